This is an optimization exercise on Yosys and OpenROAD, whose aim is small area, not a production implementation.
Function was checked by simulation only, so behaviour that the tests miss may differ from the original.
Order is by start time. A run may have started before the one above it ended, and the first run may already hold edits.
Not every run is shown, and edits may drop behaviour that the tests do not exercise.
No activity file was given, so power comes from the tool's default toggle rates.

--- design/flow/run.sh ---
#!/bin/bash
# synth_recipe.tcl (not shown) runs the flow's synth.tcl, then flattens the netlist and writes it again
# the make line also repeats each setting of config.mk as NAME=value (left out here)
make -C /OpenROAD-flow-scripts/flow DESIGN_CONFIG=/design/flow/config.mk WORK_HOME=/design/flow/orfs CLKGATE_MAP_FILE= SYNTH_SCRIPT=/design/flow/synth_recipe.tcl finish
--- design/flow/config.mk ---
export PLATFORM = sky130hd
export DESIGN_NAME = register_bank
export DESIGN_NICKNAME = register_bank
export VERILOG_FILES = /design/flow/design.v
export SDC_FILE = /design/flow/constraint.sdc
export NUM_CORES = 4
export LEC_CHECK = 0
export CAP_MARGIN = 20
export CORE_MARGIN = 2
export CORE_UTILIZATION = 45
export PLACE_DENSITY = 0.6
export SLEW_MARGIN = 20
--- design/flow/constraint.sdc ---
create_clock -name core_clock -period 7.0 [get_ports {clock}]
set_input_delay 1.4000 -clock core_clock [delete_from_list [all_inputs] [get_ports {clock}]]
set_output_delay 1.4000 -clock core_clock [all_outputs]
set_load 0.01 [all_outputs]
--- design/flow/design.v ---
package core_pkg;
  localparam int unsigned DATA_WIDTH = 32;
  localparam int unsigned ADDR_WIDTH = 5;
  localparam int unsigned REG_ZERO   = 0;
  localparam logic [5:0] OP_OUT = 6'b011100;
  localparam logic [5:0] OP_MOV = 6'b011101;
endpackage
module sat_counter #(
  parameter int unsigned WIDTH = 8
) (
  input  logic             clock,
  input  logic             reset,
  input  logic             increment,
  input  logic             clear,
  output logic [WIDTH-1:0] count
);
  logic [WIDTH-1:0] count_q;
  always_ff @(posedge clock) begin
    if (!reset) begin
      count_q <= '0;
    end else if (increment) begin
      if (clear) begin
        count_q <= WIDTH'(1);
      end else if (count_q != {WIDTH{1'b1}}) begin
        count_q <= count_q + WIDTH'(1);
      end
    end else if (clear) begin
      count_q <= '0;
    end
  end
  assign count = count_q;
endmodule
module register_bank #(
  parameter int unsigned DATA_WIDTH    = core_pkg::DATA_WIDTH,
  parameter int unsigned ADDR_WIDTH    = core_pkg::ADDR_WIDTH,
  parameter int unsigned ERR_CNT_WIDTH = 8
) (
  input  logic                     clock,
  input  logic                     reset,
  input  logic [ADDR_WIDTH-1:0]    readAddrA,
  input  logic [ADDR_WIDTH-1:0]    readAddrB,
  output logic [DATA_WIDTH-1:0]    dataA,
  output logic [DATA_WIDTH-1:0]    dataB,
  input  logic                     writeEnable,
  input  logic [ADDR_WIDTH-1:0]    writeAddr,
  input  logic [DATA_WIDTH-1:0]    writeData,
  input  logic                     aluError,
  input  logic                     outEnable,
  output logic [DATA_WIDTH-1:0]    outData,
  input  logic                     errorClear,
  output logic                     errorFlag,
  output logic [ERR_CNT_WIDTH-1:0] errorCount
);
  localparam int unsigned NumRegs = 2 ** ADDR_WIDTH;
  localparam logic [ADDR_WIDTH-1:0] ZeroAddr = ADDR_WIDTH'(core_pkg::REG_ZERO);
  logic [DATA_WIDTH-1:0] regs_q [NumRegs];
  logic [DATA_WIDTH-1:0] out_q;
  logic                  flag_q;
  logic                  commit;
  logic                  suppress;
  assign commit   = writeEnable && !aluError && (writeAddr != ZeroAddr);
  assign suppress = writeEnable && aluError;
  always_ff @(posedge clock) begin
    if (!reset) begin
      for (int i = 0; i < NumRegs; i++) begin
        regs_q[i] <= '0;
      end
    end else if (commit) begin
      regs_q[writeAddr] <= writeData;
    end
  end
  always_ff @(posedge clock) begin
    if (!reset) begin
      out_q  <= '0;
      flag_q <= 1'b0;
    end else begin
      if (outEnable) begin
        out_q <= writeData;
      end
      if (suppress) begin
        flag_q <= 1'b1;
      end else if (errorClear) begin
        flag_q <= 1'b0;
      end
    end
  end
  sat_counter #(
    .WIDTH (ERR_CNT_WIDTH)
  ) u_err_cnt (
    .clock     (clock),
    .reset     (reset),
    .increment (suppress),
    .clear     (errorClear),
    .count     (errorCount)
  );
  always_comb begin
    dataA = '0;
    dataB = '0;
    if (reset) begin
      if (readAddrA == ZeroAddr) begin
        dataA = '0;
      end else if (commit && (writeAddr == readAddrA)) begin
        dataA = writeData;
      end else begin
        dataA = regs_q[readAddrA];
      end
      if (readAddrB == ZeroAddr) begin
        dataB = '0;
      end else if (commit && (writeAddr == readAddrB)) begin
        dataB = writeData;
      end else begin
        dataB = regs_q[readAddrB];
      end
    end
  end
  assign outData   = out_q;
  assign errorFlag = flag_q;
endmodule
==> impl_metrics.tcl, run 1 <==
set metrics [dict create \
    reg2reg_slack_ns 5.08 \
    areaGrowthSynthToFinish_pct 14.61 \
    powerDensity_nw_per_um2 240.5 \
    detail-route-antenna-nets 0 \
    total_wirelength_mm 214.9 \
    synth_edf_count 1024 \
    detailedRoute.firstPassIterationCount 7 \
    average_cell_area_after_synthesis_um2 14.04 \
    finalClockSkew_ns 0.01480 \
    grt_setup_unrepaired "false" \
    hold_end "flag_q$_SDFFE_PN0P_" \
    ir_worst_vdd_v 0.0001879 \
    die_y_um 359.6 \
    grtUsageTotal_pct 32.79 \
    kind_of_end_point_of_the_critical_path "output port" \
    drt_first_iter_violations 5914 \
    run_status "no timing/DRC/antenna violations" \
    finalInstanceArea_um2 65210 \
    total_leakage_power_nw 22.99 \
    port_buffers 157 \
    core.rowCount 130 \
    hpwlAfterDp_mm 132.2 \
    cts-hold-fix-buffers 0 \
    core_box_area_um2 125600 \
    ys_seq_elements 1065 \
    overflow 0 \
    period_share_pct 93.71 \
    cts-htree-levels 3 \
    cell_type_contributing_the_most_total_cell_area_after_synthesis "sky130_fd_sc_hd__edfxtp_1" \
    r2r_cells 6 \
    synthTopCellsByArea "sky130_fd_sc_hd__edfxtp_1 (54%), sky130_fd_sc_hd__mux4_2 (15%), sky130_fd_sc_hd__and2_1 (11%)" \
    hold_path_class "flop to flop" \
    insertion_delay_ns 0.75 \
    layout-drive-gt1-share_pct 20.12 \
    cts_root_buf "sky130_fd_sc_hd__clkbuf_16" \
    synth_flop_cell "sky130_fd_sc_hd__edfxtp_1" \
    fmax_mhz 152.4 \
    netlist-cell-type-count 62 \
    initial_core_util_pct 45.31 \
    dpl_cell_area_um2 61460 \
    via_count 39080 \
    cts.sink_count 1065 \
    critPathArrivalTime_ns 5.16 \
    synth.top_cell.area_share_pct 54.04 \
    reg2reg_end "u_err_cnt.count_q[4]$_SDFFE_PN0P_" \
    ys_seq_area_share_pct 55.48 \
    first_pass_grt_wire_length_mm 297.4 \
    yosysWarnings 2 \
    grt_max_degree 55 \
    timing.max_slew.rel_slack_pct 22.92 \
    path_clk_slew_ns 0.06 \
    crit-reg2reg-launch "u_err_cnt.count_q[0]$_SDFFE_PN0P_" \
    numCtsBuffers 118 \
    postCtsSetupBuffers 0 \
    finalHoldViolations 0 \
    die_w_um 359.6 \
    post_placement_cell_count 5669 \
    layout_min_cycle_time_ns 6.560 \
    async_flop_share_pct 0 \
    avgViaCountPerCell 6.624 \
    most_common_cell_after_layout_fill_and_taps_aside "sky130_fd_sc_hd__edfxtp_1" \
    startpoint_type "input port" \
    cts_tree "done" \
    final_report_setup_violation_count 0 \
    cp.required_ns 5.60 \
    final_max_slew_viol_count 0 \
    post_cts.resized_instances 0 \
    timing.setup.tns_ns 0 \
    layout.cells.most_common_list "sky130_fd_sc_hd__edfxtp_1 (1024), sky130_fd_sc_hd__and2_1 (996), sky130_fd_sc_hd__mux4_2 (370)" \
    timing.hold.worst.start "flag_q$_SDFFE_PN0P_" \
    holdPathStages 2 \
    post_layout_nonfiller_instances 5900 \
    nets 4196 \
    remaining_drc_errors 0 \
    crit_fanout 21 \
    number_of_global_route_vias_before_repair 38250 \
    fp.dieArea_um2 129300 \
    detail_route.wl_per_cell_um 36.42 \
    final_core_util_pct 51.93 \
    antenna_found_initial 23 \
    synthCells 4053 \
    cts.path.max_buffers 3 \
    io-pin-count 158 \
    post_synth_instance_area_um2 56900 \
    timing_worst_slew_pin_value_ns 1.153 \
    drv_cap 0 \
    timing.setup.critical_path_class "input port to output port" \
    routability_cong 0.9074 \
]
critical path, cell delays in order:
cell and delay [ns]:
sky130_fd_sc_hd__buf_4 0.44, sky130_fd_sc_hd__nor2_4 0.33, sky130_fd_sc_hd__buf_4 0.33, sky130_fd_sc_hd__a221oi_1 0.55, sky130_fd_sc_hd__o21ai_0 0.32, sky130_fd_sc_hd__a211o_1 0.45
sky130_fd_sc_hd__a21oi_1 0.62, sky130_fd_sc_hd__clkdlybuf4s50_1 0.67
report_power, final:
part,leakage [nW],internal (mW),switching (mW)
clock,1.80,3.44,2.64
combinational,11.1,0.823,1.30
sequential,10.1,7.32,0.170
worst max path at each step:
stage | depth (start not counted) | end | from
after floorplan | 5 | regs_q[15][0]$_SDFFCE_PN0P_ | reset
after global placement | 8 | dataA[30] | readAddrA[2]
after detailed placement | 8 | dataA[20] | readAddrA[2]
after CTS | 8 | dataA[20] | readAddrA[2]
after global routing | 8 | dataA[20] | readAddrA[2]
final | 8 | dataA[30] | readAddrA[2]
Yosys cell counts, drive strengths merged (2+ instances only):
library cell and number:
o21a 3, nand2b 11, a221oi 59, o221ai 62
and3 22, mux2 6, o311ai 2, xor2 5
clkbuf 305, nand3 14, o22ai 42, inv 8
o211ai 10, mux2i 358, nor3b 2, a22oi 34
o21ai 74, a22o 5, nor3 74, dfxtp 41
a221o 45, edfxtp 1024, or3b 2, a31oi 5
nand4 7, nand2 59, nor2b 9, a21oi 99
o31ai 6, a211oi 17, o211a 4, xnor2 10
and2 998, a211o 20, nand3b 5, nor2 79
o221a 2, nor4 15, or2 3, buf 127
mux4 370
cell families after synthesis:
| group | after synthesis | share of synthesized area [%] |
|---|---|---|
| and+or+nand+nor | 1302 | 13.56 |
| DFF | 1065 | 55.48 |
| muxes | 734 | 21.06 |
| AOI/OAI and AO/OA | 495 | 6.311 |
| buffers and inverters | 440 | 3.325 |
| xor gates and xnor gates | 15 | 0.2309 |
| adders and majority gates | 1 | 0.02199 |
| other | 1 | 0.006590 |
routing by layer:
layer | up-vias | part of all wire (%) | GRT usage [%] | wire [um]
met1 | 20000 | 38 | 43.92 | 81200
met2 | 2786 | 44 | 49.20 | 95250
met3 | 527 | 14 | 10.92 | 29280
met4 | 12 | 4.2 | 13.29 | 9085
li1 | 15760 | - | - | -
met5 | - | 0.036 | 0 | 77
state kept, by name, summed over array words and instances (netlist names):
signal,count
regs_q,1024
out_q,32
u_err_cnt.count_q,8
flag_q,1
metrics by stage:
| stage | hold slack [ns] | total power [mW] | setup slack [ns] |
|---|---|---|---|
| floorplan | 0.4934 | 8.722 | 1.965 |
| global placement | 0.4601 | 9.650 | 0.6652 |
| detailed placement | 0.4653 | 9.665 | 0.6908 |
| CTS | 0.4732 | 15.64 | 0.6957 |
| global route | 0.5133 | 16.04 | 0.5296 |
| finish | 0.4718 | 15.68 | 0.4404 |
area by class of cell:
type | count | area [um^2]
fillers | 10470 | 60360
flip-flops and latches | 1065 | 31570
multi-input cells | 2579 | 24190
repair buffers | 370 | 3649
clock buffers | 160 | 3203
well taps | 1650 | 2064
clock inverters | 62 | 488.0
inverters | 8 | 35.03
diodes | 6 | 15.01
==> inputs of run 2 (changes only) <==
--- a/design/flow/design.v
+++ b/design/flow/design.v
@@ -54,18 +54,41 @@
   localparam int unsigned NumRegs = 2 ** ADDR_WIDTH;
-  localparam logic [ADDR_WIDTH-1:0] ZeroAddr = ADDR_WIDTH'(core_pkg::REG_ZERO);
-  logic [DATA_WIDTH-1:0] regs_q [NumRegs];
+  logic                  commit;
+  logic                  suppress;
+  logic [DATA_WIDTH-1:0] wdata;       
+  logic [NumRegs-1:1]    wsel;        
+  logic [NumRegs-1:1]    wen;         
+  logic [NumRegs-1:1]    decA, decB;      
+  logic [NumRegs-1:1]    rselA, rselB;
+  logic                  bypA, bypB;
   logic [DATA_WIDTH-1:0] out_q;
   logic                  flag_q;
-  logic                  commit;
-  logic                  suppress;
-  assign commit   = writeEnable && !aluError && (writeAddr != ZeroAddr);
+  assign commit   = writeEnable && !aluError;
   assign suppress = writeEnable && aluError;
+  assign wdata    = writeData & {DATA_WIDTH{reset}};
+  for (genvar i = 1; i < NumRegs; i++) begin : g_dec
+    assign wsel[i]  = commit && (writeAddr == ADDR_WIDTH'(i));
+    assign wen[i]   = wsel[i] || !reset;
+    assign decA[i]  = (readAddrA == ADDR_WIDTH'(i));
+    assign decB[i]  = (readAddrB == ADDR_WIDTH'(i));
+    assign rselA[i] = reset && decA[i] && !wsel[i];
+    assign rselB[i] = reset && decB[i] && !wsel[i];
+  end
+  assign bypA = |(wsel & decA);
+  assign bypB = |(wsel & decB);
+  logic [DATA_WIDTH-1:0] regs_q [NumRegs-1:1];
+  logic [(NumRegs-1)*DATA_WIDTH-1:0] regs_flat;   
+  for (genvar i = 1; i < NumRegs; i++) begin : g_reg
+    always_ff @(posedge clock) begin
+      if (wen[i]) regs_q[i] <= wdata;
+    end
+    assign regs_flat[(i-1)*DATA_WIDTH +: DATA_WIDTH] = regs_q[i];
+  end
+  rb_read_port #(.WIDTH(DATA_WIDTH)) u_rdA (
+    .sel (rselA), .regs_flat (regs_flat), .byp (bypA), .wdata (wdata), .data (dataA)
+  );
+  rb_read_port #(.WIDTH(DATA_WIDTH)) u_rdB (
+    .sel (rselB), .regs_flat (regs_flat), .byp (bypB), .wdata (wdata), .data (dataB)
+  );
   always_ff @(posedge clock) begin
-    if (!reset) begin
-      for (int i = 0; i < NumRegs; i++) begin
-        regs_q[i] <= '0;
-      end
-    end else if (commit) begin
-      regs_q[writeAddr] <= writeData;
-    end
+    if (outEnable || !reset) out_q <= wdata;
   end
@@ -73,13 +96,7 @@
     if (!reset) begin
-      out_q  <= '0;
       flag_q <= 1'b0;
-    end else begin
-      if (outEnable) begin
-        out_q <= writeData;
-      end
-      if (suppress) begin
-        flag_q <= 1'b1;
-      end else if (errorClear) begin
-        flag_q <= 1'b0;
-      end
+    end else if (suppress) begin
+      flag_q <= 1'b1;
+    end else if (errorClear) begin
+      flag_q <= 1'b0;
     end
@@ -95,22 +112,2 @@
   );
-  always_comb begin
-    dataA = '0;
-    dataB = '0;
-    if (reset) begin
-      if (readAddrA == ZeroAddr) begin
-        dataA = '0;
-      end else if (commit && (writeAddr == readAddrA)) begin
-        dataA = writeData;
-      end else begin
-        dataA = regs_q[readAddrA];
-      end
-      if (readAddrB == ZeroAddr) begin
-        dataB = '0;
-      end else if (commit && (writeAddr == readAddrB)) begin
-        dataB = writeData;
-      end else begin
-        dataB = regs_q[readAddrB];
-      end
-    end
-  end
   assign outData   = out_q;
@@ -118 +115,70 @@
 endmodule
+module rb_read_port #(
+  parameter int unsigned WIDTH = 32
+) (
+  input  logic [31:1]          sel,
+  input  logic [31*WIDTH-1:0]  regs_flat,
+  input  logic                 byp,
+  input  logic [WIDTH-1:0]     wdata,
+  output logic [WIDTH-1:0]     data
+);
+  for (genvar b = 0; b < WIDTH; b++) begin : g_bit
+    logic [31:0] d;
+    for (genvar i = 1; i < 32; i++) begin : g_d
+      assign d[i] = regs_flat[(i-1)*WIDTH + b];
+    end
+    assign d[0] = wdata[b];
+    rb_sel32 u_sel (.s ({sel, byp}), .d (d), .y (data[b]));
+  end
+endmodule
+module rb_sel32 (
+  input  logic [31:0] s,
+  input  logic [31:0] d,
+  output logic        y
+);
+  logic [10:0] n;
+  logic [2:0]  p;
+  for (genvar g = 0; g < 10; g++) begin : g_ao
+    rb_aoi222 u_aoi (
+      .a1 (s[3*g]),   .a2 (d[3*g]),
+      .b1 (s[3*g+1]), .b2 (d[3*g+1]),
+      .c1 (s[3*g+2]), .c2 (d[3*g+2]),
+      .y  (n[g])
+    );
+  end
+  rb_aoi22 u_aoi_last (.a1 (s[30]), .a2 (d[30]), .b1 (s[31]), .b2 (d[31]), .y (n[10]));
+  rb_nand4 u_p0 (.a (n[0]), .b (n[1]), .c (n[2]),  .d (n[3]), .y (p[0]));
+  rb_nand4 u_p1 (.a (n[4]), .b (n[5]), .c (n[6]),  .d (n[7]), .y (p[1]));
+  rb_nand3 u_p2 (.a (n[8]), .b (n[9]), .c (n[10]),            .y (p[2]));
+  rb_or3   u_y  (.a (p[0]), .b (p[1]), .c (p[2]),             .y (y));
+endmodule
+module rb_aoi222 (
+  input  logic a1, a2, b1, b2, c1, c2,
+  output logic y
+);
+  assign y = ~((a1 & a2) | (b1 & b2) | (c1 & c2));
+endmodule
+module rb_aoi22 (
+  input  logic a1, a2, b1, b2,
+  output logic y
+);
+  assign y = ~((a1 & a2) | (b1 & b2));
+endmodule
+module rb_nand4 (
+  input  logic a, b, c, d,
+  output logic y
+);
+  assign y = ~(a & b & c & d);
+endmodule
+module rb_nand3 (
+  input  logic a, b, c,
+  output logic y
+);
+  assign y = ~(a & b & c);
+endmodule
+module rb_or3 (
+  input  logic a, b, c,
+  output logic y
+);
+  assign y = a | b | c;
+endmodule
--- a/design/flow/config.mk
+++ b/design/flow/config.mk
@@ -12 +12,2 @@
 export SLEW_MARGIN = 20
+export SYNTH_HIERARCHICAL = 1
==> impl_metrics.tcl, run 2 <==
set metrics [dict create \
    core.rowCount 111 \
    ys_seq_elements 1033 \
    first_pass_grt_wire_length_mm 226.7 \
    timing.setup.critical_path_class "input port to output port" \
    detail_route.wl_per_cell_um 39.96 \
    layout.cells.most_common_list "sky130_fd_sc_hd__edfxtp_1 (1024), sky130_fd_sc_hd__a222oi_1 (640), sky130_fd_sc_hd__buf_4 (184)" \
    drt_first_iter_violations 8710 \
    run_status "no timing/DRC/antenna violations" \
    final_max_slew_viol_count 0 \
    multi_input_comb_area_um2 11320 \
    initial_core_util_pct 45.42 \
    average_cell_area_after_synthesis_um2 17.86 \
    nets 2833 \
    total_power_mw 14.29 \
    finalClockSkew_ns 0.003215 \
    dpl_cell_area_um2 47400 \
    insertion_delay_ns 0.67 \
    most_common_cell_after_layout_fill_and_taps_aside "sky130_fd_sc_hd__edfxtp_1" \
    fillCellCount 7109 \
    cts.path.max_buffers 3 \
    total_leakage_power_nw 16.44 \
    numCtsBuffers 105 \
    cts_tree "done" \
    cp.required_ns 5.60 \
    critical-path-top-delay-family "simple AND/OR/NAND/NOR gates" \
    cell_types_with_the_highest_counts_after_synthesis "sky130_fd_sc_hd__edfxtp_1 (1024), sky130_fd_sc_hd__a222oi_1 (640), sky130_fd_sc_hd__nand4_1 (138), sky130_fd_sc_hd__or3_1 (72), sky130_fd_sc_hd__nand3_1 (71)" \
    postCtsSetupBuffers 0 \
    path_clk_slew_ns 0.06 \
    timing.max_slew.rel_slack_pct 18.03 \
    hpwlAfterDp_mm 96.76 \
    cell_at_the_slowest_stage_of_the_critical_path "sky130_fd_sc_hd__clkdlybuf4s50_1" \
    timing_worst_slew_pin_value_ns 1.223 \
    dp_slack_ns 0.03658 \
    fp.dieArea_um2 95100 \
    detailedRoute.firstPassIterationCount 13 \
    yosysWarnings 9 \
    crit_fanout 32 \
    io-pin-count 158 \
    core_box_area_um2 91800 \
    synth_flop_cell "sky130_fd_sc_hd__edfxtp_1" \
    largest_reg_by_ff_count "regs_q" \
    synth.top_cell.area_share_pct 73.75 \
    drv_cap 0 \
    detail-route-antenna-nets 0 \
    ys_seq_area_share_pct 74.18 \
    antenna_found_initial 21 \
    die_y_um 308.4 \
    hold_path_class "flop to flop" \
    number_of_global_route_vias_before_repair 31430 \
    cell_type_contributing_the_most_total_cell_area_after_synthesis "sky130_fd_sc_hd__edfxtp_1" \
    cts-htree-levels 3 \
    routability_cong 0.9106 \
    crit_path_frequent_cell "sky130_fd_sc_hd__clkdlybuf4s50_1" \
    fmax_mhz 144.8 \
    remaining_drc_errors 0 \
    setup_ws_ns 0.09297 \
    crit_path_cell_trace "clkdlybuf4s50_1, nor2b_1, nand2_1, o22ai_1, a211o_1, or4_1, buf_12, a222oi_1, nand4_1, or3_1, clkdlybuf4s50_1" \
    synthTopCellsByArea "sky130_fd_sc_hd__edfxtp_1 (74%), sky130_fd_sc_hd__a222oi_1 (15%), sky130_fd_sc_hd__nand4_1 (2.1%)" \
    startpoint_type "input port" \
    areaGrowthSynthToFinish_pct 22.01 \
    cts_root_buf "sky130_fd_sc_hd__clkbuf_16" \
    final.hold.worst_slack_ns 0.5463 \
    synth_most_common_cell "sky130_fd_sc_hd__edfxtp_1" \
    synth_edf_count 1024 \
    synthCells 2335 \
    avgViaCountPerCell 7.877 \
    kind_of_end_point_of_the_critical_path "output port" \
    cp_slowest_stage_delay_ns 0.59 \
    layout-drive-gt1-share_pct 18.92 \
    finalHoldViolations 0 \
    ir_worst_vdd_v 0.0002414 \
    critPathBufInv 3 \
    total_wirelength_mm 164.3 \
    port_buffers 157 \
    layout_min_cycle_time_ns 6.907 \
    die_w_um 308.4 \
    final_report_setup_violation_count 0 \
    powerDensity_nw_per_um2 280.8 \
    grtUsageTotal_pct 33.72 \
    period_share_pct 98.67 \
    async_flop_share_pct 0 \
    grt_max_degree 38 \
    post_synth_instance_area_um2 41690 \
    via_count 32380 \
    finalInstanceArea_um2 50870 \
    largest_register_ffs 992 \
    critPathArrivalTime_ns 5.51 \
    cts.sink_count 1033 \
    netlist-cell-type-count 65 \
    regArea_um2 30930 \
    overflow 0 \
    registers_with_the_most_flip_flops "regs_q (992), out_q (32), u_err_cnt.count_q (8)" \
]
## run 2: Yosys stat by module (local to each module, per instance), excerpt
module         cell area, um^2  cells
rb_aoi22                 12.51      1
register_bank            32490   1318
rb_or3                   6.256      1
rb_nand3                 5.005      1
rb_aoi222                10.01      1
rb_nand4                 6.256      1
## run 2: worst min-delay path: cells and delay by family (launching register included)
family           cells  cell delay, ns
DFF                  1            0.36
muxes                1            0.06
and+or+nand+nor      1            0.08
## run 2: final timing paths
path,cells past startpoint,slack [ns],startpoint,to
max,11,0.09,readAddrB[2],dataB[30]
min,2,0.55,u_err_cnt.count_q[1]$_SDFFE_PN0P_,u_err_cnt.count_q[1]$_SDFFE_PN0P_
max reg2reg,4,5.48,u_err_cnt.count_q[0]$_SDFFE_PN0P_,u_err_cnt.count_q[0]$_SDFFE_PN0P_
min reg2reg,2,0.55,u_err_cnt.count_q[1]$_SDFFE_PN0P_,u_err_cnt.count_q[1]$_SDFFE_PN0P_
## run 2: what timing repair did
action / in CTS / in global routing
setup endpoints to repair: 0 / 19
gates resized for setup: 0 / 15
hold buffers: 0 / 0
## run 2: cell type report
type	instances	share of cell area [%]
flip-flops and latches	1033	60.80
multi-input cells	1259	22.25
repair buffers	373	7.128
clock buffers	117	5.296
well taps	1243	3.057
clock inverters	75	1.397
inverters	7	0.05165
diodes	4	0.01968
## run 2: through the flow
step | setup TNS (ns) | utilization, % | std cells
floorplan | 0 | - | 2335
global placement | 0 | 51.61 | 3915
detailed placement | 0 | 51.63 | 3915
CTS | 0 | 55.34 | 4107
global route | -0.003564 | 55.40 | 4107
finish | 0 | 55.41 | 4111
## run 2: where the power goes
group | internal [mW] | switching, mW | leakage, nW
Sequential | 7.39 | 0.269 | 9.99
Combinational | 0.342 | 0.707 | 4.79
Clock | 3.21 | 2.38 | 1.66
## run 2: cells by family after synthesis
group	Yosys count	share of synthesized area, %
buf+inv	43	0.4531
simple gates	478	6.815
mux	2	0.04802
flops	1033	74.18
xor+xnor	6	0.1260
fa+ha+maj	1	0.03000
compound gates	772	18.34
## run 2: metal layers
metal / routed length, um / up-vias / global-route usage, %
li1: - / 12410 / -
met1: 56930 / 16170 / 44.83
met3: 25050 / 552 / 9.008
met5: 114 / - / 0.3101
met2: 74070 / 3232 / 51.48
met4: 8130 / 14 / 16.39
==> inputs of run 3 (changes only) <==
--- a/design/flow/design.v
+++ b/design/flow/design.v
@@ -57,5 +57,3 @@
   logic [DATA_WIDTH-1:0] wdata;       
-  logic [NumRegs-1:1]    wsel;        
   logic [NumRegs-1:1]    wen;         
-  logic [NumRegs-1:1]    decA, decB;      
   logic [NumRegs-1:1]    rselA, rselB;
@@ -67,12 +65,24 @@
   assign wdata    = writeData & {DATA_WIDTH{reset}};
+  logic       hitA, hitB;        
+  logic [3:0] wlo, alo, blo;     
+  logic [7:0] whi, ahi, bhi;     
+  assign hitA = commit && (writeAddr == readAddrA);
+  assign hitB = commit && (writeAddr == readAddrB);
+  for (genvar k = 0; k < 4; k++) begin : g_lo
+    assign wlo[k] = (writeAddr[1:0] == 2'(k));
+    assign alo[k] = (readAddrA[1:0] == 2'(k));
+    assign blo[k] = (readAddrB[1:0] == 2'(k));
+  end
+  for (genvar j = 0; j < 8; j++) begin : g_hi
+    assign whi[j] = commit && (writeAddr[4:2] == 3'(j));
+    assign ahi[j] = reset && !hitA && (readAddrA[4:2] == 3'(j));
+    assign bhi[j] = reset && !hitB && (readAddrB[4:2] == 3'(j));
+  end
   for (genvar i = 1; i < NumRegs; i++) begin : g_dec
-    assign wsel[i]  = commit && (writeAddr == ADDR_WIDTH'(i));
-    assign wen[i]   = wsel[i] || !reset;
-    assign decA[i]  = (readAddrA == ADDR_WIDTH'(i));
-    assign decB[i]  = (readAddrB == ADDR_WIDTH'(i));
-    assign rselA[i] = reset && decA[i] && !wsel[i];
-    assign rselB[i] = reset && decB[i] && !wsel[i];
+    assign wen[i]   = (whi[i/4] || !reset) && (wlo[i%4] || !reset);
+    assign rselA[i] = ahi[i/4] && alo[i%4];
+    assign rselB[i] = bhi[i/4] && blo[i%4];
   end
-  assign bypA = |(wsel & decA);
-  assign bypB = |(wsel & decB);
+  assign bypA = hitA && (readAddrA != '0);
+  assign bypB = hitB && (readAddrB != '0);
   logic [DATA_WIDTH-1:0] regs_q [NumRegs-1:1];
==> design/flow/flow/run.sh (new file) <==
#!/bin/bash
# Standard ORFS layout (standard.sh, synthesis unchanged) with two layout
# settings changed: ports are buffered with a small buffer instead of the
# default pick, and CTS builds its tree from small clock buffers without
# dummy loads.
set -euo pipefail
bash standard.sh \
  "BUFFER_PORTS_ARGS=-buffer_cell sky130_fd_sc_hd__buf_1" \
  "CTS_ARGS=-sink_clustering_enable -repair_clock_nets -dont_use_dummy_load -buf_list {sky130_fd_sc_hd__clkbuf_4 sky130_fd_sc_hd__clkbuf_8} -sink_clustering_size 16 -sink_clustering_max_diameter 45" \
  finish > standard.log 2>&1
==> design/flow/standard.sh (new file) <==
#!/bin/bash
# synth_recipe.tcl (not shown) runs the flow's synth.tcl, then flattens the netlist and writes it again
# the make line also repeats each setting of config.mk as NAME=value (left out here)
make -C /OpenROAD-flow-scripts/flow DESIGN_CONFIG=/design/flow/config.mk WORK_HOME=/design/flow/orfs CLKGATE_MAP_FILE= SYNTH_SCRIPT=/design/flow/synth_recipe.tcl "${@:-finish}"
removed: design/flow/run.sh
==> impl_metrics.tcl, run 3 <==
set metrics [dict create \
    average_cell_area_after_synthesis_um2 18.08 \
    final_report_setup_violation_count 0 \
    nets 2736 \
    registers_with_the_most_flip_flops "regs_q (992), out_q (32), u_err_cnt.count_q (8)" \
    post_synth_instance_area_um2 41540 \
    cell_types_with_the_highest_counts_after_synthesis "sky130_fd_sc_hd__edfxtp_1 (1024), sky130_fd_sc_hd__a222oi_1 (640), sky130_fd_sc_hd__nand4_1 (134), sky130_fd_sc_hd__nand3_1 (69)" \
    synthCells 2298 \
    avgViaCountPerCell 8.319 \
    path_clk_slew_ns 0.08 \
    detailedRoute.firstPassIterationCount 17 \
    cts.path.max_buffers 3 \
    swShare_pct 25.27 \
    overflow 0 \
    period_share_pct 92.55 \
    total_wirelength_mm 172.1 \
    cts_tree "done" \
    timing_worst_slew_pin_value_ns 1.337 \
    synthTopCellsByArea "sky130_fd_sc_hd__edfxtp_1 (74%), sky130_fd_sc_hd__a222oi_1 (15%), sky130_fd_sc_hd__nand4_1 (2.0%)" \
    layout_min_cycle_time_ns 6.478 \
    ir_worst_vdd_v 0.0001391 \
    fillCellCount 7387 \
    run_status "no timing/DRC/antenna violations" \
    synth_most_common_cell "sky130_fd_sc_hd__edfxtp_1" \
    core.rowCount 111 \
    most_common_cell_after_layout_fill_and_taps_aside "sky130_fd_sc_hd__edfxtp_1" \
    cell_at_the_slowest_stage_of_the_critical_path "sky130_fd_sc_hd__nor2_4" \
    fmax_mhz 154.4 \
    cp.required_ns 5.60 \
    ys_seq_elements 1033 \
    cts_root_buf "sky130_fd_sc_hd__clkbuf_8" \
    grtUsageTotal_pct 35.12 \
    fp.dieArea_um2 94750 \
    detail_route.wl_per_cell_um 44.44 \
    power_frac_seq_pct 64.0 \
    ys_seq_area_share_pct 74.46 \
    first_pass_grt_wire_length_mm 231.5 \
    grt_max_degree 35 \
    final_max_slew_viol_count 0 \
    async_flop_share_pct 0 \
    layout.cells.most_common_list "sky130_fd_sc_hd__edfxtp_1 (1024), sky130_fd_sc_hd__a222oi_1 (640), sky130_fd_sc_hd__buf_1 (156)" \
    timing.setup.critical_path_class "input port to output port" \
    switchingPower_mw 3.057 \
    kind_of_end_point_of_the_critical_path "output port" \
    detail-route-antenna-nets 0 \
    finalClockSkew_ns 0.01688 \
    drt_first_iter_violations 9685 \
    crit_path_cell_trace "buf_1, xor2_1, nor2_4, buf_4, a21oi_4, buf_16, buf_4, a222oi_1, nand4_1, or3_1, buf_1" \
    initial_core_util_pct 45.38 \
    largest_register_ffs 992 \
    numCtsBuffers 108 \
    cts-htree-levels 3 \
    startpoint_type "input port" \
    total_leakage_power_nw 14.13 \
    clkPwrFrac_pct 27.2 \
    remaining_drc_errors 0 \
    total_power_mw 12.10 \
    routability_cong 0.9139 \
    synth.top_cell.area_share_pct 74.03 \
    drv_cap 0 \
    combPwrFrac_pct 8.8 \
    via_count 32210 \
    hpwlAfterDp_mm 96.23 \
    die_w_um 307.8 \
    timing.setup.tns_ns 0 \
    synth_flop_cell "sky130_fd_sc_hd__edfxtp_1" \
    io-pin-count 158 \
    insertion_delay_ns 0.77 \
    number_of_global_route_vias_before_repair 30620 \
    critPathArrivalTime_ns 5.08 \
    finalHoldViolations 0 \
    port_buffers 157 \
    grt_setup_unrepaired "false" \
    hold_path_class "flop to flop" \
    multi_input_comb_area_um2 11320 \
    areaGrowthSynthToFinish_pct 13.46 \
    layout-drive-gt1-share_pct 16.08 \
    timing.max_slew.rel_slack_pct 10.67 \
    cell_type_contributing_the_most_total_cell_area_after_synthesis "sky130_fd_sc_hd__edfxtp_1" \
    core_box_area_um2 91520 \
    postCtsSetupBuffers 0 \
    yosysWarnings 9 \
    regArea_um2 30930 \
    netlist-cell-type-count 53 \
    largest_reg_by_ff_count "regs_q" \
    post_cts.resized_instances 0 \
    crit_fanout 17 \
    cp_slowest_stage_delay_ns 0.57 \
    die_y_um 307.8 \
    antenna_found_initial 12 \
    cts-hold-fix-buffers 0 \
    internal-power_mw 9.042 \
    cts.sink_count 1033 \
    powerDensity_nw_per_um2 256.7 \
    synth_edf_count 1024 \
]
## run 3: per-stage QoR
stage / instance area [um^2] / worst slack, ns / hold slack (ns) / utilization, % / std cells
2_1_floorplan: 41540 / 0.05207 / 0.5228 / - / 2298
3_3_place_gp: 45520 / 0.8367 / 0.5158 / 49.73 / 3754
3_5_place_dp: 45540 / 0.7180 / 0.5645 / 49.76 / 3755
4_1_cts: 47030 / 0.7033 / 0.5758 / 51.39 / 3863
5_1_grt: 47120 / 0.4719 / 0.5857 / 51.48 / 3868
6_report: 47130 / 0.5216 / 0.5654 / 51.49 / 3872
## run 3: cell families (layout without fill, tap and decap cells)
| family | after synthesis | count (layout) | share of synthesized area [%] |
|---|---|---|---|
| flip-flops | 1033 | 1033 | 74.46 |
| AO/OA/AOI/OAI | 791 | 791 | 18.83 |
| AND/OR/NAND/NOR | 419 | 419 | 5.841 |
| buffers and inverters | 42 | 424 | 0.5754 |
| XOR/XNOR | 10 | 10 | 0.2108 |
| multiplexers | 2 | 2 | 0.04820 |
| adder cells (fa/ha/maj) | 1 | 1 | 0.03012 |
| other | 0 | 6 | 0 |
## run 3: per-module statistics from Yosys (local to each module, per instance), excerpt
module | times used | cells | flops+latches
rb_nand3 | 64 | 1 | 0
rb_aoi222 | 640 | 1 | 0
rb_or3 | 64 | 1 | 0
register_bank | 1 | 1281 | 1025
rb_nand4 | 128 | 1 | 0
rb_aoi22 | 64 | 1 | 0
## run 3: area by class of cell
type / instances / share of cell area (%)
clock buffers: 108 / 3.154
diodes: 6 / 0.03186
flip-flops and latches: 1033 / 65.63
well taps: 1186 / 3.149
inverters: 9 / 0.07168
repair buffers: 307 / 3.945
multi-input cells: 1223 / 24.02
## run 3: worst paths after layout
check                                                       start                           endpoint  slack [ns]  cells after the start
worst max-delay path                                 writeAddr[3]                          dataB[27]        0.52                     11
worst max register to register  u_err_cnt.count_q[0]$_SDFFE_PN0P_  u_err_cnt.count_q[1]$_SDFFE_PN0P_        5.44                      4
worst min register to register  u_err_cnt.count_q[1]$_SDFFE_PN0P_  u_err_cnt.count_q[1]$_SDFFE_PN0P_        0.57                      2
worst min-delay path            u_err_cnt.count_q[1]$_SDFFE_PN0P_  u_err_cnt.count_q[1]$_SDFFE_PN0P_        0.57                      2
## run 3: power by group through the flow
stage                     logic (mW)  registers (mW)  clock network, mW
final                           1.06            7.74               3.30
after global routing            1.07            7.78               3.52
after CTS                       1.02            7.72               3.31
after detailed placement        1.02            7.85                  0
after global placement          1.00            7.81                  0
after floorplan                0.443            7.78                  0
## run 3: metal layers
metal	global-route usage [%]	wire (um)	vias to the layer above
li1	-	-	11930
met1	46.81	59220	15940
met2	49.00	70900	3714
met3	14.40	31990	619
met4	18.50	9883	10
met5	0.3101	72	-
## run 3: worst max-delay path, delay by kind of cell
kind            cells  cell delay (ns)
xor+xnor            1             0.17
compound gates      2             0.71
simple gates        3             1.24
buf+inv             5             1.49
==> inputs of run 4 (changes only) <==
--- a/design/flow/config.mk
+++ b/design/flow/config.mk
@@ -9,4 +9,4 @@
 export CORE_MARGIN = 2
-export CORE_UTILIZATION = 45
-export PLACE_DENSITY = 0.6
+export CORE_UTILIZATION = 35
+export PLACE_DENSITY = 0.45
 export SLEW_MARGIN = 20
==> impl_metrics.tcl, run 4 <==
set metrics [dict create \
    kind_of_end_point_of_the_critical_path "output port" \
    first_pass_grt_wire_length_mm 249.7 \
    ys_seq_elements 1033 \
    registers_with_the_most_flip_flops "regs_q (992), out_q (32), u_err_cnt.count_q (8)" \
    cp.required_ns 5.60 \
    critPathArrivalTime_ns 5.17 \
    nets 2789 \
    cts-htree-levels 4 \
    synth_comb_area_leader "compound AO/OA/AOI/OAI gates" \
    number_of_global_route_vias_before_repair 29830 \
    final_report_setup_violation_count 0 \
    core.rowCount 126 \
    die_y_um 348.5 \
    most_common_cell_after_layout_fill_and_taps_aside "sky130_fd_sc_hd__edfxtp_1" \
    final_max_slew_viol_count 0 \
    timing.setup.critical_path_class "input port to output port" \
    finalHoldViolations 0 \
    timing_worst_slew_pin_value_ns 1.298 \
    port_buffers 157 \
    yosys.area_share.xor_xnor_pct 0.2109 \
    synth_flop_cell "sky130_fd_sc_hd__edfxtp_1" \
    fillCellCount 10630 \
    ys_seq_area_share_pct 74.46 \
    io-pin-count 158 \
    via_count 31520 \
    run_status "no timing/DRC/antenna violations" \
    synth-adder-area-share_pct 0.03012 \
    reg2reg_slack_ns 5.46 \
    fmax_mhz 152.3 \
    core_box_area_um2 117900 \
    synth_edf_count 1024 \
    postCtsSetupBuffers 0 \
    timing.hold.worst.start "flag_q$_SDFFE_PN0P_" \
    initial_core_util_pct 35.22 \
    hold_path_class "flop to flop" \
    synth.top_cell.area_share_pct 74.03 \
    timing.max_slew.rel_slack_pct 13.22 \
    dpl_cell_area_um2 46360 \
    layout-drive-gt1-share_pct 17.82 \
    grt_max_degree 35 \
    startpoint_type "input port" \
    crit-reg2reg-launch "u_err_cnt.count_q[1]$_SDFFE_PN0P_" \
    period_share_pct 93.82 \
    cell_at_the_slowest_stage_of_the_critical_path "sky130_fd_sc_hd__nor4bb_1" \
    post_synth_and_or_nand_nor_area_fraction_pct 5.841 \
    path_clk_slew_ns 0.04 \
    crit_path_frequent_cell "sky130_fd_sc_hd__buf_1" \
    post_synthesis_compound_gate_area_fraction_pct 18.83 \
    cts-hold-fix-buffers 0 \
    layout_min_cycle_time_ns 6.567 \
    grt_setup_unrepaired "false" \
    numCtsBuffers 133 \
    post_placement_cell_count 4134 \
    layout.cells.most_common_list "sky130_fd_sc_hd__edfxtp_1 (1024), sky130_fd_sc_hd__a222oi_1 (640), sky130_fd_sc_hd__buf_1 (156), sky130_fd_sc_hd__buf_4 (156), sky130_fd_sc_hd__nand4_1 (134)" \
    total_leakage_power_nw 14.49 \
    largest_reg_by_ff_count "regs_q" \
    routability_cong 0.9175 \
    synth_most_common_cell "sky130_fd_sc_hd__edfxtp_1" \
    hold_end "flag_q$_SDFFE_PN0P_" \
    avgViaCountPerCell 7.372 \
    finalInstanceArea_um2 48270 \
    cp_slowest_stage_delay_ns 0.93 \
    synthCells 2298 \
    cell_type_contributing_the_most_total_cell_area_after_synthesis "sky130_fd_sc_hd__edfxtp_1" \
    cts_tree "done" \
    insertion_delay_ns 0.82 \
    largest_register_ffs 992 \
    holdPathStages 2 \
    detailedRoute.firstPassIterationCount 14 \
    overflow 0 \
    post_cts.resized_instances 0 \
    cts_root_buf "sky130_fd_sc_hd__clkbuf_8" \
    die_w_um 348.5 \
    crit_path_cell_trace "buf_1, nor4bb_1, nand2_1, a21oi_4, buf_4, a222oi_1, nand4_1, or3_1, buf_1" \
    final_core_util_pct 40.94 \
    synthTopCellsByArea "sky130_fd_sc_hd__edfxtp_1 (74%), sky130_fd_sc_hd__a222oi_1 (15%), sky130_fd_sc_hd__nand4_1 (2.0%)" \
    ir_worst_vdd_v 0.0001627 \
    grtUsageTotal_pct 29.96 \
    netlist-cell-type-count 53 \
    finalClockSkew_ns 0.03756 \
    cell_types_with_the_highest_counts_after_synthesis "sky130_fd_sc_hd__edfxtp_1 (1024), sky130_fd_sc_hd__a222oi_1 (640), sky130_fd_sc_hd__nand4_1 (134), sky130_fd_sc_hd__nand3_1 (69)" \
    fp.dieArea_um2 121400 \
    powerDensity_nw_per_um2 261.8 \
    post_layout_nonfiller_instances 4276 \
    drv_cap 0 \
    yosys-mux-area-fraction_pct 0.04820 \
    remaining_drc_errors 0 \
    post_synth_instance_area_um2 41540 \
    cts.sink_count 1033 \
    yosysWarnings 9 \
    detail-route-antenna-nets 0 \
    average_cell_area_after_synthesis_um2 18.08 \
    reg2reg_end "u_err_cnt.count_q[0]$_SDFFE_PN0P_" \
    timing.setup.tns_ns 0 \
    crit_fanout 23 \
    async_flop_share_pct 0 \
    drt_first_iter_violations 7983 \
    total_power_mw 12.64 \
    antenna_found_initial 19 \
    cts.path.max_buffers 3 \
    detail_route.wl_per_cell_um 43.79 \
    r2r_cells 4 \
    total_wirelength_mm 187.3 \
    areaGrowthSynthToFinish_pct 16.22 \
    hpwlAfterDp_mm 114.5 \
]
run 4: cell count changes in the layout (fill, tap and decap cells not counted), moves of 2 or more:
cell                       change
sky130_fd_sc_hd__and3_1        -2
sky130_fd_sc_hd__and3_2        +2
sky130_fd_sc_hd__buf_4        +15
sky130_fd_sc_hd__buf_12       +11
sky130_fd_sc_hd__clkbuf_8     +25
sky130_fd_sc_hd__buf_8         +3
run 4: layer usage:
layer	track usage, %	up-vias	share of wire [%]
met5	0.3201	-	0.061
met4	10.43	12	3.6
met3	10.94	441	15
met2	44.78	2697	44
met1	40.11	16330	38
li1	-	12050	-
run 4: area by class of cell:
cell class | count | area, um^2 | area share, %
Sequential cell | 1033 | 30930 | 64.07
Inverter | 9 | 33.78 | 0.06998
Timing Repair Buffer | 335 | 2210 | 4.577
Antenna cell | 7 | 17.52 | 0.03629
Clock buffer | 133 | 1831 | 3.792
Multi-Input combinational cell | 1223 | 11330 | 23.47
Tap cell | 1536 | 1922 | 3.981
run 4: metrics by stage:
stage	hold slack, ns	worst slack, ns
after floorplan	0.5228	0.05207
after global placement	0.4913	0.6647
after detailed placement	0.5102	0.6118
after CTS	0.5218	0.6090
after global routing	0.5552	0.4027
final	0.5359	0.4329
run 4: worst max-delay path, delay by kind of cell:
family | cells | cell delay (ns)
AOI/OAI and AO/OA | 2 | 1.00
and+or+nand+nor | 4 | 1.77
buffers and inverters | 3 | 0.96
run 4: modules after synthesis, one instance, submodules excluded, a selection:
module	flops+latches	cells inside	cell area (um^2)
rb_aoi222	0	1	10.01
rb_aoi22	0	1	12.51
rb_or3	0	1	6.256
rb_nand3	0	1	5.005
rb_nand4	0	1	6.256
register_bank	1025	1281	32330
run 4: worst max-delay path by stage:
stage,startpoint,endpoint,slack (ns)
2_1_floorplan,readAddrA[1],dataA[0],0.05
3_5_place_dp,readAddrB[1],dataB[17],0.61
5_1_grt,readAddrB[2],dataB[13],0.40
3_3_place_gp,readAddrB[1],dataB[17],0.66
6_report,readAddrB[2],dataB[0],0.43
4_1_cts,readAddrB[1],dataB[17],0.61
run 4: kinds of logic (layout without fill, tap and decap cells):
logic type	count (synthesis)	count (layout)
AO/OA/AOI/OAI	791	791
XOR/XNOR	10	10
adder cells (fa/ha/maj)	1	1
buffers and inverters	42	477
flip-flops	1033	1033
multiplexers	2	2
other	0	7
AND/OR/NAND/NOR	419	419
run 4: report_power, final:
group	switching (mW)	leakage [nW]	internal, mW
Combinational	0.874	4.21	0.250
Sequential	0.293	9.32	7.44
Clock	2.10	0.956	1.68
==> inputs of run 5 (changes only) <==
==> design/flow/flow/run.sh (replaced) <==
#!/bin/bash
# Standard ORFS layout (standard.sh, synthesis unchanged) with two layout
# settings changed: ports are buffered with a small buffer instead of the
# default pick, and CTS builds its tree from clkbuf_8 clusters of up to 16
# sinks without dummy loads. make's output goes to standard.log; each ORFS
# step keeps its own log under orfs/logs/.
set -euo pipefail
bash standard.sh \
  "BUFFER_PORTS_ARGS=-buffer_cell sky130_fd_sc_hd__buf_1" \
  "CTS_ARGS=-sink_clustering_enable -repair_clock_nets -dont_use_dummy_load -buf_list {sky130_fd_sc_hd__clkbuf_8} -sink_clustering_size 16 -sink_clustering_max_diameter 60" \
  finish > standard.log 2>&1
--- a/design/flow/config.mk
+++ b/design/flow/config.mk
@@ -9,4 +9,4 @@
 export CORE_MARGIN = 2
-export CORE_UTILIZATION = 35
-export PLACE_DENSITY = 0.45
+export CORE_UTILIZATION = 45
+export PLACE_DENSITY = 0.6
 export SLEW_MARGIN = 20
==> impl_metrics.tcl, run 5 <==
set metrics [dict create \
    run_status "no timing/DRC/antenna violations" \
    grtUsageTotal_pct 35.09 \
    drt_first_iter_violations 9476 \
    ir_worst_vdd_v 0.0001556 \
    ys_seq_area_share_pct 74.46 \
    synth_flop_cell "sky130_fd_sc_hd__edfxtp_1" \
    detailedRoute.firstPassIterationCount 14 \
    cell_types_with_the_highest_counts_after_synthesis "sky130_fd_sc_hd__edfxtp_1 (1024), sky130_fd_sc_hd__a222oi_1 (640), sky130_fd_sc_hd__nand4_1 (134), sky130_fd_sc_hd__nand3_1 (69)" \
    post_cts.resized_instances 0 \
    detail_route.wl_per_cell_um 44.61 \
    average_cell_area_after_synthesis_um2 18.08 \
    avgViaCountPerCell 8.374 \
    io-pin-count 158 \
    kind_of_end_point_of_the_critical_path "output port" \
    registers_with_the_most_flip_flops "regs_q (992), out_q (32), u_err_cnt.count_q (8)" \
    hold_path_class "flop to flop" \
    cell_type_contributing_the_most_total_cell_area_after_synthesis "sky130_fd_sc_hd__edfxtp_1" \
    final_report_setup_violation_count 0 \
    synthCells 2298 \
    netlist-cell-type-count 53 \
    post_synth_instance_area_um2 41540 \
    insertion_delay_ns 0.71 \
    finalHoldViolations 0 \
    largest_reg_by_ff_count "regs_q" \
    timing.max_slew.rel_slack_pct 11.51 \
    yosysWarnings 9 \
    synth_edf_count 1024 \
    synthTopCellsByArea "sky130_fd_sc_hd__edfxtp_1 (74%), sky130_fd_sc_hd__a222oi_1 (15%), sky130_fd_sc_hd__nand4_1 (2.0%)" \
    layout_min_cycle_time_ns 6.498 \
    dp_slack_ns 0.7180 \
    cts_tree "done" \
    finalInstanceArea_um2 46680 \
    setup_ws_ns 0.5015 \
    timing_worst_slew_pin_value_ns 1.324 \
    grt_max_degree 35 \
    core.rowCount 111 \
    largest_register_ffs 992 \
    number_of_global_route_vias_before_repair 30470 \
    cts-hold-fix-buffers 0 \
    die_y_um 307.8 \
    hpwlAfterDp_mm 96.23 \
    grt_setup_unrepaired "false" \
    nets 2705 \
    core_box_area_um2 91520 \
    total_wirelength_mm 171.4 \
    drv_cap 0 \
    first_pass_grt_wire_length_mm 231.4 \
    die_w_um 307.8 \
    antenna_found_initial 12 \
    postCtsSetupBuffers 0 \
    startpoint_type "input port" \
    period_share_pct 92.84 \
    ys_seq_elements 1033 \
    layout-drive-gt1-share_pct 15.10 \
    detail-route-antenna-nets 0 \
    fmax_mhz 153.9 \
    path_clk_slew_ns 0.10 \
    remaining_drc_errors 0 \
    total_power_mw 11.66 \
    cts_root_buf "sky130_fd_sc_hd__clkbuf_8" \
    timing.setup.critical_path_class "input port to output port" \
    dpl_cell_area_um2 45540 \
    synth.top_cell.area_share_pct 74.03 \
    cp.required_ns 5.60 \
    cts.sink_count 1033 \
    synth_most_common_cell "sky130_fd_sc_hd__edfxtp_1" \
    port_buffers 157 \
    via_count 32180 \
    final_max_slew_viol_count 0 \
    critPathArrivalTime_ns 5.10 \
    areaGrowthSynthToFinish_pct 12.39 \
    layout.cells.most_common_list "sky130_fd_sc_hd__edfxtp_1 (1024), sky130_fd_sc_hd__a222oi_1 (640), sky130_fd_sc_hd__buf_1 (156)" \
    timing.setup.tns_ns 0 \
    finalClockSkew_ns 0.001518 \
    crit_fanout 19 \
    initial_core_util_pct 45.38 \
    cts.path.max_buffers 3 \
    cts-htree-levels 3 \
    most_common_cell_after_layout_fill_and_taps_aside "sky130_fd_sc_hd__edfxtp_1" \
    routability_cong 0.9139 \
    overflow 0 \
    powerDensity_nw_per_um2 249.7 \
    fp.dieArea_um2 94750 \
    total_leakage_power_nw 13.90 \
    final_core_util_pct 51.01 \
    numCtsBuffers 78 \
    async_flop_share_pct 0 \
]
==> run 5: worst paths after layout <==
path	from	endpoint	slack, ns	cells after the start
setup / recovery	writeAddr[3]	dataB[27]	0.50	10
hold / removal	u_err_cnt.count_q[1]$_SDFFE_PN0P_	u_err_cnt.count_q[1]$_SDFFE_PN0P_	0.59	2
setup reg to reg	u_err_cnt.count_q[0]$_SDFFE_PN0P_	u_err_cnt.count_q[1]$_SDFFE_PN0P_	5.43	4
hold reg to reg	u_err_cnt.count_q[1]$_SDFFE_PN0P_	u_err_cnt.count_q[1]$_SDFFE_PN0P_	0.59	2
==> run 5: cell type report <==
| type | instances | area [um^2] |
|---|---|---|
| multi-input cells | 1223 | 11320 |
| clock buffers | 78 | 1074 |
| diodes | 8 | 20.02 |
| flip-flops and latches | 1033 | 30930 |
| inverters | 9 | 33.78 |
| fillers | 7438 | 44840 |
| repair buffers | 306 | 1819 |
| well taps | 1186 | 1484 |
==> run 5: logic make-up after synthesis <==
kind of cell               synth area share, %
adders and majority gates              0.03012
AOI/OAI and AO/OA                        18.83
xor gates and xnor gates                0.2108
DFF                                      74.46
and+or+nand+nor                          5.841
muxes                                  0.04820
buffers and inverters                   0.5754
==> run 5: per-layer routing <==
metal  vias to the layer above  global-route usage (%)  share of wire [%]
met5                         -                  0.8269              0.090
met4                        12                   18.37                5.9
met3                       636                   14.29                 18
met2                      3664                   48.90                 41
met1                     16010                   46.90                 35
li1                      11860                       -                  -
==> run 5: Yosys stat by module, one instance, submodules excluded, a selection <==
module         area [um^2]  times used  flip-flops and latches  cells
rb_nand3             5.005          64                       0      1
rb_nand4             6.256         128                       0      1
rb_or3               6.256          64                       0      1
register_bank        32330           1                    1025   1281
rb_aoi222            10.01         640                       0      1
rb_aoi22             12.51          64                       0      1
==> run 5: report_power, final <==
part / internal [mW] / switching [mW]
Clock: 1.00 / 1.86
Sequential: 7.44 / 0.297
Combinational: 0.238 / 0.823
Total: 8.68 / 2.98
==> run 5: through the flow <==
stage	hold WS [ns]	std cells
floorplan	0.5228	2298
global placement	0.5158	3754
detailed placement	0.5645	3755
CTS	0.5796	3833
global route	0.5892	3837
finish	0.5909	3843
==> run 5: critical path, cell delays in order <==
cell and delay, ns:
sky130_fd_sc_hd__buf_1 0.30, sky130_fd_sc_hd__xor2_1 0.17, sky130_fd_sc_hd__nor2_4 0.58, sky130_fd_sc_hd__buf_4 0.52, sky130_fd_sc_hd__a21oi_4 0.36, sky130_fd_sc_hd__buf_4 0.39
sky130_fd_sc_hd__a222oi_1 0.42, sky130_fd_sc_hd__nand4_1 0.19, sky130_fd_sc_hd__or3_1 0.48, sky130_fd_sc_hd__buf_1 0.17
==> inputs of run 6 (changes only) <==
--- a/design/flow/design.v
+++ b/design/flow/design.v
@@ -17,14 +17,8 @@
   logic [WIDTH-1:0] count_q;
+  logic             load;
+  logic [WIDTH-1:0] next;
+  assign load = !reset || clear || (increment && (count_q != {WIDTH{1'b1}}));
+  assign next = (reset && increment) ? (clear ? WIDTH'(1) : count_q + WIDTH'(1)) : '0;
   always_ff @(posedge clock) begin
-    if (!reset) begin
-      count_q <= '0;
-    end else if (increment) begin
-      if (clear) begin
-        count_q <= WIDTH'(1);
-      end else if (count_q != {WIDTH{1'b1}}) begin
-        count_q <= count_q + WIDTH'(1);
-      end
-    end else if (clear) begin
-      count_q <= '0;
-    end
+    if (load) count_q <= next;
   end
@@ -148,4 +142,5 @@
 );
-  logic [10:0] n;
-  logic [2:0]  p;
+  logic [9:0] n;
+  logic       t;
+  logic [2:0] p;
   for (genvar g = 0; g < 10; g++) begin : g_ao
@@ -158,6 +153,6 @@
   end
-  rb_aoi22 u_aoi_last (.a1 (s[30]), .a2 (d[30]), .b1 (s[31]), .b2 (d[31]), .y (n[10]));
+  rb_ao22  u_ao_last (.a1 (s[30]), .a2 (d[30]), .b1 (s[31]), .b2 (d[31]), .y (t));
   rb_nand4 u_p0 (.a (n[0]), .b (n[1]), .c (n[2]),  .d (n[3]), .y (p[0]));
   rb_nand4 u_p1 (.a (n[4]), .b (n[5]), .c (n[6]),  .d (n[7]), .y (p[1]));
-  rb_nand3 u_p2 (.a (n[8]), .b (n[9]), .c (n[10]),            .y (p[2]));
+  rb_nand3b u_p2 (.a_n (t), .b (n[8]), .c (n[9]),             .y (p[2]));
   rb_or3   u_y  (.a (p[0]), .b (p[1]), .c (p[2]),             .y (y));
@@ -170,3 +165,3 @@
 endmodule
-module rb_aoi22 (
+module rb_ao22 (
   input  logic a1, a2, b1, b2,
@@ -174,3 +169,9 @@
 );
-  assign y = ~((a1 & a2) | (b1 & b2));
+  assign y = (a1 & a2) | (b1 & b2);
+endmodule
+module rb_nand3b (
+  input  logic a_n, b, c,
+  output logic y
+);
+  assign y = ~(!a_n & b & c);
 endmodule
@@ -182,8 +183,2 @@
 endmodule
-module rb_nand3 (
-  input  logic a, b, c,
-  output logic y
-);
-  assign y = ~(a & b & c);
-endmodule
 module rb_or3 (
==> impl_metrics.tcl, run 6 <==
set metrics [dict create \
    run_status "no timing/DRC/antenna violations" \
    via_count 31250 \
    port_buffers 157 \
    number_of_global_route_vias_before_repair 29600 \
    largest_reg_by_ff_count "regs_q" \
    post_synth_instance_area_um2 41390 \
    reg2reg_end "u_err_cnt.count_q[6]$_SDFFCE_PP0P_" \
    hold_end "flag_q$_SDFFE_PN0P_" \
    remaining_drc_errors 0 \
    fillCellCount 7448 \
    holdPathStages 2 \
    drt_first_iter_violations 9161 \
    ys_seq_elements 1033 \
    most_common_cell_after_layout_fill_and_taps_aside "sky130_fd_sc_hd__edfxtp_1" \
    yosysWarnings 9 \
    period_share_pct 93.48 \
    cts-hold-fix-buffers 0 \
    cts-htree-levels 3 \
    first_pass_grt_wire_length_mm 224.7 \
    path_clk_slew_ns 0.09 \
    dpl_cell_area_um2 45810 \
    drv_cap 0 \
    finalHoldViolations 0 \
    timing_worst_slew_pin_value_ns 1.281 \
    cts_tree "done" \
    core.rowCount 111 \
    hpwlAfterDp_mm 98.93 \
    total_leakage_power_nw 14.19 \
    finalClockSkew_ns 0.03839 \
    grt_max_degree 35 \
    timing.hold.worst.start "flag_q$_SDFFE_PN0P_" \
    initial_core_util_pct 45.29 \
    routability_cong 0.9302 \
    crit_fanout 32 \
    avgViaCountPerCell 8.095 \
    synthCells 2280 \
    detail-route-antenna-nets 0 \
    r2r_cells 4 \
    synth_most_common_cell "sky130_fd_sc_hd__edfxtp_1" \
    fp.dieArea_um2 94420 \
    numCtsBuffers 82 \
    io-pin-count 158 \
    fmax_mhz 152.8 \
    grt_setup_unrepaired "false" \
    cts.sink_count 1033 \
    reg2reg_slack_ns 5.27 \
    postCtsSetupBuffers 0 \
    layout_min_cycle_time_ns 6.544 \
    ir_worst_vdd_v 0.0001602 \
    insertion_delay_ns 0.73 \
    cts.path.max_buffers 3 \
    cp.required_ns 5.60 \
    largest_register_ffs 992 \
    detail_route.wl_per_cell_um 42.88 \
    areaGrowthSynthToFinish_pct 13.55 \
    crit-reg2reg-launch "u_err_cnt.count_q[0]$_SDFFCE_PN0P_" \
    cell_types_with_the_highest_counts_after_synthesis "sky130_fd_sc_hd__edfxtp_1 (1032), sky130_fd_sc_hd__a222oi_1 (640), sky130_fd_sc_hd__nand4_1 (131), sky130_fd_sc_hd__or3_1 (67), sky130_fd_sc_hd__nand3b_1 (66)" \
    hold_path_class "flop to flop" \
    detailedRoute.firstPassIterationCount 13 \
    kind_of_end_point_of_the_critical_path "output port" \
    die_w_um 307.3 \
    average_cell_area_after_synthesis_um2 18.15 \
    registers_with_the_most_flip_flops "regs_q (992), out_q (32), u_err_cnt.count_q (8)" \
    timing.setup.tns_ns 0 \
    cts_root_buf "sky130_fd_sc_hd__clkbuf_8" \
    overflow 0 \
    netlist-cell-type-count 47 \
    synth_edf_count 1032 \
    cell_type_contributing_the_most_total_cell_area_after_synthesis "sky130_fd_sc_hd__edfxtp_1" \
    final_report_setup_violation_count 0 \
    timing.max_slew.rel_slack_pct 14.40 \
    die_y_um 307.3 \
    finalInstanceArea_um2 47000 \
    ys_seq_area_share_pct 74.92 \
    regArea_um2 31010 \
    synth_flop_cell "sky130_fd_sc_hd__edfxtp_1" \
    layout-drive-gt1-share_pct 13.73 \
    grtUsageTotal_pct 33.97 \
    multi_input_comb_area_um2 11140 \
    timing.setup.critical_path_class "input port to output port" \
    synth.top_cell.area_share_pct 74.87 \
    critPathArrivalTime_ns 5.14 \
    total_wirelength_mm 165.5 \
    antenna_found_initial 27 \
    nets 2722 \
    post_cts.resized_instances 0 \
    final_max_slew_viol_count 0 \
    async_flop_share_pct 0 \
    startpoint_type "input port" \
    core_box_area_um2 91390 \
    layout.cells.most_common_list "sky130_fd_sc_hd__edfxtp_1 (1032), sky130_fd_sc_hd__a222oi_1 (640), sky130_fd_sc_hd__buf_1 (156)" \
    powerDensity_nw_per_um2 249.9 \
    synthTopCellsByArea "sky130_fd_sc_hd__edfxtp_1 (75%), sky130_fd_sc_hd__a222oi_1 (15%), sky130_fd_sc_hd__nand4_1 (2.0%)" \
]
==> run 6: changes by cell type after synthesis, moves of 3 or more <==
cell	before	now
sky130_fd_sc_hd__or3_1	64	67
sky130_fd_sc_hd__edfxtp_1	1024	1032
sky130_fd_sc_hd__a22o_1	0	64
sky130_fd_sc_hd__nor3_1	5	2
sky130_fd_sc_hd__dfxtp_1	9	1
sky130_fd_sc_hd__nor2_1	35	39
sky130_fd_sc_hd__nand2b_1	7	4
sky130_fd_sc_hd__a22oi_2	64	0
sky130_fd_sc_hd__nand4_1	134	131
sky130_fd_sc_hd__nand3_1	69	6
sky130_fd_sc_hd__nand2_1	39	36
sky130_fd_sc_hd__nand3b_1	2	66
sky130_fd_sc_hd__o21ai_0	1	4
==> run 6: metal layers <==
| layer | GRT usage, % | vias up | wire length (um) |
|---|---|---|---|
| li1 | - | 11880 | - |
| met1 | 46.53 | 15750 | 59030 |
| met2 | 48.75 | 3112 | 69740 |
| met3 | 12.57 | 493 | 28810 |
| met4 | 14.41 | 16 | 7776 |
| met5 | 0 | - | 158 |
==> run 6: cell type report <==
class / instances / area share (%)
flip-flops and latches: 1033 / 65.98
multi-input cells: 1210 / 23.70
repair buffers: 333 / 4.656
well taps: 1186 / 3.157
clock buffers: 82 / 2.401
inverters: 8 / 0.06389
diodes: 8 / 0.04259
==> run 6: how the worst max path moves through the flow <==
stage	depth (start not counted)	start	end
3_3_place_gp	10	reset	dataB[9]
4_1_cts	10	reset	dataB[21]
3_5_place_dp	10	reset	dataB[21]
2_1_floorplan	8	readAddrA[1]	dataA[0]
5_1_grt	11	readAddrA[1]	dataA[19]
6_report	11	readAddrA[1]	dataA[19]
==> run 6: per-module statistics from Yosys, one instance, submodules excluded, excerpt <==
module / flip-flops and latches / cells
register_bank: 1025 / 1281
rb_aoi222: 0 / 1
rb_ao22: 0 / 1
rb_nand3b: 0 / 1
rb_nand4: 0 / 1
rb_or3: 0 / 1
==> run 6: worst max-delay path: stages <==
cell and delay [ns]:
sky130_fd_sc_hd__buf_1 0.44, sky130_fd_sc_hd__xor2_1 0.19, sky130_fd_sc_hd__nor4_4 0.35, sky130_fd_sc_hd__buf_12 0.33
sky130_fd_sc_hd__a211oi_4 0.11, sky130_fd_sc_hd__buf_4 0.29, sky130_fd_sc_hd__buf_4 0.28, sky130_fd_sc_hd__a222oi_1 0.43
sky130_fd_sc_hd__nand4_1 0.58, sky130_fd_sc_hd__or3_1 0.56, sky130_fd_sc_hd__buf_1 0.14
==> run 6: cells by family (layout without fill, tap and decap cells) <==
kind of cell    Yosys count  after routing  synth area share, %
buf+inv                  37            423               0.4897
simple gates            409            409                6.091
other cells               0              8                    0
fa+ha+maj                 1              1              0.03022
flops                  1033           1033                74.92
xor+xnor                 13             13               0.2751
compound gates          787            787                18.20
==> run 6: power breakdown <==
group | switching, mW | leakage [nW] | total (mW) | internal [mW]
combinational | 0.834 | 4.25 | 1.08 | 0.248
sequential | 0.281 | 9.35 | 7.72 | 7.44
clock | 1.89 | 0.590 | 2.94 | 1.05
==> run 6: stage by stage <==
step,power (mW),util [%],hold WS [ns],worst slack [ns],cells
floorplan,8.223,-,0.5258,1.088,2280
global placement,8.831,49.84,0.4877,0.7223,3754
finish,11.75,51.43,0.5091,0.4562,3860
detailed placement,8.891,50.13,0.4878,0.6768,3767
CTS,11.71,51.36,0.5118,0.6698,3849
global route,12.04,51.42,0.5358,0.4036,3855
==> inputs of run 7 (changes only) <==
--- a/design/flow/design.v
+++ b/design/flow/design.v
@@ -17,8 +17,14 @@
   logic [WIDTH-1:0] count_q;
-  logic             load;
-  logic [WIDTH-1:0] next;
-  assign load = !reset || clear || (increment && (count_q != {WIDTH{1'b1}}));
-  assign next = (reset && increment) ? (clear ? WIDTH'(1) : count_q + WIDTH'(1)) : '0;
   always_ff @(posedge clock) begin
-    if (load) count_q <= next;
+    if (!reset) begin
+      count_q <= '0;
+    end else if (increment) begin
+      if (clear) begin
+        count_q <= WIDTH'(1);
+      end else if (count_q != {WIDTH{1'b1}}) begin
+        count_q <= count_q + WIDTH'(1);
+      end
+    end else if (clear) begin
+      count_q <= '0;
+    end
   end
@@ -60,4 +66,4 @@
   logic       hitA, hitB;        
-  logic [3:0] wlo, alo, blo;     
-  logic [7:0] whi, ahi, bhi;     
+  logic [3:0] wlo_n, alo_n, blo_n;     
+  logic [7:0] whi_n, ahi_n, bhi_n;     
   assign hitA = commit && (writeAddr == readAddrA);
@@ -65,15 +71,15 @@
   for (genvar k = 0; k < 4; k++) begin : g_lo
-    assign wlo[k] = (writeAddr[1:0] == 2'(k));
-    assign alo[k] = (readAddrA[1:0] == 2'(k));
-    assign blo[k] = (readAddrB[1:0] == 2'(k));
+    assign wlo_n[k] = reset && (writeAddr[1:0] != 2'(k));
+    assign alo_n[k] = (readAddrA[1:0] != 2'(k));
+    assign blo_n[k] = (readAddrB[1:0] != 2'(k));
   end
   for (genvar j = 0; j < 8; j++) begin : g_hi
-    assign whi[j] = commit && (writeAddr[4:2] == 3'(j));
-    assign ahi[j] = reset && !hitA && (readAddrA[4:2] == 3'(j));
-    assign bhi[j] = reset && !hitB && (readAddrB[4:2] == 3'(j));
+    assign whi_n[j] = reset && !(commit && (writeAddr[4:2] == 3'(j)));
+    assign ahi_n[j] = !(reset && !hitA && (readAddrA[4:2] == 3'(j)));
+    assign bhi_n[j] = !(reset && !hitB && (readAddrB[4:2] == 3'(j)));
   end
   for (genvar i = 1; i < NumRegs; i++) begin : g_dec
-    assign wen[i]   = (whi[i/4] || !reset) && (wlo[i%4] || !reset);
-    assign rselA[i] = ahi[i/4] && alo[i%4];
-    assign rselB[i] = bhi[i/4] && blo[i%4];
+    rb_nor2 u_wen  (.a (whi_n[i/4]), .b (wlo_n[i%4]), .y (wen[i]));
+    rb_nor2 u_selA (.a (ahi_n[i/4]), .b (alo_n[i%4]), .y (rselA[i]));
+    rb_nor2 u_selB (.a (bhi_n[i/4]), .b (blo_n[i%4]), .y (rselB[i]));
   end
@@ -142,5 +148,4 @@
 );
-  logic [9:0] n;
-  logic       t;
-  logic [2:0] p;
+  logic [10:0] n;
+  logic [2:0]  p;
   for (genvar g = 0; g < 10; g++) begin : g_ao
@@ -153,6 +158,6 @@
   end
-  rb_ao22  u_ao_last (.a1 (s[30]), .a2 (d[30]), .b1 (s[31]), .b2 (d[31]), .y (t));
+  rb_aoi22 u_aoi_last (.a1 (s[30]), .a2 (d[30]), .b1 (s[31]), .b2 (d[31]), .y (n[10]));
   rb_nand4 u_p0 (.a (n[0]), .b (n[1]), .c (n[2]),  .d (n[3]), .y (p[0]));
   rb_nand4 u_p1 (.a (n[4]), .b (n[5]), .c (n[6]),  .d (n[7]), .y (p[1]));
-  rb_nand3b u_p2 (.a_n (t), .b (n[8]), .c (n[9]),             .y (p[2]));
+  rb_nand3 u_p2 (.a (n[8]), .b (n[9]), .c (n[10]),            .y (p[2]));
   rb_or3   u_y  (.a (p[0]), .b (p[1]), .c (p[2]),             .y (y));
@@ -165,3 +170,3 @@
 endmodule
-module rb_ao22 (
+module rb_aoi22 (
   input  logic a1, a2, b1, b2,
@@ -169,9 +174,3 @@
 );
-  assign y = (a1 & a2) | (b1 & b2);
-endmodule
-module rb_nand3b (
-  input  logic a_n, b, c,
-  output logic y
-);
-  assign y = ~(!a_n & b & c);
+  assign y = ~((a1 & a2) | (b1 & b2));
 endmodule
@@ -183,2 +182,8 @@
 endmodule
+module rb_nand3 (
+  input  logic a, b, c,
+  output logic y
+);
+  assign y = ~(a & b & c);
+endmodule
 module rb_or3 (
@@ -189 +194,7 @@
 endmodule
+module rb_nor2 (
+  input  logic a, b,
+  output logic y
+);
+  assign y = ~(a | b);
+endmodule
==> design/flow/flow/run.sh (replaced) <==
#!/bin/bash
# Standard ORFS layout (standard.sh, synthesis unchanged) with three layout
# settings changed: ports are buffered with a small buffer instead of the
# default pick, CTS builds its tree from clkbuf_8 clusters of up to 18 sinks
# without dummy loads, and global routing runs ORFS's power recovery
# (downsizing gates off the critical paths). make's output goes to
# standard.log; each ORFS step keeps its own log under orfs/logs/.
set -euo pipefail
bash standard.sh \
  "BUFFER_PORTS_ARGS=-buffer_cell sky130_fd_sc_hd__buf_1" \
  "CTS_ARGS=-sink_clustering_enable -repair_clock_nets -dont_use_dummy_load -buf_list {sky130_fd_sc_hd__clkbuf_8} -sink_clustering_size 18 -sink_clustering_max_diameter 70" \
  "RECOVER_POWER=100" \
  finish > standard.log 2>&1
==> impl_metrics.tcl, run 7 <==
set metrics [dict create \
    average_cell_area_after_synthesis_um2 18.22 \
    numCtsBuffers 71 \
    io-pin-count 158 \
    largest_register_ffs 992 \
    drt_first_iter_violations 8769 \
    cell_type_contributing_the_most_total_cell_area_after_synthesis "sky130_fd_sc_hd__edfxtp_1" \
    most_common_cell_after_layout_fill_and_taps_aside "sky130_fd_sc_hd__edfxtp_1" \
    insertion_delay_ns 0.70 \
    detailedRoute.firstPassIterationCount 13 \
    layout-drive-gt1-share_pct 12.76 \
    crit_fanout 10 \
    drv_cap 52 \
    path_clk_slew_ns 0.11 \
    synth_flop_cell "sky130_fd_sc_hd__edfxtp_1" \
    cell_at_the_slowest_stage_of_the_critical_path "sky130_fd_sc_hd__or3_1" \
    critPathBufInv 4 \
    finalClockSkew_ns 0.009293 \
    timing.max_slew.rel_slack_pct -135.0 \
    synth_edf_count 1024 \
    final.hold.worst_slack_ns 0.5573 \
    crit_path_frequent_cell "sky130_fd_sc_hd__clkbuf_1" \
    holdPathStages 2 \
    layout.cells.most_common_list "sky130_fd_sc_hd__edfxtp_1 (1024), sky130_fd_sc_hd__a222oi_1 (640), sky130_fd_sc_hd__buf_1 (155)" \
    synth_most_common_cell "sky130_fd_sc_hd__edfxtp_1" \
    cts_root_buf "sky130_fd_sc_hd__clkbuf_8" \
    core_box_area_um2 90290 \
    timing.setup.tns_ns 0 \
    layout_min_cycle_time_ns 6.451 \
    post_cts.resized_instances 0 \
    switchingPower_mw 2.896 \
    post_synth_instance_area_um2 41160 \
    cts-hold-fix-buffers 0 \
    critical-path-top-delay-family "simple AND/OR/NAND/NOR gates" \
    nets 2690 \
    timing_worst_slew_pin_value_ns 3.525 \
    ys_seq_area_share_pct 75.14 \
    final_report_setup_violation_count 0 \
    core.rowCount 110 \
    netlist-cell-type-count 45 \
    routability_cong 0.8800 \
    hold_path_class "flop to flop" \
    yosysWarnings 9 \
    combPwrFrac_pct 8.5 \
    checkFailReasons "capacitance limit, slew limit" \
    grtUsageTotal_pct 33.68 \
    crit_path_cell_trace "clkbuf_1, xnor2_1, nand4_4, o2111ai_1, clkbuf_1, nor2_1, buf_4, a222oi_1, nand4_1, or3_1, buf_1" \
    async_flop_share_pct 0 \
    synth.top_cell.area_share_pct 74.71 \
    total_leakage_power_nw 13.52 \
    detail-route-antenna-nets 0 \
    cp.required_ns 5.60 \
    clkPwrFrac_pct 24.0 \
    cts-htree-levels 3 \
    critPathArrivalTime_ns 5.05 \
    final_core_util_pct 50.96 \
    period_share_pct 92.16 \
    antenna_found_initial 8 \
    ys_seq_elements 1033 \
    fp.dieArea_um2 93900 \
    synthTopCellsByArea "sky130_fd_sc_hd__edfxtp_1 (75%), sky130_fd_sc_hd__a222oi_1 (16%), sky130_fd_sc_hd__nand4_1 (2.0%)" \
    fillCellCount 7473 \
    hpwlAfterDp_mm 95.69 \
    timing.setup.critical_path_class "input port to output port" \
    areaGrowthSynthToFinish_pct 11.78 \
    port_buffers 157 \
    path_depth 11 \
    powerDensity_nw_per_um2 249.9 \
    swShare_pct 25.19 \
    cp_slowest_stage_delay_ns 0.47 \
    startpoint_type "input port" \
    synthCells 2259 \
    finalHoldViolations 0 \
    grt_setup_unrepaired "false" \
    kind_of_end_point_of_the_critical_path "output port" \
    die_y_um 306.4 \
    number_of_global_route_vias_before_repair 30250 \
    power_frac_seq_pct 67.5 \
    final_max_slew_viol_count 1658 \
    registers_with_the_most_flip_flops "regs_q (992), out_q (32), u_err_cnt.count_q (8)" \
    fmax_mhz 155.0 \
    run_status "complete, but fails checks" \
    cell_types_with_the_highest_counts_after_synthesis "sky130_fd_sc_hd__edfxtp_1 (1024), sky130_fd_sc_hd__a222oi_1 (640), sky130_fd_sc_hd__nand4_1 (133), sky130_fd_sc_hd__nor2_1 (101), sky130_fd_sc_hd__nand3_1 (67)" \
    cts_tree "done" \
    ir_worst_vdd_v 0.0001712 \
    internal-power_mw 8.601 \
    initial_core_util_pct 45.59 \
    cts.sink_count 1033 \
    avgViaCountPerCell 8.162 \
    detail_route.wl_per_cell_um 42.77 \
    first_pass_grt_wire_length_mm 223.3 \
    total_wirelength_mm 163.3 \
    grt_max_degree 35 \
    via_count 31160 \
    die_w_um 306.4 \
    remaining_drc_errors 0 \
    postCtsSetupBuffers 0 \
    largest_reg_by_ff_count "regs_q" \
    cts.path.max_buffers 3 \
    overflow 0 \
    r2r_cells 4 \
]
-- run 7: cell count changes after synthesis, sizes merged, moves of 9 or more --
| cell | previous run | this run |
|---|---|---|
| nand2 | 36 | 14 |
| o2111ai | 0 | 9 |
| a22o | 64 | 0 |
| nor2 | 40 | 101 |
| nand3 | 7 | 67 |
| xor2 | 11 | 0 |
| a21oi | 40 | 3 |
| a22oi | 0 | 64 |
| a211oi | 31 | 4 |
| o21a | 0 | 9 |
| nand3b | 66 | 1 |
| buf | 17 | 8 |
-- run 7: cells by family after synthesis --
logic type / after synthesis / synth area share, %
multiplexers: 2 / 0.04864
XOR/XNOR: 10 / 0.2493
flip-flops: 1033 / 75.14
adder cells (fa/ha/maj): 1 / 0.03039
buffers and inverters: 22 / 0.2705
AO/OA/AOI/OAI: 747 / 18.32
AND/OR/NAND/NOR: 444 / 5.934
-- run 7: layout make-up --
cell class	instances	area, um^2	share of cell area, %
Multi-Input combinational cell	1204	10820	23.52
Timing Repair Buffer	317	1759	3.823
Sequential cell	1033	30930	67.22
Inverter	9	33.78	0.07342
Tap cell	1176	1471	3.198
Antenna cell	7	17.52	0.03807
Clock buffer	71	977.2	2.124
-- run 7: power groups by stage --
| stage | Clock, mW | Combinational (mW) | Sequential (mW) |
|---|---|---|---|
| 6_report | 2.76 | 0.974 | 7.76 |
| 5_1_grt | 2.99 | 0.995 | 7.81 |
| 4_1_cts | 2.78 | 0.967 | 7.71 |
| 3_5_place_dp | 0 | 0.965 | 7.85 |
| 3_3_place_gp | 0 | 0.953 | 7.80 |
| 2_1_floorplan | 0 | 0.429 | 7.78 |
-- run 7: modules after synthesis (local to each module, per instance), excerpt --
module	area, um^2	cells inside	flops+latches	copies in the design
register_bank	31600	1149	1025	1
rb_nand3	5.005	1	0	64
rb_or3	6.256	1	0	64
rb_aoi22	12.51	1	0	64
rb_aoi222	10.01	1	0	640
rb_nor2	3.754	1	0	93
rb_nand4	6.256	1	0	128
-- run 7: layer usage --
metal | part of all wire [%] | up-vias | global-route usage [%]
met4 | 5.5 | 0 | 15.97
li1 | - | 11770 | -
met5 | 0 | - | 0
met1 | 35 | 15520 | 44.00
met3 | 16 | 597 | 11.04
met2 | 44 | 3271 | 51.03
-- run 7: tightest hold or removal path, stage by stage, from the launching register on --
cell                      delay [ns]
sky130_fd_sc_hd__dfxtp_1        0.38
sky130_fd_sc_hd__nand2_1        0.08
sky130_fd_sc_hd__mux2i_1        0.06
-- run 7: path summary, 6_finish.rpt --
path,start,slack [ns],end
setup reg to reg,u_err_cnt.count_q[0]$_SDFFE_PN0P_,5.37,u_err_cnt.count_q[0]$_SDFFE_PN0P_
setup / recovery,writeAddr[4],0.55,dataB[9]
hold reg to reg,u_err_cnt.count_q[1]$_SDFFE_PN0P_,0.56,u_err_cnt.count_q[1]$_SDFFE_PN0P_
hold / removal,u_err_cnt.count_q[1]$_SDFFE_PN0P_,0.56,u_err_cnt.count_q[1]$_SDFFE_PN0P_
-- run 7: stage by stage --
step | cells | setup slack [ns] | total power, mW | cell area, um^2
6_report | 3817 | 0.5488 | 11.50 | 46010
3_3_place_gp | 3737 | 0.9994 | 8.755 | 45230
5_1_grt | 3812 | 0.4508 | 11.80 | 46000
2_1_floorplan | 2259 | 1.244 | 8.211 | 41160
4_1_cts | 3809 | 0.9260 | 11.45 | 46230
3_5_place_dp | 3738 | 0.9324 | 8.812 | 45250
==> inputs of run 8 (changes only) <==
--- a/design/flow/design.v
+++ b/design/flow/design.v
@@ -17,14 +17,8 @@
   logic [WIDTH-1:0] count_q;
+  logic             load;
+  logic [WIDTH-1:0] next;
+  assign load = !reset || clear || (increment && (count_q != {WIDTH{1'b1}}));
+  assign next = (reset && increment) ? (clear ? WIDTH'(1) : count_q + WIDTH'(1)) : '0;
   always_ff @(posedge clock) begin
-    if (!reset) begin
-      count_q <= '0;
-    end else if (increment) begin
-      if (clear) begin
-        count_q <= WIDTH'(1);
-      end else if (count_q != {WIDTH{1'b1}}) begin
-        count_q <= count_q + WIDTH'(1);
-      end
-    end else if (clear) begin
-      count_q <= '0;
-    end
+    if (load) count_q <= next;
   end
@@ -148,4 +142,5 @@
 );
-  logic [10:0] n;
-  logic [2:0]  p;
+  logic [9:0] n;
+  logic       t;
+  logic [2:0] p;
   for (genvar g = 0; g < 10; g++) begin : g_ao
@@ -158,6 +153,6 @@
   end
-  rb_aoi22 u_aoi_last (.a1 (s[30]), .a2 (d[30]), .b1 (s[31]), .b2 (d[31]), .y (n[10]));
+  rb_ao22  u_ao_last (.a1 (s[30]), .a2 (d[30]), .b1 (s[31]), .b2 (d[31]), .y (t));
   rb_nand4 u_p0 (.a (n[0]), .b (n[1]), .c (n[2]),  .d (n[3]), .y (p[0]));
   rb_nand4 u_p1 (.a (n[4]), .b (n[5]), .c (n[6]),  .d (n[7]), .y (p[1]));
-  rb_nand3 u_p2 (.a (n[8]), .b (n[9]), .c (n[10]),            .y (p[2]));
+  rb_nand3b u_p2 (.a_n (t), .b (n[8]), .c (n[9]),             .y (p[2]));
   rb_or3   u_y  (.a (p[0]), .b (p[1]), .c (p[2]),             .y (y));
@@ -170,3 +165,3 @@
 endmodule
-module rb_aoi22 (
+module rb_ao22 (
   input  logic a1, a2, b1, b2,
@@ -174,3 +169,9 @@
 );
-  assign y = ~((a1 & a2) | (b1 & b2));
+  assign y = (a1 & a2) | (b1 & b2);
+endmodule
+module rb_nand3b (
+  input  logic a_n, b, c,
+  output logic y
+);
+  assign y = ~(!a_n & b & c);
 endmodule
@@ -181,8 +182,2 @@
   assign y = ~(a & b & c & d);
-endmodule
-module rb_nand3 (
-  input  logic a, b, c,
-  output logic y
-);
-  assign y = ~(a & b & c);
 endmodule
==> design/flow/flow/run.sh (replaced) <==
#!/bin/bash
# Standard ORFS layout (standard.sh, synthesis unchanged) with two layout
# settings changed: ports are buffered with a small buffer instead of the
# default pick, and CTS builds its tree from clkbuf_8 clusters of up to 17
# sinks without dummy loads. make's output goes to standard.log; each ORFS
# step keeps its own log under orfs/logs/.
set -euo pipefail
bash standard.sh \
  "BUFFER_PORTS_ARGS=-buffer_cell sky130_fd_sc_hd__buf_1" \
  "CTS_ARGS=-sink_clustering_enable -repair_clock_nets -dont_use_dummy_load -buf_list {sky130_fd_sc_hd__clkbuf_8} -sink_clustering_size 17 -sink_clustering_max_diameter 70" \
  finish > standard.log 2>&1
==> impl_metrics.tcl, run 8 <==
set metrics [dict create \
    cts-htree-levels 3 \
    cp.required_ns 5.60 \
    power_frac_seq_pct 66.7 \
    critPathBufInv 4 \
    synth_edf_count 1032 \
    cts_root_buf "sky130_fd_sc_hd__clkbuf_8" \
    areaGrowthSynthToFinish_pct 12.26 \
    finalClockSkew_ns 0.01998 \
    number_of_global_route_vias_before_repair 30150 \
    core_box_area_um2 90150 \
    swShare_pct 25.61 \
    drv_cap 0 \
    kind_of_end_point_of_the_critical_path "output port" \
    cell_types_with_the_highest_counts_after_synthesis "sky130_fd_sc_hd__edfxtp_1 (1032), sky130_fd_sc_hd__a222oi_1 (640), sky130_fd_sc_hd__nand4_1 (130), sky130_fd_sc_hd__nor2_1 (104), sky130_fd_sc_hd__or3_1 (66)" \
    final.hold.worst_slack_ns 0.5854 \
    avgViaCountPerCell 8.299 \
    startpoint_type "input port" \
    internal-power_mw 8.616 \
    period_share_pct 95.59 \
    synth.top_cell.area_share_pct 75.51 \
    registers_with_the_most_flip_flops "regs_q (992), out_q (32), u_err_cnt.count_q (8)" \
    largest_register_ffs 992 \
    finalInstanceArea_um2 46070 \
    final_report_setup_violation_count 0 \
    powerDensity_nw_per_um2 251.4 \
    crit_path_cell_trace "buf_1, xnor2_2, nand4_4, o2111ai_1, buf_4, nor2_2, buf_4, a222oi_1, nand4_1, or3_1, buf_1" \
    final_max_slew_viol_count 0 \
    r2r_cells 4 \
    async_flop_share_pct 0 \
    postCtsSetupBuffers 0 \
    io-pin-count 158 \
    layout_min_cycle_time_ns 6.692 \
    timing.max_slew.rel_slack_pct 15.61 \
    post_cts.resized_instances 0 \
    cts_tree "done" \
    detailedRoute.firstPassIterationCount 13 \
    path_clk_slew_ns 0.07 \
    total_wirelength_mm 172.8 \
    numCtsBuffers 73 \
    timing.hold.worst.start "flag_q$_SDFFE_PN0P_" \
    die_w_um 306 \
    cts.sink_count 1033 \
    clkPwrFrac_pct 24.3 \
    first_pass_grt_wire_length_mm 230.7 \
    ys_seq_elements 1033 \
    grt_setup_unrepaired "false" \
    cts-hold-fix-buffers 0 \
    detail_route.wl_per_cell_um 45.55 \
    core.rowCount 110 \
    timing_worst_slew_pin_value_ns 1.263 \
    initial_core_util_pct 45.53 \
    fp.dieArea_um2 93640 \
    yosysWarnings 9 \
    remaining_drc_errors 0 \
    synthTopCellsByArea "sky130_fd_sc_hd__edfxtp_1 (76%), sky130_fd_sc_hd__a222oi_1 (16%), sky130_fd_sc_hd__nand4_1 (2.0%)" \
    average_cell_area_after_synthesis_um2 18.31 \
    synth_flop_cell "sky130_fd_sc_hd__edfxtp_1" \
    finalHoldViolations 0 \
    total_leakage_power_nw 13.83 \
    antenna_found_initial 12 \
    fillCellCount 7254 \
    cell_at_the_slowest_stage_of_the_critical_path "sky130_fd_sc_hd__a222oi_1" \
    reg2reg_end "u_err_cnt.count_q[2]$_SDFFCE_PP0P_" \
    grt_max_degree 35 \
    most_common_cell_after_layout_fill_and_taps_aside "sky130_fd_sc_hd__edfxtp_1" \
    die_y_um 306 \
    total_power_mw 11.58 \
    reg2reg_slack_ns 5.23 \
    crit_fanout 32 \
    grtUsageTotal_pct 35.58 \
    netlist-cell-type-count 38 \
    layout.cells.most_common_list "sky130_fd_sc_hd__edfxtp_1 (1032), sky130_fd_sc_hd__a222oi_1 (640), sky130_fd_sc_hd__buf_1 (156)" \
    overflow 0 \
    timing.setup.critical_path_class "input port to output port" \
    cts.path.max_buffers 3 \
    switchingPower_mw 2.967 \
    port_buffers 157 \
    cell_type_contributing_the_most_total_cell_area_after_synthesis "sky130_fd_sc_hd__edfxtp_1" \
    synth_most_common_cell "sky130_fd_sc_hd__edfxtp_1" \
    layout-drive-gt1-share_pct 12.73 \
    synthCells 2242 \
    hpwlAfterDp_mm 102.9 \
    cp_slowest_stage_delay_ns 1.13 \
    hold_end "flag_q$_SDFFE_PN0P_" \
    dpl_cell_area_um2 45020 \
    drt_first_iter_violations 9312 \
    fmax_mhz 149.4 \
    post_synth_instance_area_um2 41040 \
    dp_slack_ns 0.6418 \
    detail-route-antenna-nets 0 \
    insertion_delay_ns 0.67 \
    via_count 31480 \
    routability_cong 0.9894 \
    critical-path-top-delay-family "compound AO/OA/AOI/OAI gates" \
    holdPathStages 2 \
    nets 2664 \
    crit-reg2reg-launch "u_err_cnt.count_q[0]$_SDFFCE_PN0P_" \
    hold_path_class "flop to flop" \
    timing.setup.tns_ns 0 \
    ir_worst_vdd_v 0.0001271 \
    run_status "no timing/DRC/antenna violations" \
    setup_ws_ns 0.3084 \
    combPwrFrac_pct 9.0 \
    critPathArrivalTime_ns 5.29 \
    ys_seq_area_share_pct 75.56 \
    largest_reg_by_ff_count "regs_q" \
]
run 8: changes by cell type after synthesis, sizes merged, moves of 3 or more:
| cell | change |
|---|---|
| a22o | +64 |
| a22oi | -64 |
| buf | -4 |
| dfxtp | -8 |
| edfxtp | +8 |
| nand2b | -3 |
| nand3 | -62 |
| nand3b | +65 |
| nand4 | -3 |
| nor2 | +3 |
| nor3 | -3 |
run 8: per-stage QoR:
step	util (%)	cells
finish	51.11	3793
global route	51.09	3785
CTS	51.06	3783
detailed placement	49.94	3710
global placement	49.94	3710
floorplan	-	2242
run 8: cell type report:
| type | instances | area, um^2 | area share, % |
|---|---|---|---|
| clock buffers | 73 | 1005 | 2.181 |
| repair buffers | 302 | 1854 | 4.025 |
| well taps | 1176 | 1471 | 3.194 |
| multi-input cells | 1193 | 10680 | 23.19 |
| flip-flops and latches | 1033 | 31010 | 67.31 |
| inverters | 7 | 26.28 | 0.05703 |
| diodes | 9 | 22.52 | 0.04888 |
run 8: power groups by stage:
stage,combinational (mW),sequential (mW),clock [mW]
floorplan,0.426,7.78,0
global placement,0.974,7.81,0
detailed placement,0.988,7.85,0
CTS,0.988,7.71,2.81
global route,1.04,7.78,3.02
finish,1.04,7.73,2.82
run 8: tightest hold or removal path: stages (launching register included):
cell                      delay, ns
sky130_fd_sc_hd__dfxtp_1       0.33
sky130_fd_sc_hd__nor2b_1       0.12
sky130_fd_sc_hd__o21a_1        0.11
run 8: layer usage:
metal  up-vias  track usage [%]  routed length (um)
met5         -                0                 110
li1      11700                -                   -
met1     15680            43.59               56370
met4        16            21.50               12100
met2      3362            53.30               75940
met3       719            13.91               28260
run 8: modules after synthesis, one instance, submodules excluded, a selection:
module,cell area [um^2],cells,flops+latches,copies in the design
register_bank,31600,1149,1025,1
rb_aoi222,10.01,1,0,640
rb_ao22,8.758,1,0,64
rb_nand3b,7.507,1,0,64
rb_nand4,6.256,1,0,128
rb_or3,6.256,1,0,64
run 8: how the worst max path moves through the flow:
stage / startpoint / end / depth (start not counted)
detailed placement: writeAddr[4] / dataB[6] / 10
floorplan: writeAddr[2] / dataB[0] / 7
global placement: writeAddr[4] / dataB[6] / 10
global route: writeAddr[4] / dataB[23] / 11
CTS: writeAddr[4] / dataB[6] / 10
finish: writeAddr[4] / dataB[23] / 11
run 8: kinds of logic after synthesis:
kind of cell	count (synthesis)	share of synthesized area, %
DFF	1033	75.56
AOI/OAI and AO/OA	742	17.66
and+or+nand+nor	437	6.262
buffers and inverters	16	0.1738
xor gates and xnor gates	13	0.3140
adders and majority gates	1	0.03048
==> inputs of run 9 (changes only) <==
==> design/flow/flow/run.sh (replaced) <==
#!/bin/bash
# Standard ORFS layout (standard.sh, synthesis unchanged) with two layout
# settings changed: ports are buffered with a small buffer instead of the
# default pick, and CTS builds its tree from clkbuf_8 clusters of up to 16
# sinks without dummy loads. make's output goes to standard.log; each ORFS
# step keeps its own log under orfs/logs/.
set -euo pipefail
bash standard.sh \
  "BUFFER_PORTS_ARGS=-buffer_cell sky130_fd_sc_hd__buf_1" \
  "CTS_ARGS=-sink_clustering_enable -repair_clock_nets -dont_use_dummy_load -buf_list {sky130_fd_sc_hd__clkbuf_8} -sink_clustering_size 16 -sink_clustering_max_diameter 60" \
  finish > standard.log 2>&1
==> impl_metrics.tcl, run 9 <==
set metrics [dict create \
    async_flop_share_pct 0 \
    total_leakage_power_nw 13.94 \
    postCtsSetupBuffers 0 \
    total_wirelength_mm 173.2 \
    run_status "no timing/DRC/antenna violations" \
    path_depth 11 \
    die_w_um 306 \
    cts.path.max_buffers 3 \
    crit_path_cell_trace "buf_1, xnor2_1, nand4_4, o21ai_0, buf_4, nor2_4, buf_4, a222oi_1, nand4_1, or3_1, buf_1" \
    cell_type_contributing_the_most_total_cell_area_after_synthesis "sky130_fd_sc_hd__edfxtp_1" \
    post_cts.resized_instances 0 \
    synth_flop_cell "sky130_fd_sc_hd__edfxtp_1" \
    number_of_global_route_vias_before_repair 30270 \
    synthCells 2242 \
    areaGrowthSynthToFinish_pct 12.77 \
    startpoint_type "input port" \
    detailedRoute.firstPassIterationCount 12 \
    layout_min_cycle_time_ns 6.660 \
    cp_slowest_stage_delay_ns 0.73 \
    r2r_cells 4 \
    timing.setup.critical_path_class "input port to output port" \
    layout.cells.most_common_list "sky130_fd_sc_hd__edfxtp_1 (1032), sky130_fd_sc_hd__a222oi_1 (640), sky130_fd_sc_hd__buf_1 (156)" \
    ys_seq_area_share_pct 75.56 \
    fmax_mhz 150.2 \
    registers_with_the_most_flip_flops "regs_q (992), out_q (32), u_err_cnt.count_q (8)" \
    hpwlAfterDp_mm 102.9 \
    final_max_slew_viol_count 0 \
    total_power_mw 11.80 \
    routability_cong 0.9894 \
    synth_most_common_cell "sky130_fd_sc_hd__edfxtp_1" \
    synthTopCellsByArea "sky130_fd_sc_hd__edfxtp_1 (76%), sky130_fd_sc_hd__a222oi_1 (16%), sky130_fd_sc_hd__nand4_1 (2.0%)" \
    remaining_drc_errors 0 \
    critPathArrivalTime_ns 5.26 \
    cts-htree-levels 3 \
    holdPathStages 2 \
    timing_worst_slew_pin_value_ns 1.176 \
    cts.sink_count 1033 \
    kind_of_end_point_of_the_critical_path "output port" \
    synth.top_cell.area_share_pct 75.51 \
    fp.dieArea_um2 93640 \
    avgViaCountPerCell 8.293 \
    cts_root_buf "sky130_fd_sc_hd__clkbuf_8" \
    cell_at_the_slowest_stage_of_the_critical_path "sky130_fd_sc_hd__o21ai_0" \
    average_cell_area_after_synthesis_um2 18.31 \
    detail_route.wl_per_cell_um 45.48 \
    largest_reg_by_ff_count "regs_q" \
    yosysWarnings 9 \
    nets 2679 \
    ys_seq_elements 1033 \
    critical-path-top-delay-family "buffers and inverters" \
    final_report_setup_violation_count 0 \
    synth_edf_count 1032 \
    antenna_found_initial 10 \
    layout-drive-gt1-share_pct 13.23 \
    crit_fanout 18 \
    first_pass_grt_wire_length_mm 230.9 \
    core.rowCount 110 \
    drv_cap 0 \
    die_y_um 306 \
    io-pin-count 158 \
    critPathBufInv 4 \
    core_box_area_um2 90150 \
    grt_setup_unrepaired "false" \
    timing.max_slew.rel_slack_pct 21.62 \
    cts-hold-fix-buffers 0 \
    cell_types_with_the_highest_counts_after_synthesis "sky130_fd_sc_hd__edfxtp_1 (1032), sky130_fd_sc_hd__a222oi_1 (640), sky130_fd_sc_hd__nand4_1 (130), sky130_fd_sc_hd__nor2_1 (104), sky130_fd_sc_hd__or3_1 (66)" \
    numCtsBuffers 87 \
    port_buffers 157 \
    path_clk_slew_ns 0.07 \
    ir_worst_vdd_v 0.0001330 \
    cp.required_ns 5.60 \
    drt_first_iter_violations 8982 \
    hold_path_class "flop to flop" \
    grt_max_degree 35 \
    netlist-cell-type-count 38 \
    finalClockSkew_ns 0.01235 \
    powerDensity_nw_per_um2 255.0 \
    finalHoldViolations 0 \
    overflow 0 \
    grtUsageTotal_pct 35.70 \
    reg2reg_slack_ns 5.26 \
    via_count 31570 \
    largest_register_ffs 992 \
    post_synth_instance_area_um2 41040 \
    cts_tree "done" \
    most_common_cell_after_layout_fill_and_taps_aside "sky130_fd_sc_hd__edfxtp_1" \
    insertion_delay_ns 0.68 \
    period_share_pct 95.14 \
    detail-route-antenna-nets 0 \
    timing.setup.tns_ns 0 \
    initial_core_util_pct 45.53 \
]
## run 9: area by class of cell
type	instances	area [um^2]
diodes	8	20.02
multi-input cells	1193	10680
flip-flops and latches	1033	31010
well taps	1176	1471
inverters	7	26.28
fillers	7244	43870
clock buffers	87	1197
repair buffers	303	1874
## run 9: stage by stage
step / utilization, % / std cells / setup slack [ns] / hold WS, ns / cell area, um^2
2_1_floorplan: - / 2242 / 1.308 / 0.6137 / 41040
3_3_place_gp: 49.94 / 3710 / 0.7467 / 0.5584 / 45020
3_5_place_dp: 49.94 / 3710 / 0.6418 / 0.5712 / 45020
4_1_cts: 51.27 / 3797 / 0.6449 / 0.5912 / 46220
5_1_grt: 51.32 / 3801 / 0.3619 / 0.6400 / 46270
6_report: 51.34 / 3807 / 0.3400 / 0.5844 / 46280
## run 9: logic make-up (layout without fill, tap and decap cells)
logic type	Yosys count	count (layout)	synth area share, %
adders and majority gates	1	1	0.03048
DFF	1033	1033	75.56
AOI/OAI and AO/OA	742	742	17.66
buffers and inverters	16	397	0.1738
other	0	8	0
xor gates and xnor gates	13	13	0.3140
and+or+nand+nor	437	437	6.262
## run 9: worst register-to-register path, stage by stage (launching register included)
cell and delay, ns:
sky130_fd_sc_hd__edfxtp_1 0.44, sky130_fd_sc_hd__ha_1 0.24, sky130_fd_sc_hd__nand4_1 0.14, sky130_fd_sc_hd__o21ai_0 0.20, sky130_fd_sc_hd__nand3_1 0.35
## run 9: report_power, final
group	total (mW)	internal [mW]	switching (mW)
Combinational	1.04	0.232	0.803
Sequential	7.73	7.44	0.284
Clock	3.04	1.11	1.93
Total	11.8	8.79	3.02
## run 9: modules after synthesis (local to each module, per instance), a selection
module	copies in the design	cell area [um^2]	flops+latches	cells
rb_ao22	64	8.758	0	1
rb_aoi222	640	10.01	0	1
rb_nand3b	64	7.507	0	1
rb_nand4	128	6.256	0	1
rb_nor2	93	3.754	0	1
rb_or3	64	6.256	0	1
register_bank	1	31600	1025	1149
## run 9: routing by layer
layer  vias to the layer above  GRT usage (%)  share of wire (%)
li1                      11720              -                  -
met4                        20          21.80                7.1
met1                     15670          43.06                 32
met2                      3454          53.53                 44
met3                       704          14.60                 17
met5                         -          1.550               0.17
## run 9: worst paths after layout
path                                                         start                            endpoint
worst max register to register  u_err_cnt.count_q[0]$_SDFFCE_PN0P_  u_err_cnt.count_q[3]$_SDFFCE_PP0P_
worst max-delay path                                  readAddrA[1]                            dataA[8]
worst min register to register                 flag_q$_SDFFE_PN0P_                 flag_q$_SDFFE_PN0P_
worst min-delay path                           flag_q$_SDFFE_PN0P_                 flag_q$_SDFFE_PN0P_

[port drivers added, routing unchanged]
How much do the figures lean on ideal ports? The routed layouts below were timed once more, with nothing changed but the port constraints. Step 1 sets driving cells, clkbuf_16 on the clock port and buf_2 on the other inputs (assumed; they add their load-dependent delay and slew). Step 2, shift: input delay + t, output delay - t, t = (earliest + latest rising clock arrival at the registers) / 2. This alone moves slack from input paths to output paths. Slacks: no drivers / after step 1 / after step 2; pairs: no drivers / after step 1.
run | t (ns) | setup slack, ns | hold WS [ns] | latest minus earliest clock arrival (ns) | worst slew at a driven data input, ns
run 1 | 0.826 | 0.440 / 0.404 / 0.404 | 0.472 / 0.472 / 0.472 | 0.030 / 0.029 | 0.18
run 2 | 0.740 | 0.093 / 0.061 / 0.061 | 0.546 / 0.546 / 0.546 | 0.032 / 0.032 | 0.05
run 3 | 0.807 | 0.522 / 0.491 / 0.491 | 0.565 / 0.565 / 0.565 | 0.072 / 0.072 | 0.10
run 4 | 0.885 | 0.433 / 0.399 / 0.399 | 0.536 / 0.536 / 0.536 | 0.083 / 0.083 | 0.12
run 5 | 0.747 | 0.502 / 0.471 / 0.471 | 0.591 / 0.591 / 0.591 | 0.088 / 0.088 | 0.11
run 6 | 0.770 | 0.456 / 0.362 / 0.362 | 0.509 / 0.509 / 0.509 | 0.075 / 0.075 | 0.12
run 7 | 0.750 | 0.549 / 0.523 / 0.523 | 0.557 / 0.557 / 0.557 | 0.074 / 0.075 | 0.07
run 8 | 0.764 | 0.308 / 0.260 / 0.260 | 0.585 / 0.585 / 0.585 | 0.087 / 0.087 | 0.11
run 9 | 0.780 | 0.340 / 0.228 / 0.228 | 0.584 / 0.584 / 0.584 | 0.105 / 0.105 | 0.11
For run 9, which loses most, drivers alone change the setup slack by -0.112 ns; drivers and shift together by -0.112 ns.
